From an optimization exercise on the open Yosys and OpenROAD flow, aimed at small area; shortcuts taken in it are not production practice.
RTL that was checked went through simulation tests only; none was proved equivalent to the original.
Order is by start time. A run may have started before the one above it ended, and the first run may already hold edits.
The series may have gaps, and a smaller design here may also do less where the tests do not look.
Function not checked in run 3: the RTL went through the layout flow alone.
Power and IR drop assume default switching activity.

==> flow/design.v <==
package fifo_pkg;
  typedef logic [32-1:0] data_t;
  typedef logic [$clog2(16):0] count_t;
endpackage
package ntrpt_pkg;
  typedef logic [16-1:0] cause_t;
endpackage
module occupancy_counter (
  input  logic             clk,
  input  logic             reset,
  input  logic             push,
  input  logic             pop,
  output fifo_pkg::count_t count,
  output logic             push_ok,
  output logic             pop_ok
);
  logic is_full;
  logic is_empty;
  assign is_full  = (count == fifo_pkg::count_t'(16));
  assign is_empty = (count == '0);
  assign push_ok = push && (!is_full || (pop && !is_empty));
  assign pop_ok  = pop && !is_empty;
  always_ff @(posedge clk or posedge reset) begin
    if (reset) begin
      count <= '0;
    end else begin
      case ({push_ok, pop_ok})
        2'b10: begin
          count <= count + 1'b1;
        end
        2'b01: begin
          count <= count - 1'b1;
        end
        default: begin
          count <= count;
        end
      endcase
    end
  end
endmodule
module entry_shift_store (
  input  logic             clk,
  input  logic             reset,
  input  logic             push_ok,
  input  logic             pop_ok,
  input  fifo_pkg::data_t  din,
  input  fifo_pkg::count_t count,
  output fifo_pkg::data_t [16-1:0] entries
);
  fifo_pkg::data_t [16-1:0] shift_in;
  genvar i;
  generate
    for (i = 0; i < 16; i = i + 1) begin : g_entry
      logic clear_on_shift;
      logic clear_in_place;
      if (i == 0) begin : g_head
        assign shift_in[i] = din;
      end else begin : g_body
        assign shift_in[i] = entries[i-1];
      end
      assign clear_on_shift = pop_ok && (count == fifo_pkg::count_t'(i));
      assign clear_in_place = pop_ok && (count == fifo_pkg::count_t'(i + 1));
      always_ff @(posedge clk or posedge reset) begin
        if (reset) begin
          entries[i] <= '0;
        end else if (push_ok) begin
          if (clear_on_shift) begin
            entries[i] <= '0;
          end else begin
            entries[i] <= shift_in[i];
          end
        end else if (clear_in_place) begin
          entries[i] <= '0;
        end
      end
    end
  endgenerate
endmodule
module head_select_match (
  input  fifo_pkg::data_t [16-1:0] entries,
  input  fifo_pkg::count_t count,
  output fifo_pkg::data_t  dout,
  output logic             pndng,
  output logic             full,
  output logic             mtip
);
  logic [16-1:0] cause_hit;
  fifo_pkg::data_t        head_word;
  always_comb begin
    head_word = '0;
    for (int k = 0; k < 16; k++) begin
      if (count == fifo_pkg::count_t'(k + 1)) begin
        head_word = head_word | entries[k];
      end
    end
  end
  always_comb begin
    for (int k = 0; k < 16; k++) begin
      cause_hit[k] = (count > fifo_pkg::count_t'(k)) &&
                     (ntrpt_pkg::cause_t'(entries[k]) == ntrpt_pkg::cause_t'(16'h0080));
    end
  end
  assign dout  = head_word;
  assign pndng = (count != '0);
  assign full  = (count == fifo_pkg::count_t'(16));
  assign mtip  = |cause_hit;
endmodule
module ntrpt_cam_fifo (
  input  logic            clk,
  input  logic            reset,
  input  logic            push,
  input  logic            pop,
  input  fifo_pkg::data_t din,
  output fifo_pkg::data_t dout,
  output logic            pndng,
  output logic            full,
  output logic            mtip
);
  fifo_pkg::count_t count;
  logic             push_ok;
  logic             pop_ok;
  fifo_pkg::data_t [16-1:0] entries;
  occupancy_counter occupancy_i (
    .clk     (clk),
    .reset   (reset),
    .push    (push),
    .pop     (pop),
    .count   (count),
    .push_ok (push_ok),
    .pop_ok  (pop_ok)
  );
  entry_shift_store store_i (
    .clk     (clk),
    .reset   (reset),
    .push_ok (push_ok),
    .pop_ok  (pop_ok),
    .din     (din),
    .count   (count),
    .entries (entries)
  );
  head_select_match select_i (
    .entries (entries),
    .count   (count),
    .dout    (dout),
    .pndng   (pndng),
    .full    (full),
    .mtip    (mtip)
  );
endmodule
==> flow/run.sh <==
#!/bin/bash
# synth_recipe.tcl (not shown) runs the flow's synth.tcl, then flattens the netlist and writes it again
# the make line also repeats each setting of config.mk as NAME=value (left out here)
make -C /OpenROAD-flow-scripts/flow DESIGN_CONFIG=/design/flow/config.mk WORK_HOME=/design/flow/orfs CLKGATE_MAP_FILE= SYNTH_SCRIPT=/design/flow/synth_recipe.tcl finish
==> flow/config.mk <==
export PLATFORM = sky130hd
export DESIGN_NAME = ntrpt_cam_fifo
export DESIGN_NICKNAME = ntrpt_cam_fifo
export VERILOG_FILES = /design/flow/design.v
export SDC_FILE = /design/flow/constraint.sdc
export NUM_CORES = 4
export LEC_CHECK = 0
export CAP_MARGIN = 20
export CORE_MARGIN = 2
export CORE_UTILIZATION = 40
export SLEW_MARGIN = 20
==> flow/constraint.sdc <==
create_clock -name core_clock -period 7.0 [get_ports {clk}]
set_input_delay 1.4000 -clock core_clock [delete_from_list [all_inputs] [get_ports {clk}]]
set_output_delay 1.4000 -clock core_clock [all_outputs]
set_load 0.01 [all_outputs]
==> out/metrics.yaml, run 1 <==
layout:
  ff_latch_area_sq_um: 12900
  num-nets-final: 2230
  fillerInstances: 5565
  diodes: 0
  multi_input_area_sq_um: 9530
  areaGrowthSynthToFinish_pct: 11.5
  drive_gt1_share_pct: 7.89
  fin_cells: 3005
die:
  core-area_sq_um: 58800
  start_util_pct: 40.3
  die_h_um: 247
  die_width_um: 247
  die-area_sq_um: 61200
  io_pins: 71
  fp-row-count: 89
grt:
  grt_max_degree: 136
  grt_overflow: 0
  grt_pass1_wl_mm: 137
  antenna_found_initial: 1
  grt_pass1_vias: 20049
  track_usage_pct: 30.3
pwr:
  p_int_uw: 6880
  clkPwrFrac_pct: 27.4
  p_sw_share_pct: 39.3
  power_uw: 11300
  powerDensity_nw_per_um2: 429
  p_leak_uw: 0.0114
  p_seq_share_pct: 45.4
  comb_power_share_pct: 27.3
  vdd_drop_max_mv: 0.197
  p_sw_uw: 4450
placement:
  gp_congestion: 0.995
  pre_cts_slack_ps: 1790
  dpl.hpwl_mm: 55.8
  io_buffers: 70
  placed_cells: 2904
synthesis:
  ys_seq_area_share_pct: 54.6
  yosysTopAreaCell: "dfrtp_1"
  synth_area_leaders: "dfrtp_1 55%, a22o_1 9.4%, nand3_1 7.0%"
  yosys.area_share.xor_xnor_pct: 0.148
  ys.flop_type: "dfrtp_1"
  netlist_top_cells_count: "517 x dfrtp_1, 329 x nand3_1, 268 x nand2_1"
  yosys.area_share.simple_pct: 16.3
  syn_nets: 2288
  synth.distinct_cells: 55
  synth_comb_area_leader: "compound AO/OA/AOI/OAI gates"
  synth_compound_area_share_pct: 22.8
  ys_seq_elements: 517
  synth_edf_count: 0
  synth_top_cell_area_share_pct: 54.6
  synthAdderAreaFrac_pct: 0.370
  yosysMostFrequentCell: "dfrtp_1"
  synth_cells: 2245
  synthMuxAreaShare_pct: 0.0845
  yosys_warnings: 3
  synth_area_per_cell_sq_um: 10.6
  syn-cell-area_sq_um: 23700
  async_flop_share_pct: 100
cts:
  holdBufCountCts: 0
  insertion_delay_ps: 640
  cts_max_path_buffers: 3
  cts_resized: 0
  htree_levels: 2
  post_cts_buffers: 0
  numCtsBuffers: 54
  cts.clk_slew.worst_paths_ps: 60
  cts-root-buf: "clkbuf_16"
  cts_tree: "done"
  clock_sinks: 517
timing:
  finalHoldViolCount: 0
  slew_headroom_pct: 20.5
  tightest_slew_ps: 1190
  slew_violations: 0
  rsz0062_at_grt: "false"
  setup_viol: 0
  skew_ps: 28.5
  max_freq_ghz: 0.169
  whs_ps: 514
  setup_ws_ps: 1080
  period_needed_ps: 5920
  period_share_pct: 84.5
critical_path:
  required_ps: 5600
  start_kind: "register"
  crit_type: "reg2out"
  path_max_fanout: 21
  critPathArrivalTime_ps: 4520
  endpoint_kind: "output port"
routing:
  dr_total_vias: 20609
  viasPerCell: 6.86
  totalWireLength_mm: 93.2
  drtIter0Drc: 3094
  drc: 0
  wl_per_cell_um: 31.0
  dr.pass1.iters: 9
  ant_nets: 0
run:
  drv_cap: 0
worst_hold_path:
  min_path_type: "reg2reg"
status:
  status: "finished clean"
[critical path, stage by stage (launching register included)]
cell and delay, ps:
dfrtp_1 900, inv_1 320, ha_2 550, nor4b_1 640, nand4_1 180, o41ai_1 410, a221oi_1 170, nand4_1 140
clkdlybuf4s50_1 580
[stage by stage]
step | TNS (ps) | util [%] | area, sq um
global route | 0 | 44.9 | 26400
floorplan | -735310 | - | 23700
global placement | 0 | 41.7 | 24500
CTS | 0 | 44.9 | 26400
detailed placement | 0 | 41.7 | 24500
finish | 0 | 44.9 | 26400
[cell families after synthesis]
| family | Yosys count |
|---|---|
| fa+ha+maj | 7 |
| flops | 517 |
| simple gates | 754 |
| xor+xnor | 4 |
| mux | 2 |
| buf+inv | 231 |
| compound gates | 730 |
[sequential cells by signal, summed over array words and instances, names as in the netlist]
signal             count
store_i.entries      512
occupancy_i.count      5
[cell type report]
class	instances	area share, %
well taps	773	3.66
flip-flops and latches	517	49.0
clock buffers	74	5.78
clock inverters	27	1.40
repair buffers	110	3.95
multi-input cells	1497	36.1
inverters	7	0.142
[power by group through the flow]
stage,clock [uW],combinational [uW],sequential [uW]
global route,3230,3290,5200
finish,3100,3090,5150
global placement,0,2950,5100
CTS,3130,3010,5060
detailed placement,0,3010,5100
floorplan,0,1980,4530
[cells in the final DEF (no fill, tap or decap), types with 9 or more instances in the layout]
cell type | synthesis | routed
nand2_1 | 268 | 268
nor2_1 | 9 | 9
nand3_1 | 329 | 329
clkbuf_16 | 0 | 54
a222oi_1 | 64 | 64
clkbuf_1 | 66 | 10
and4_1 | 33 | 32
a22o_1 | 255 | 255
o21ai_1 | 121 | 121
a22oi_1 | 34 | 34
clkbuf_8 | 0 | 10
buf_4 | 44 | 36
clkdlybuf4s50_1 | 0 | 70
nand4_1 | 9 | 9
a221oi_1 | 64 | 64
o21ai_0 | 165 | 165
nor4b_1 | 16 | 16
a21oi_4 | 9 | 11
nor4_1 | 51 | 51
dfrtp_1 | 517 | 517
[per-layer routing]
metal | vias to the layer above | GRT usage [%] | part of all wire, %
li1 | 8457 | - | -
met1 | 10369 | 42.2 | 40
met2 | 1454 | 43.2 | 42
met3 | 329 | 9.15 | 13
met4 | 0 | 14.2 | 4.8
met5 | - | 0 | 0
[final timing paths]
check	from	endpoint	slack (ps)	depth (start not counted)
max	occupancy_i.count[4]	mtip	1080	8
min	store_i.entries[508]	store_i.entries[508]	510	1
max reg2reg	occupancy_i.count[1]	store_i.entries[54]	2340	8
min reg2reg	store_i.entries[508]	store_i.entries[508]	510	1
max in group asynchronous	reset	store_i.entries[68]	4250	4
min in group asynchronous	reset	store_i.entries[181]	1180	2
==> run 2, diff against run 1 <==
--- a/flow/design.v
+++ b/flow/design.v
@@ -48,34 +48,16 @@
   output fifo_pkg::data_t [16-1:0] entries
 );
-  fifo_pkg::data_t [16-1:0] shift_in;
-  genvar i;
-  generate
-    for (i = 0; i < 16; i = i + 1) begin : g_entry
-      logic clear_on_shift;
-      logic clear_in_place;
-      if (i == 0) begin : g_head
-        assign shift_in[i] = din;
-      end else begin : g_body
-        assign shift_in[i] = entries[i-1];
-      end
-      assign clear_on_shift = pop_ok && (count == fifo_pkg::count_t'(i));
-      assign clear_in_place = pop_ok && (count == fifo_pkg::count_t'(i + 1));
-      always_ff @(posedge clk or posedge reset) begin
-        if (reset) begin
-          entries[i] <= '0;
-        end else if (push_ok) begin
-          if (clear_on_shift) begin
-            entries[i] <= '0;
-          end else begin
-            entries[i] <= shift_in[i];
-          end
-        end else if (clear_in_place) begin
-          entries[i] <= '0;
-        end
-      end
+  always_ff @(posedge clk) begin
+    if (push_ok) begin
+      entries <= {entries[16-2:0], din};
     end
-  endgenerate
+  end
 endmodule
 module head_select_match (
+  input  logic             clk,
+  input  logic             reset,
+  input  logic             push_ok,
+  input  logic             pop_ok,
+  input  fifo_pkg::data_t  din,
   input  fifo_pkg::data_t [16-1:0] entries,
   input  fifo_pkg::count_t count,
@@ -85,6 +67,8 @@
   output logic             mtip
 );
-  logic [16-1:0] cause_hit;
-  fifo_pkg::data_t        head_word;
+  fifo_pkg::data_t  head_word;
+  fifo_pkg::count_t hits;
+  logic             hit_in;
+  logic             hit_out;
   always_comb begin
     head_word = '0;
@@ -95,8 +79,15 @@
     end
   end
-  always_comb begin
-    for (int k = 0; k < 16; k++) begin
-      cause_hit[k] = (count > fifo_pkg::count_t'(k)) &&
-                     (ntrpt_pkg::cause_t'(entries[k]) == ntrpt_pkg::cause_t'(16'h0080));
+  assign hit_in  = (ntrpt_pkg::cause_t'(din) == ntrpt_pkg::cause_t'(16'h0080));
+  assign hit_out = (ntrpt_pkg::cause_t'(head_word) == ntrpt_pkg::cause_t'(16'h0080));
+  always_ff @(posedge clk or posedge reset) begin
+    if (reset) begin
+      hits <= '0;
+    end else begin
+      case ({push_ok && hit_in, pop_ok && hit_out})
+        2'b10:   hits <= hits + 1'b1;
+        2'b01:   hits <= hits - 1'b1;
+        default: hits <= hits;
+      endcase
     end
   end
@@ -104,5 +95,5 @@
   assign pndng = (count != '0);
   assign full  = (count == fifo_pkg::count_t'(16));
-  assign mtip  = |cause_hit;
+  assign mtip  = (hits != '0);
 endmodule
 module ntrpt_cam_fifo (
@@ -140,4 +131,9 @@
   );
   head_select_match select_i (
+    .clk     (clk),
+    .reset   (reset),
+    .push_ok (push_ok),
+    .pop_ok  (pop_ok),
+    .din     (din),
     .entries (entries),
     .count   (count),
--- a/flow/config.mk
+++ b/flow/config.mk
@@ -8,4 +8,4 @@
 export CAP_MARGIN = 20
 export CORE_MARGIN = 2
-export CORE_UTILIZATION = 40
+export CORE_UTILIZATION = 70
 export SLEW_MARGIN = 20
==> out/metrics.yaml, run 2 <==
status:
  status: "finished clean"
cts:
  htree_levels: 2  # unchanged
  cts_max_path_buffers: 3  # unchanged
  post_cts_buffers: 0  # unchanged
  cts-root-buf: "clkbuf_16"
  holdBufCountCts: 0  # unchanged
  cts_tree: "done"
  insertion_delay_ps: 560  # -80 ps
  cts_resized: 0  # unchanged
  numCtsBuffers: 49  # -9.3%
  cts.clk_slew.worst_paths_ps: 60  # about the same
  clock_sinks: 522  # +0.97%
routing:
  dr_total_vias: 10952  # -47%
  drtIter0Drc: 1655  # -47%
  totalWireLength_mm: 44.0  # -53%
  dr.pass1.iters: 5  # -4
  wl_per_cell_um: 28.4  # -8.5%
  drc: 0  # unchanged
  ant_nets: 0  # unchanged
  viasPerCell: 7.07  # +3.0%
timing:
  slew_violations: 0  # unchanged
  slew_headroom_pct: 23.7  # +3.2 points
  setup_viol: 0  # unchanged
  whs_ps: 438  # -75.9 ps
  period_needed_ps: 5480  # -439 ps
  setup_ws_ps: 1520  # +439 ps
  rsz0062_at_grt: "false"
  finalHoldViolCount: 0  # unchanged
  tightest_slew_ps: 1140  # -43.5 ps
  skew_ps: 19.5  # -9.01 ps
  max_freq_ghz: 0.183  # +8.0%
  period_share_pct: 78.2  # -6.3 points
synthesis:
  syn-cell-area_sq_um: 19400  # -18%
  synth.distinct_cells: 58  # +5.5%
  async_flop_share_pct: 1.92  # -98 points
  syn_nets: 1109  # -52%
  ys_seq_area_share_pct: 80.6  # +26 points
  synth_area_per_cell_sq_um: 18.3  # +73%
  yosys_warnings: 3  # unchanged
  synth_cells: 1061  # -53%
  synth_edf_count: 512  # +512
  ys.flop_type: "edfxtp_1"
  yosysMostFrequentCell: "edfxtp_1"
  netlist_top_cells_count: "512 x edfxtp_1, 138 x a22oi_1, 52 x nand2_1"
  synth_area_leaders: "edfxtp_1 79%, a22oi_1 5.3%, a222oi_1 1.5%"
  ys_seq_elements: 522  # +0.97%
  synth_top_cell_area_share_pct: 79.3  # +25 points
  yosysTopAreaCell: "edfxtp_1"
pwr:
  powerDensity_nw_per_um2: 393  # -8.5%
  vdd_drop_max_mv: 0.376  # +91%
  power_uw: 8660  # -24%
  p_leak_uw: 0.00742  # -35%
die:
  io_pins: 71  # unchanged
  core-area_sq_um: 27100  # -54%
  start_util_pct: 71.5  # +31 points
  die_width_um: 170  # -31%
  die-area_sq_um: 29000  # -53%
  fp-row-count: 60  # -33%
  die_h_um: 170  # -31%
grt:
  track_usage_pct: 30.8  # +0.52 points
  grt_pass1_wl_mm: 65.4  # -52%
  grt_overflow: 0  # unchanged
  grt_max_degree: 206  # +51%
  grt_pass1_vias: 10670  # -47%
  antenna_found_initial: 0  # -1
layout:
  mostFrequentLayoutCell: "edfxtp_1"
  diodes: 0  # unchanged
  largest_reg_flops: 512  # unchanged
  fillerInstances: 1391  # -75%
  ff_latch_area_sq_um: 15600  # +21%
  areaGrowthSynthToFinish_pct: 13.6
  reg_top3: "store_i.entries (512), occupancy_i.count (5), select_i.hits (5)"
  final_cell_mix: "512 x edfxtp_1, 138 x a22oi_1, 70 x clkdlybuf4s50_1"
  fin_util_pct: 81.3  # +36 points
  multi_input_area_sq_um: 3520  # -63%
  num-nets-final: 1188  # -47%
  top_register: "store_i.entries"
  drive_gt1_share_pct: 10.2  # +2.3 points
placement:
  dpl.hpwl_mm: 24.8  # -55%
  gp_congestion: 0.863  # -13%
  io_buffers: 70  # unchanged
  pre_cts_slack_ps: 2110  # +322 ps
critical_path:
  critPathArrivalTime_ps: 4080  # -440 ps
  path_delay_family: "buffers and inverters"
  max_stage_delay_ps: 920  # +20 ps
  path_max_fanout: 18  # -14%
  path_buf_inv: 3  # +1
  path_cells: "buf_4, and3_1, ha_1, buf_4, a222oi_1, and3_1, nand2_1, clkdlybuf4s50_1"
  crit_slowest_cell: "ha_1"
  endpoint_kind: "output port"
  start_kind: "register"
  required_ps: 5600  # about the same
  crit_type: "reg2out"
worst_hold_path:
  min_path_type: "reg2reg"
run:
  drv_cap: 0  # unchanged
==> run 2: changes by cell type in the layout (fill, tap and decap cells not counted), moves of 18 or more <==
cell / delta
dfrtp_1: -508
o21ai_1: -120
and4_1: -29
nand2_1: -216
nor4_1: -46
a222oi_1: -35
a22oi_1: +104
nand4_1: +18
a22o_1: -232
nand3_1: -315
o21ai_0: -155
edfxtp_1: +512
a221oi_1: -47
==> run 2: cell families (layout without fill, tap and decap cells) <==
group,count (synthesis),in the layout,synth area share [%]
buf+inv,77,194,1.80
xor+xnor,9,9,0.407
fa+ha+maj,12,12,0.813
simple gates,163,163,4.85
mux,18,18,1.01
compound gates,260,260,10.5
flops,522,522,80.6
==> run 2: power by group <==
part	internal (uW)	total, uW	switching [uW]
clock	1370	2460	1090
combinational	928	2220	1290
sequential	3800	3980	178
==> run 2: per-layer routing <==
metal	vias to the layer above	global-route usage, %	share of wire (%)
li1	4607	-	-
met1	5475	46.0	39
met2	766	47.3	47
met3	104	5.67	11
met4	0	10.2	2.8
met5	-	0	0
==> run 2: worst reg2reg max path, delay by kind of cell, from the launching register on <==
family	cells	cell delay [ps]
AO/OA/AOI/OAI	4	690
XOR/XNOR	2	300
adder cells (fa/ha/maj)	4	1530
AND/OR/NAND/NOR	5	1810
buffers and inverters	2	120
flip-flops	1	440
==> run 2: worst paths after layout <==
kind	start	to	slack, ps	cells after the start
max in group asynchronous	reset	occupancy_i.count[3]	5510	2
worst max register to register	occupancy_i.count[0]	select_i.hits[4]	2020	17
worst max-delay path	occupancy_i.count[2]	dout[9]	1520	8
worst min-delay path	store_i.entries[139]	store_i.entries[171]	440	0
worst min register to register	store_i.entries[139]	store_i.entries[171]	440	0
min in group asynchronous	reset	occupancy_i.count[0]	1160	2
==> run 2: layout make-up <==
class | count | share of cell area (%)
Sequential cell | 522 | 70.9
Multi-Input combinational cell | 462 | 16.0
Clock buffer | 68 | 6.08
Timing Repair Buffer | 94 | 4.11
Tap cell | 372 | 2.11
Clock inverter | 21 | 0.574
Inverter | 11 | 0.204
==> run 2: per-stage QoR <==
step / cell area (sq um) / instances / setup TNS [ps]
2_1_floorplan: 19400 / 1061 / -1364570
3_3_place_gp: 20600 / 1461 / 0
3_5_place_dp: 20600 / 1461 / 0
4_1_cts: 22000 / 1550 / 0
5_1_grt: 22000 / 1550 / 0
6_report: 22000 / 1550 / 0
==> run 3, diff against run 2 <==
--- a/flow/design.v
+++ b/flow/design.v
@@ -21,19 +21,13 @@
   assign push_ok = push && (!is_full || (pop && !is_empty));
   assign pop_ok  = pop && !is_empty;
+  logic up;
+  logic down;
+  assign up   = push_ok && !pop_ok;
+  assign down = pop_ok && !push_ok;
   always_ff @(posedge clk or posedge reset) begin
     if (reset) begin
       count <= '0;
     end else begin
-      case ({push_ok, pop_ok})
-        2'b10: begin
-          count <= count + 1'b1;
-        end
-        2'b01: begin
-          count <= count - 1'b1;
-        end
-        default: begin
-          count <= count;
-        end
-      endcase
+      count <= count + {{($bits(count)-1){down}}, up || down};
     end
   end
@@ -71,23 +65,26 @@
   logic             hit_in;
   logic             hit_out;
+  logic [16-1:0] head_sel;
   always_comb begin
-    head_word = '0;
     for (int k = 0; k < 16; k++) begin
-      if (count == fifo_pkg::count_t'(k + 1)) begin
-        head_word = head_word | entries[k];
-      end
+      head_sel[k] = (count == fifo_pkg::count_t'(k + 1));
     end
   end
+  head_mux mux_i (
+    .sel     (head_sel),
+    .entries (entries),
+    .word    (head_word)
+  );
   assign hit_in  = (ntrpt_pkg::cause_t'(din) == ntrpt_pkg::cause_t'(16'h0080));
   assign hit_out = (ntrpt_pkg::cause_t'(head_word) == ntrpt_pkg::cause_t'(16'h0080));
+  logic hit_up;
+  logic hit_down;
+  assign hit_up   = push_ok && hit_in && !(pop_ok && hit_out);
+  assign hit_down = pop_ok && hit_out && !(push_ok && hit_in);
   always_ff @(posedge clk or posedge reset) begin
     if (reset) begin
       hits <= '0;
     end else begin
-      case ({push_ok && hit_in, pop_ok && hit_out})
-        2'b10:   hits <= hits + 1'b1;
-        2'b01:   hits <= hits - 1'b1;
-        default: hits <= hits;
-      endcase
+      hits <= hits + {{($bits(hits)-1){hit_down}}, hit_up || hit_down};
     end
   end
@@ -96,4 +93,50 @@
   assign full  = (count == fifo_pkg::count_t'(16));
   assign mtip  = (hits != '0);
+endmodule
+module head_mux (
+  input  logic [16-1:0]            sel,
+  input  fifo_pkg::data_t [16-1:0] entries,
+  output fifo_pkg::data_t                   word
+);
+  localparam int NG = (16 + 2) / 3;
+  fifo_pkg::data_t [NG-1:0] part_n;
+  genvar g;
+  generate
+    for (g = 0; g < NG; g = g + 1) begin : g_grp
+      if (3 * g + 2 < 16) begin : g_three
+        sel3_nor grp_i (
+          .sel (sel[3*g+2:3*g]),
+          .a   (entries[3*g]),
+          .b   (entries[3*g+1]),
+          .c   (entries[3*g+2]),
+          .y_n (part_n[g])
+        );
+      end else begin : g_rest
+        always_comb begin
+          part_n[g] = '1;
+          for (int k = 3 * g; k < 16; k++) begin
+            part_n[g] = part_n[g] & ~({32{sel[k]}} & entries[k]);
+          end
+        end
+      end
+    end
+  endgenerate
+  always_comb begin
+    word = '0;
+    for (int k = 0; k < NG; k++) begin
+      word = word | ~part_n[k];
+    end
+  end
+endmodule
+module sel3_nor (
+  input  logic [2:0]      sel,
+  input  fifo_pkg::data_t a,
+  input  fifo_pkg::data_t b,
+  input  fifo_pkg::data_t c,
+  output fifo_pkg::data_t y_n
+);
+  assign y_n = ~(({32{sel[0]}} & a) |
+                 ({32{sel[1]}} & b) |
+                 ({32{sel[2]}} & c));
 endmodule
 module ntrpt_cam_fifo (
==> flow/flow/run.sh (new file) <==
#!/bin/bash
# Standard ORFS layout, with two changes: the port buffers are the
# smallest buffer cell, and clock-tree synthesis uses clkbuf_8 clusters
# without dummy loads. The make output goes to flow_make.log here; each
# ORFS step also keeps its own log under orfs/logs/.
set -euo pipefail
export BUFFER_PORTS_ARGS="-buffer_cell sky130_fd_sc_hd__buf_1"
export CTS_ARGS="-sink_clustering_enable -repair_clock_nets -dont_use_dummy_load -buf_list sky130_fd_sc_hd__clkbuf_8 -sink_clustering_size 18 -sink_clustering_max_diameter 50"
bash standard.sh finish > flow_make.log 2>&1
==> flow/standard.sh (new file) <==
#!/bin/bash
# synth_recipe.tcl (not shown) runs the flow's synth.tcl, then flattens the netlist and writes it again
# the make line also repeats each setting of config.mk as NAME=value (left out here)
make -C /OpenROAD-flow-scripts/flow DESIGN_CONFIG=/design/flow/config.mk WORK_HOME=/design/flow/orfs CLKGATE_MAP_FILE= SYNTH_SCRIPT=/design/flow/synth_recipe.tcl "${@:-finish}"
--- a/flow/config.mk
+++ b/flow/config.mk
@@ -10,2 +10,3 @@
 export CORE_UTILIZATION = 70
 export SLEW_MARGIN = 20
+export SYNTH_HIERARCHICAL = 1
removed: flow/run.sh
==> out/metrics.yaml, run 3 <==
status:
  status: "finished clean"
synthesis:
  syn_nets: 961  # -13%
  synth_top_cell_area_share_pct: 81.8  # +2.5 points
  ys.flop_type: "edfxtp_1"
  async_flop_share_pct: 1.92  # unchanged
  synth_cells: 914  # -14%
  yosys_warnings: 10  # +7
  synth.distinct_cells: 33  # -43%
  synth_area_per_cell_sq_um: 20.6  # +13%
  ys_seq_area_share_pct: 83.1  # +2.5 points
  syn-cell-area_sq_um: 18800  # -3.0%
  ys_seq_elements: 522  # unchanged
  synth_edf_count: 512  # unchanged
  netlist_top_cells_count: "512 x edfxtp_1, 160 x a222oi_1, 36 x nand2_1"
  yosysTopAreaCell: "edfxtp_1"
  synth_area_leaders: "edfxtp_1 82%, a222oi_1 8.5%, buf_6 2.0%"
  yosysMostFrequentCell: "edfxtp_1"
timing:
  period_needed_ps: 5010  # -468 ps
  period_share_pct: 71.5  # -6.7 points
  setup_viol: 0  # unchanged
  finalHoldViolCount: 0  # unchanged
  slew_violations: 0  # unchanged
  max_freq_ghz: 0.200  # +9.4%
  whs_ps: 429  # -8.74 ps
  rsz0062_at_grt: "false"
  slew_headroom_pct: 22.9  # -0.80 points
  skew_ps: 55.3  # +35.7 ps
  setup_tns_ps: 0  # unchanged
  tightest_slew_ps: 1150  # +6.91 ps
layout:
  multi_input_area_sq_um: 2770  # -21%
  diodes: 0  # unchanged
  ff_latch_area_sq_um: 15600  # about the same
  drive_gt1_share_pct: 8.51  # -1.7 points
  mostFrequentLayoutCell: "edfxtp_1"
  num-nets-final: 1048  # -12%
  largest_reg_flops: 512  # unchanged
  areaGrowthSynthToFinish_pct: 5.72
  fillerInstances: 1468  # +5.5%
  top_register: "store_i.entries"
  final_cell_mix: "512 x edfxtp_1, 160 x a222oi_1, 70 x buf_1"
  reg_top3: "store_i.entries (512), occupancy_i.count (5), select_i.hits (5)"
grt:
  grt_pass1_vias: 10079  # -5.5%
  track_usage_pct: 28.6  # -2.3 points
  grtUsageMet2_pct: 45.8  # -1.4 points
  grt_pass1_wl_mm: 60.1  # -8.1%
  grt_overflow: 0  # unchanged
  antenna_found_initial: 0  # unchanged
  grt_busiest_layer: "met2"
  grtUsageMet1_pct: 42.0  # -4.1 points
  grt_max_degree: 214  # +3.9%
  grt_util_met3_pct: 4.72  # -0.95 points
pwr:
  vdd_drop_max_mv: 0.208  # -45%
  p_leak_uw: 0.00641  # -14%
  powerDensity_nw_per_um2: 345  # -12%
cts:
  cts_resized: 0  # unchanged
  numCtsBuffers: 39  # -20%
  insertion_delay_ps: 570  # about the same
  holdBufCountCts: 0  # unchanged
  htree_levels: 2  # unchanged
  cts.clk_slew.worst_paths_ps: 100  # +40 ps
  cts_tree: "done"
  cts_max_path_buffers: 3  # unchanged
  post_cts_buffers: 0  # unchanged
  clock_sinks: 522  # unchanged
  cts-root-buf: "clkbuf_8"
placement:
  dpl.hpwl_mm: 23.1  # -7.1%
  io_buffers: 70  # unchanged
  gp_congestion: 0.848  # -1.8%
critical_path:
  path_max_fanout: 19  # +1
  endpoint_kind: "register"
  start_kind: "register"
  critPathArrivalTime_ps: 5480  # +1400 ps
  crit_type: "reg2reg"
  max_stage_delay_ps: 600  # -320 ps
  required_ps: 7470  # +1870 ps
  path_cells: "or3b_2, nor2_2, buf_4, a222oi_1, and3_1, nand4_1, nor4b_1, nand4_1, nor4b_1, ha_1, inv_1, ha_1, fa_1, a21o_1, a21oi_1, xnor2_1"
  crit_slowest_cell: "or3b_2"
die:
  die-area_sq_um: 28200  # -2.9%
  io_pins: 71  # unchanged
  core-area_sq_um: 26200  # -3.3%
  fp-row-count: 59  # -1.7%
  die_width_um: 168  # -1.5%
  die_h_um: 168  # -1.5%
  start_util_pct: 71.7  # +0.22 points
worst_hold_path:
  min_path_type: "reg2reg"
routing:
  dr.pass1.iters: 6  # +1
  dr_total_vias: 10062  # -8.1%
  viasPerCell: 7.54  # +6.7%
  ant_nets: 0  # unchanged
  drtIter0Drc: 2264  # +37%
  wl_per_cell_um: 29.9  # +5.3%
  totalWireLength_mm: 39.9  # -9.4%
  drc: 0  # unchanged
run:
  drv_cap: 0  # unchanged
## run 3: cell count changes in the layout (fill, tap and decap cells not counted), moves of 22 or more
cell and change:
buf_1 +70, clkbuf_16 -51, a22oi_1 -138, a222oi_1 +131
clkbuf_8 +39, clkdlybuf4s50_1 -70, a22o_1 -23, and3_1 +22
## run 3: report_power, final
part	leakage [uW]	internal, uW	switching (uW)
registers	0.00512	3830	205
clock network	0.000280	503	866
logic	0.00101	499	952
total	0.00641	4830	2020
## run 3: through the flow
| stage | util (%) | area [sq um] | setup slack, ps | total power (uW) | cells |
|---|---|---|---|---|---|
| global placement | 73.8 | 19300 | 2140 | 5470 | 1295 |
| CTS | 75.8 | 19900 | 2020 | 6860 | 1334 |
| global route | 75.9 | 19900 | 1730 | 7110 | 1334 |
| floorplan | - | 18800 | 161 | 4950 | 914 |
| detailed placement | 73.8 | 19300 | 2030 | 5520 | 1295 |
| finish | 75.9 | 19900 | 1990 | 6850 | 1334 |
## run 3: path summary, 6_finish.rpt
kind	end	from	cells past startpoint	slack (ps)
worst min-delay path	store_i.entries[222]	store_i.entries[190]	0	430
max in group asynchronous	select_i.hits[1]	reset	2	6050
min in group asynchronous	occupancy_i.count[1]	reset	2	720
worst min register to register	store_i.entries[222]	store_i.entries[190]	0	430
worst max register to register	select_i.hits[4]	occupancy_i.count[4]	16	1990
worst max-delay path	select_i.hits[4]	occupancy_i.count[4]	16	1990
## run 3: Yosys stat by module, one instance, submodules excluded, excerpt
module | flip-flops and latches | copies in the design
occupancy_counter | 5 | 1
head_mux | 0 | 1
entry_shift_store | 512 | 1
sel3_nor | 0 | 5
head_select_match | 5 | 1
## run 3: cells by family after synthesis
kind of cell | synth area share, %
AO/OA/AOI/OAI | 8.88
buffers and inverters | 2.56
flip-flops | 83.1
AND/OR/NAND/NOR | 4.32
XOR/XNOR | 0.326
adder cells (fa/ha/maj) | 0.812
## run 3: worst max-delay path, delay by kind of cell, from the launching register on
| kind | cells | cell delay, ps |
|---|---|---|
| buffers and inverters | 2 | 470 |
| AOI/OAI and AO/OA | 3 | 540 |
| and+or+nand+nor | 7 | 2430 |
| DFF | 1 | 530 |
| adders and majority gates | 3 | 800 |
| xor gates and xnor gates | 1 | 150 |
## run 3: metal layers
layer | vias up | share of wire (%) | routed length, um
li1 | 4180 | - | -
met1 | 5044 | 38 | 15000
met2 | 759 | 48 | 19000
met3 | 79 | 12 | 4870
met4 | 0 | 2.5 | 996
met5 | - | 0 | 0
## run 3: cell type report
type	instances	area share (%)
sequential	522	78.6
tap	335	2.11
inverter	9	0.170
timing repair buffer	94	2.50
multi-input combinational	335	13.9
clock buffer	39	2.70
==> run 4, diff against run 3 <==
--- a/flow/design.v
+++ b/flow/design.v
@@ -29,5 +29,5 @@
       count <= '0;
     end else begin
-      count <= count + {{($bits(count)-1){down}}, up || down};
+      count <= count + {{$clog2(16){down}}, up || down};
     end
   end
@@ -86,5 +86,5 @@
       hits <= '0;
     end else begin
-      hits <= hits + {{($bits(hits)-1){hit_down}}, hit_up || hit_down};
+      hits <= hits + {{$clog2(16){hit_down}}, hit_up || hit_down};
     end
   end
==> out/metrics.yaml, run 4 <==
timing:
  period_share_pct: 71.5  # unchanged
  rsz0062_at_grt: "false"
  max_freq_ghz: 0.200  # unchanged
  setup_viol: 0  # unchanged
  slew_headroom_pct: 22.9  # unchanged
  finalHoldViolCount: 0  # unchanged
  setup_tns_ps: 0  # unchanged
  tightest_slew_ps: 1150  # unchanged
  period_needed_ps: 5010  # unchanged
  skew_ps: 55.3  # unchanged
  slew_violations: 0  # unchanged
pwr:
  clkPwrFrac_pct: 20.0  # about the same
  p_int_uw: 4830  # unchanged
  powerDensity_nw_per_um2: 345  # unchanged
  comb_power_share_pct: 21.2  # about the same
  p_leak_uw: 0.00641  # unchanged
  power_uw: 6850  # unchanged
  p_sw_share_pct: 29.5  # unchanged
  vdd_drop_max_mv: 0.208  # unchanged
  p_sw_uw: 2020  # unchanged
  p_seq_share_pct: 58.9  # about the same
die:
  die_width_um: 168  # unchanged
  core-area_sq_um: 26200  # unchanged
  die_h_um: 168  # unchanged
  fp-row-count: 59  # unchanged
  die-area_sq_um: 28200  # unchanged
  start_util_pct: 71.7  # unchanged
  io_pins: 71  # unchanged
grt:
  grt_max_degree: 214  # unchanged
  grt_pass1_wl_mm: 60.1  # unchanged
  antenna_found_initial: 0  # unchanged
  grt_pass1_vias: 10079  # unchanged
  track_usage_pct: 28.6  # unchanged
  grt_overflow: 0  # unchanged
layout:
  drive_gt1_share_pct: 8.51  # unchanged
  areaGrowthSynthToFinish_pct: 5.72  # unchanged
  fin_util_pct: 75.9  # unchanged
  final_cell_mix: "512 x edfxtp_1, 160 x a222oi_1, 70 x buf_1"
  top_register: "store_i.entries"
  num-nets-final: 1048  # unchanged
  mostFrequentLayoutCell: "edfxtp_1"
  diodes: 0  # unchanged
  fin_cells: 1334  # unchanged
  largest_reg_flops: 512  # unchanged
  reg_top3: "store_i.entries (512), occupancy_i.count (5), select_i.hits (5)"
synthesis:
  synthAdderAreaFrac_pct: 0.812  # unchanged
  ys.flop_type: "edfxtp_1"
  yosysMostFrequentCell: "edfxtp_1"
  synth_top_cell_area_share_pct: 81.8  # unchanged
  yosys.area_share.xor_xnor_pct: 0.326  # unchanged
  netlist_top_cells_count: "512 x edfxtp_1, 160 x a222oi_1, 36 x nand2_1"
  synthMuxAreaShare_pct: 0  # unchanged
  async_flop_share_pct: 1.92  # unchanged
  synth_comb_area_leader: "compound AO/OA/AOI/OAI gates"
  synth_edf_count: 512  # unchanged
  ys_seq_area_share_pct: 83.1  # unchanged
  syn_nets: 961  # unchanged
  yosys_warnings: 10  # unchanged
  synth_area_leaders: "edfxtp_1 82%, a222oi_1 8.5%, buf_6 2.0%"
  yosysTopAreaCell: "edfxtp_1"
  synth_compound_area_share_pct: 8.88  # unchanged
  synth_cells: 914  # unchanged
  synth_area_per_cell_sq_um: 20.6  # unchanged
  syn-cell-area_sq_um: 18800  # unchanged
  yosys.area_share.simple_pct: 4.32  # unchanged
  ys_seq_elements: 522  # unchanged
  synth.distinct_cells: 33  # unchanged
routing:
  top_layer_used: "met4"
  drtIter0Drc: 2264  # unchanged
  drc: 0  # unchanged
  ant_nets: 0  # unchanged
  dr_wl_met2_mm: 19.0  # unchanged
  met1_length_mm: 15.0  # unchanged
  viasPerCell: 7.54  # unchanged
  totalWireLength_mm: 39.9  # unchanged
  dr.pass1.iters: 6  # unchanged
  wl_per_cell_um: 29.9  # unchanged
  dr_total_vias: 10062  # unchanged
  routed-wl-met3_mm: 4.87  # unchanged
placement:
  io_buffers: 70  # unchanged
  dpl.hpwl_mm: 23.1  # unchanged
  gp_congestion: 0.848  # unchanged
  placed_cells: 1295  # unchanged
cts:
  clock_sinks: 522  # unchanged
  cts_tree: "done"
  holdBufCountCts: 0  # unchanged
  cts-root-buf: "clkbuf_8"
  cts.clk_slew.worst_paths_ps: 100  # about the same
  post_cts_buffers: 0  # unchanged
  numCtsBuffers: 39  # unchanged
  cts_resized: 0  # unchanged
  htree_levels: 2  # unchanged
  insertion_delay_ps: 570  # about the same
  cts_max_path_buffers: 3  # unchanged
status:
  status: "finished clean"
worst_hold_path:
  min_path_type: "reg2reg"
critical_path:
  path_buf_inv: 2  # unchanged
  path_max_fanout: 19  # unchanged
  max_stage_delay_ps: 600  # about the same
  required_ps: 7470  # about the same
  path_cells: "or3b_2, nor2_2, buf_4, a222oi_1, and3_1, nand4_1, nor4b_1, nand4_1, nor4b_1, ha_1, inv_1, ha_1, fa_1, a21o_1, a21oi_1, xnor2_1"
  path_delay_family: "simple AND/OR/NAND/NOR gates"
  endpoint_kind: "register"
  critPathArrivalTime_ps: 5480  # about the same
  crit_slowest_cell: "or3b_2"
  crit_type: "reg2reg"
  start_kind: "register"
run:
  drv_cap: 0  # unchanged
run 4: cell counts after synthesis:
Identical to the previous run, type by type.
run 4: cell families (layout without fill, tap and decap cells):
family	after synthesis	count (layout)
flip-flops	522	522
buffers and inverters	57	142
AND/OR/NAND/NOR	146	146
XOR/XNOR	7	7
AO/OA/AOI/OAI	171	171
adder cells (fa/ha/maj)	11	11
run 4: power by group through the flow:
stage / registers, uW / logic [uW] / clock network (uW)
after floorplan: 4030 / 920 / 0
final: 4030 / 1450 / 1370
after CTS: 4030 / 1440 / 1390
after global routing: 4070 / 1540 / 1510
after global placement: 4070 / 1400 / 0
after detailed placement: 4090 / 1430 / 0
run 4: worst paths after layout:
check | endpoint | cells past startpoint | slack (ps) | from
setup / recovery | select_i.hits[4] | 16 | 1990 | occupancy_i.count[4]
hold / removal | store_i.entries[222] | 0 | 430 | store_i.entries[190]
setup reg to reg | select_i.hits[4] | 16 | 1990 | occupancy_i.count[4]
hold reg to reg | store_i.entries[222] | 0 | 430 | store_i.entries[190]
max in group asynchronous | select_i.hits[1] | 2 | 6050 | reset
min in group asynchronous | occupancy_i.count[1] | 2 | 720 | reset
run 4: Yosys stat by module (local to each module, per instance), a selection:
module / flops+latches / area, sq um / cells
entry_shift_store: 512 / 15400 / 512
head_mux: 0 / 554 / 99
head_select_match: 5 / 504 / 62
sel3_nor: 0 / 403 / 41
occupancy_counter: 5 / 354 / 36
run 4: metal layers:
layer  up-vias  GRT usage, %
li1       4180             -
met1      5044          42.0
met2       759          45.8
met3        79          4.72
met4         0          8.05
met5         -             0
run 4: cell type report:
cell class / count / area, sq um
sequential: 522 / 15600
fill: 1468 / 6330
multi-input combinational: 335 / 2770
clock buffer: 39 / 537
timing repair buffer: 94 / 497
tap: 335 / 419
inverter: 9 / 33.8
run 4: through the flow:
step	setup slack, ps	hold WS [ps]	cell area, sq um
2_1_floorplan	161	425	18800
6_report	1990	429	19900
5_1_grt	1730	432	19900
4_1_cts	2020	429	19900
3_5_place_dp	2030	432	19300
3_3_place_gp	2140	431	19300
==> run 5, diff against run 4 <==
--- a/flow/config.mk
+++ b/flow/config.mk
@@ -8,5 +8,5 @@
 export CAP_MARGIN = 20
 export CORE_MARGIN = 2
-export CORE_UTILIZATION = 70
+export CORE_UTILIZATION = 85
 export SLEW_MARGIN = 20
 export SYNTH_HIERARCHICAL = 1
==> out/metrics.yaml, run 5 <==
routing:
  wl_per_cell_um: 33.3  # +11%
  drc: 0  # unchanged
  dr.pass1.iters: 9  # +3
  dr_total_vias: 10485  # +4.2%
  ant_nets: 0  # unchanged
  viasPerCell: 8.22  # +8.9%
  drtIter0Drc: 2219  # -2.0%
  totalWireLength_mm: 42.5  # +6.5%
layout:
  drive_gt1_share_pct: 8.23  # -0.28 points
  reg_top3: "store_i.entries (512), occupancy_i.count (5), select_i.hits (5)"
  diodes: 0  # unchanged
  largest_reg_flops: 512  # unchanged
  mostFrequentLayoutCell: "edfxtp_1"
  areaGrowthSynthToFinish_pct: 4.90
  top_register: "store_i.entries"
  fillerInstances: 712  # -51%
  num-nets-final: 1045  # -0.29%
  final_cell_mix: "512 x edfxtp_1, 160 x a222oi_1, 70 x buf_1"
critical_path:
  cp.depth: 16  # unchanged
  path_buf_inv: 2  # unchanged
  endpoint_kind: "register"
  r2r_cells: 16  # unchanged
  start_kind: "register"
  path_max_fanout: 23  # +4
  max_stage_delay_ps: 630  # +30 ps
  path_cells: "or3b_2, nor2_2, buf_4, a222oi_1, and3_1, nand4_1, nor4b_1, nand4_1, nor4b_1, ha_1, inv_1, ha_1, fa_1, a21o_1, a21oi_1, xnor2_1"
  rr_endpoint: "select_i.hits[4]"
  crit_slowest_cell: "nor2_2"
  r2r_start: "occupancy_i.count[4]"
  rrSetupSlack_ps: 1730  # -260 ps
  required_ps: 7490  # +20 ps
  path_delay_family: "simple AND/OR/NAND/NOR gates"
  critPathArrivalTime_ps: 5750  # +270 ps
  crit_type: "reg2reg"
timing:
  period_share_pct: 75.2  # +3.7 points
  slew_violations: 0  # unchanged
  max_freq_ghz: 0.190  # -4.9%
  setup_tns_ps: 0  # unchanged
  finalHoldViolCount: 0  # unchanged
  setup_ws_ps: 1730  # -259 ps
  rsz0062_at_grt: "false"
  setup_viol: 0  # unchanged
  tightest_slew_ps: 1240  # +91.1 ps
  skew_ps: 27.0  # -28.2 ps
  whs_ps: 441  # +11.7 ps
  period_needed_ps: 5270  # +259 ps
  slew_headroom_pct: 17.1  # -5.8 points
pwr:
  vdd_drop_max_mv: 0.274  # +32%
  p_leak_uw: 0.00638  # -0.53%
  powerDensity_nw_per_um2: 349  # +1.2%
cts:
  holdBufCountCts: 0  # unchanged
  cts.clk_slew.worst_paths_ps: 100  # about the same
  post_cts_buffers: 0  # unchanged
  insertion_delay_ps: 560  # about the same
  clock_sinks: 522  # unchanged
  cts-root-buf: "clkbuf_8"
  cts_tree: "done"
  htree_levels: 2  # unchanged
  cts_max_path_buffers: 3  # unchanged
  cts_resized: 0  # unchanged
  numCtsBuffers: 36  # -7.7%
die:
  fp-row-count: 54  # -8.5%
  start_util_pct: 86.4  # +15 points
  io_pins: 71  # unchanged
  core-area_sq_um: 21800  # -17%
  die-area_sq_um: 23300  # -17%
  die_h_um: 153  # -9.0%
  die_width_um: 153  # -9.0%
synthesis:
  syn-cell-area_sq_um: 18800  # unchanged
  yosysTopAreaCell: "edfxtp_1"
  synth_area_per_cell_sq_um: 20.6  # unchanged
  yosys_warnings: 10  # unchanged
  netlist_top_cells_count: "512 x edfxtp_1, 160 x a222oi_1, 36 x nand2_1"
  syn_nets: 961  # unchanged
  ys_seq_elements: 522  # unchanged
  synth_edf_count: 512  # unchanged
  synth_top_cell_area_share_pct: 81.8  # unchanged
  async_flop_share_pct: 1.92  # unchanged
  synth_cells: 914  # unchanged
  synth_area_leaders: "edfxtp_1 82%, a222oi_1 8.5%, buf_6 2.0%"
  synth.distinct_cells: 33  # unchanged
  ys_seq_area_share_pct: 83.1  # unchanged
  ys.flop_type: "edfxtp_1"
  yosysMostFrequentCell: "edfxtp_1"
run:
  drv_cap: 0  # unchanged
placement:
  gp_congestion: 0.873  # +2.9%
  io_buffers: 70  # unchanged
  pre_cts_slack_ps: 1900  # -137 ps
  dpl.hpwl_mm: 25.1  # +8.7%
worst_hold_path:
  whs_path_depth: 0  # unchanged
  worstHoldStart: "store_i.entries[476]"
  hold_end: "store_i.entries[508]"
  min_path_type: "reg2reg"
grt:
  track_usage_pct: 36.3  # +7.7 points
  grt_max_degree: 189  # -12%
  antenna_found_initial: 1  # +1
  grt_pass1_vias: 10607  # +5.2%
  grt_pass1_wl_mm: 62.6  # +4.0%
  grt_overflow: 0  # unchanged
status:
  status: "finished clean"
## run 5: metal layers
metal,vias up,global-route usage (%),part of all wire [%]
met5,-,0,0
met4,0,19.2,5.0
met3,189,7.74,15
met2,1120,57.2,48
met1,5010,49.4,31
li1,4166,-,-
## run 5: worst max path at each step
stage / to / from
3_3_place_gp: select_i.hits[4] / occupancy_i.count[4]
3_5_place_dp: select_i.hits[4] / occupancy_i.count[1]
2_1_floorplan: select_i.hits[4] / push
5_1_grt: select_i.hits[4] / occupancy_i.count[4]
6_report: select_i.hits[4] / occupancy_i.count[4]
4_1_cts: select_i.hits[4] / occupancy_i.count[4]
## run 5: where the power goes
group          internal (uW)  total [uW]  leakage, uW  switching [uW]
Clock                    466        1330     0.000259             862
Sequential              3830        4050      0.00512             221
Combinational            492        1500     0.000998            1010
## run 5: cell type report
type | instances | area (sq um) | share of cell area, %
Sequential cell | 522 | 15600 | 79.2
Multi-Input combinational cell | 335 | 2760 | 14.0
Clock buffer | 36 | 495 | 2.51
Timing Repair Buffer | 94 | 459 | 2.33
Tap cell | 280 | 350 | 1.78
Inverter | 9 | 33.8 | 0.171
## run 5: cell families (layout without fill, tap and decap cells)
| logic type | Yosys count | after routing | share of synthesized area (%) |
|---|---|---|---|
| fa+ha+maj | 11 | 11 | 0.812 |
| compound gates | 171 | 171 | 8.88 |
| simple gates | 146 | 146 | 4.32 |
| buf+inv | 57 | 139 | 2.56 |
| xor+xnor | 7 | 7 | 0.326 |
| flops | 522 | 522 | 83.1 |
## run 5: metrics by stage
| step | cells | area, sq um | utilization [%] | power [uW] |
|---|---|---|---|---|
| after floorplan | 914 | 18800 | - | 4950 |
| after global placement | 1240 | 19200 | 88.4 | 5410 |
| after detailed placement | 1240 | 19200 | 88.4 | 5540 |
| after CTS | 1276 | 19700 | 90.6 | 6820 |
| after global routing | 1276 | 19700 | 90.7 | 7050 |
| final | 1276 | 19700 | 90.7 | 6880 |
## run 5: modules after synthesis, one instance, submodules excluded, a selection
module             cells  copies in the design
entry_shift_store    512                     1
head_mux              99                     1
head_select_match     62                     1
occupancy_counter     36                     1
sel3_nor              41                     5
## run 5: worst reg2reg max path, cell delays in order (launching register included)
cell,delay [ps]
dfrtp_1,520
or3b_2,580
nor2_2,630
buf_4,500
a222oi_1,200
and3_1,240
nand4_1,120
nor4b_1,290
nand4_1,220
nor4b_1,380
ha_1,210
inv_1,70
ha_1,230
fa_1,440
a21o_1,200
a21oi_1,210
xnor2_1,150
==> run 6, diff against run 5 <==
--- a/flow/config.mk
+++ b/flow/config.mk
@@ -6,7 +6,7 @@
 export NUM_CORES = 4
 export LEC_CHECK = 0
-export CAP_MARGIN = 20
+export CAP_MARGIN = 5
 export CORE_MARGIN = 2
-export CORE_UTILIZATION = 85
-export SLEW_MARGIN = 20
+export CORE_UTILIZATION = 70
+export SLEW_MARGIN = 5
 export SYNTH_HIERARCHICAL = 1
==> out/metrics.yaml, run 6 <==
routing:
  drtIter0Drc: 2230  # +0.50%
  dr_total_vias: 9997  # -4.7%
  drc: 0  # unchanged
  viasPerCell: 7.49  # -8.8%
  dr.pass1.iters: 9  # unchanged
  wl_per_cell_um: 29.9  # -10%
  ant_nets: 0  # unchanged
  totalWireLength_mm: 39.9  # -6.1%
synthesis:
  synth_area_per_cell_sq_um: 20.6  # unchanged
  synth_area_leaders: "edfxtp_1 82%, a222oi_1 8.5%, buf_6 2.0%"
  synth_top_cell_area_share_pct: 81.8  # unchanged
  syn_nets: 961  # unchanged
  netlist_top_cells_count: "512 x edfxtp_1, 160 x a222oi_1, 36 x nand2_1"
  synth_edf_count: 512  # unchanged
  yosys_warnings: 10  # unchanged
  yosysTopAreaCell: "edfxtp_1"
  async_flop_share_pct: 1.92  # unchanged
  yosysMostFrequentCell: "edfxtp_1"
  synth.distinct_cells: 33  # unchanged
  ys.flop_type: "edfxtp_1"
  ys_seq_elements: 522  # unchanged
  synth_cells: 914  # unchanged
  ys_seq_area_share_pct: 83.1  # unchanged
  syn-cell-area_sq_um: 18800  # unchanged
worst_hold_path:
  worstHoldStart: "store_i.entries[190]"
  min_path_type: "reg2reg"
timing:
  max_freq_ghz: 0.199  # +4.9%
  skew_ps: 63.2  # +36.2 ps
  slew_headroom_pct: 15.4  # -1.7 points
  tightest_slew_ps: 1270  # +26.0 ps
  setup_viol: 0  # unchanged
  period_share_pct: 71.7  # -3.5 points
  setup_tns_ps: 0  # unchanged
  rsz0062_at_grt: "false"
  period_needed_ps: 5020  # -247 ps
  slew_violations: 0  # unchanged
  finalHoldViolCount: 0  # unchanged
layout:
  fillerInstances: 1470  # +110%
  diodes: 0  # unchanged
  final_cell_mix: "512 x edfxtp_1, 160 x a222oi_1, 70 x buf_1"
  top_register: "store_i.entries"
  fin_area_sq_um: 19900  # +0.74%
  num-nets-final: 1048  # +0.29%
  mostFrequentLayoutCell: "edfxtp_1"
  largest_reg_flops: 512  # unchanged
  drive_gt1_share_pct: 8.51  # +0.28 points
  areaGrowthSynthToFinish_pct: 5.68
  reg_top3: "store_i.entries (512), occupancy_i.count (5), select_i.hits (5)"
critical_path:
  r2r_start: "occupancy_i.count[4]"
  required_ps: 7460  # -30 ps
  critPathArrivalTime_ps: 5480  # -270 ps
  path_max_fanout: 19  # -17%
  max_stage_delay_ps: 970  # +340 ps
  start_kind: "register"
  path_cells: "or3b_2, nor2_2, buf_12, a222oi_1, nand4_1, nor4b_1, nand4_1, nor4b_1, ha_1, inv_1, ha_1, fa_1, a21o_1, a21oi_1, xnor2_1"
  crit_type: "reg2reg"
  cp-startpoint: "occupancy_i.count[4]"
  crit_slowest_cell: "nor2_2"
  endpoint_kind: "register"
cts:
  holdBufCountCts: 0  # unchanged
  htree_levels: 2  # unchanged
  cts_tree: "done"
  clock_sinks: 522  # unchanged
  insertion_delay_ps: 570  # about the same
  cts_max_path_buffers: 3  # unchanged
  numCtsBuffers: 39  # +8.3%
  cts-root-buf: "clkbuf_8"
  post_cts_buffers: 0  # unchanged
  cts.clk_slew.worst_paths_ps: 100  # about the same
  cts_resized: 0  # unchanged
grt:
  grt_overflow: 0  # unchanged
  grt_max_degree: 214  # +13%
  track_usage_pct: 28.6  # -7.7 points
  grt_pass1_wl_mm: 60.1  # -3.9%
  grt_pass1_vias: 10079  # -5.0%
  antenna_found_initial: 0  # -1
die:
  die_width_um: 168  # +9.9%
  io_pins: 71  # unchanged
  die_h_um: 168  # +9.9%
  die-area_sq_um: 28200  # +21%
  core-area_sq_um: 26200  # +20%
  fp-row-count: 59  # +9.3%
  start_util_pct: 71.7  # -15 points
pwr:
  powerDensity_nw_per_um2: 345  # -1.2%
  vdd_drop_max_mv: 0.207  # -25%
  p_leak_uw: 0.00641  # +0.51%
placement:
  placed_area_sq_um: 19300  # +0.56%
  dpl.hpwl_mm: 23.1  # -8.0%
  io_buffers: 70  # unchanged
  gp_congestion: 0.848  # -2.9%
run:
  drv_cap: 0  # unchanged
status:
  status: "finished clean"
==> run 6: area by class of cell <==
type	instances	area (sq um)	area share (%)
Sequential cell	522	15600	78.6
Multi-Input combinational cell	335	2760	13.9
Clock buffer	39	537	2.70
Timing Repair Buffer	94	493	2.48
Tap cell	335	419	2.11
Inverter	9	33.8	0.170
==> run 6: cells by family after synthesis <==
kind of cell,synth area share (%)
DFF,83.1
AOI/OAI and AO/OA,8.88
and+or+nand+nor,4.32
buffers and inverters,2.56
adders and majority gates,0.812
xor gates and xnor gates,0.326
==> run 6: routing by layer <==
layer | routed length, um | global-route usage, %
met1 | 15000 | 42.0
met4 | 917 | 8.05
met5 | 0 | 0
met3 | 4800 | 4.72
met2 | 19100 | 45.8
==> run 6: final timing paths <==
check / cells past startpoint / to / slack (ps)
min in group asynchronous: 2 / occupancy_i.count[1] / 730
min reg2reg: 0 / store_i.entries[222] / 420
max reg2reg: 15 / select_i.hits[4] / 1980
min: 0 / store_i.entries[222] / 420
max: 15 / select_i.hits[4] / 1980
max in group asynchronous: 2 / select_i.hits[1] / 6040
==> run 6: Yosys stat by module (local to each module, per instance), a selection <==
module | times used | flip-flops and latches | cells | cell area (sq um)
entry_shift_store | 1 | 512 | 512 | 15400
head_mux | 1 | 0 | 99 | 554
head_select_match | 1 | 5 | 62 | 504
sel3_nor | 5 | 0 | 41 | 403
occupancy_counter | 1 | 5 | 36 | 354
==> run 6: power by group <==
group          switching, uW  internal (uW)  leakage (uW)  total [uW]
registers                205           3830       0.00512        4030
logic                    949            498       0.00101        1450
clock network            864            503      0.000280        1370
==> run 6: critical path, delay by kind of cell, from the launching register on <==
family | cells | cell delay (ps)
AOI/OAI and AO/OA | 3 | 480
xor gates and xnor gates | 1 | 150
adders and majority gates | 3 | 800
buffers and inverters | 2 | 320
DFF | 1 | 530
and+or+nand+nor | 6 | 2650
==> run 6: stage by stage <==
| step | utilization, % | hold slack [ps] | instances | power (uW) | setup slack [ps] |
|---|---|---|---|---|---|
| finish | 75.8 | 416 | 1334 | 6850 | 1980 |
| detailed placement | 73.8 | 432 | 1295 | 5520 | 2030 |
| global placement | 73.8 | 431 | 1295 | 5470 | 2140 |
| floorplan | - | 425 | 914 | 4950 | 161 |
| CTS | 75.8 | 429 | 1334 | 6860 | 2020 |
| global route | 75.8 | 432 | 1334 | 7110 | 1750 |
==> run 7, diff against run 6 <==
--- a/flow/design.v
+++ b/flow/design.v
@@ -17,7 +17,7 @@
   logic is_full;
   logic is_empty;
-  assign is_full  = (count == fifo_pkg::count_t'(16));
+  assign is_full  = count[$clog2(16)];
   assign is_empty = (count == '0);
-  assign push_ok = push && (!is_full || (pop && !is_empty));
+  assign push_ok = push && (!is_full || pop);
   assign pop_ok  = pop && !is_empty;
   logic up;
@@ -67,7 +67,8 @@
   logic [16-1:0] head_sel;
   always_comb begin
-    for (int k = 0; k < 16; k++) begin
-      head_sel[k] = (count == fifo_pkg::count_t'(k + 1));
+    for (int k = 0; k < 16 - 1; k++) begin
+      head_sel[k] = (count[$clog2(16)-1:0] == ($clog2(16))'(k + 1));
     end
+    head_sel[16-1] = count[$clog2(16)];
   end
   head_mux mux_i (
@@ -91,5 +92,5 @@
   assign dout  = head_word;
   assign pndng = (count != '0);
-  assign full  = (count == fifo_pkg::count_t'(16));
+  assign full  = count[$clog2(16)];
   assign mtip  = (hits != '0);
 endmodule
--- a/flow/config.mk
+++ b/flow/config.mk
@@ -6,7 +6,7 @@
 export NUM_CORES = 4
 export LEC_CHECK = 0
-export CAP_MARGIN = 5
+export CAP_MARGIN = 20
 export CORE_MARGIN = 2
 export CORE_UTILIZATION = 70
-export SLEW_MARGIN = 5
+export SLEW_MARGIN = 20
 export SYNTH_HIERARCHICAL = 1
==> out/metrics.yaml, run 7 <==
routing:
  totalWireLength_mm: 38.7  # -2.9%
  dr_total_vias: 10039  # +0.42%
  wl_per_cell_um: 29.1  # -2.7%
  viasPerCell: 7.54  # +0.65%
  dr.pass1.iters: 9  # unchanged
  drc: 0  # unchanged
  drtIter0Drc: 1846  # -17%
  ant_nets: 0  # unchanged
layout:
  fillerInstances: 1426  # -3.0%
  num-nets-final: 1046  # -0.19%
  largest_reg_flops: 512  # unchanged
  multi_input_area_sq_um: 2740  # -0.91%
  areaGrowthSynthToFinish_pct: 5.69  # about the same
  ff_latch_area_sq_um: 15600  # unchanged
  reg_top3: "store_i.entries (512), occupancy_i.count (5), select_i.hits (5)"
  final_cell_mix: "512 x edfxtp_1, 160 x a222oi_1, 70 x buf_1"
  mostFrequentLayoutCell: "edfxtp_1"
  drive_gt1_share_pct: 9.14  # +0.63 points
  diodes: 0  # unchanged
  top_register: "store_i.entries"
cts:
  htree_levels: 2  # unchanged
  cts_tree: "done"
  numCtsBuffers: 39  # unchanged
  cts-root-buf: "clkbuf_8"
  post_cts_buffers: 0  # unchanged
  cts.clk_slew.worst_paths_ps: 100  # about the same
  cts_max_path_buffers: 3  # unchanged
  cts_resized: 0  # unchanged
  holdBufCountCts: 0  # unchanged
  insertion_delay_ps: 580  # about the same
  clock_sinks: 522  # unchanged
synthesis:
  netlist_top_cells_count: "512 x edfxtp_1, 160 x a222oi_1, 36 x nand2_1"
  ys_seq_elements: 522  # unchanged
  ys.flop_type: "edfxtp_1"
  synth_edf_count: 512  # unchanged
  yosys_warnings: 10  # unchanged
  yosysMostFrequentCell: "edfxtp_1"
  syn_nets: 958  # -0.31%
  syn-cell-area_sq_um: 18800  # -0.16%
  synth_area_leaders: "edfxtp_1 82%, a222oi_1 8.5%, buf_6 2.0%"
  yosysTopAreaCell: "edfxtp_1"
  synth_top_cell_area_share_pct: 81.9  # +0.13 points
  synth.distinct_cells: 26  # -21%
  synth_area_per_cell_sq_um: 20.6  # +0.28%
  async_flop_share_pct: 1.92  # unchanged
  synth_cells: 910  # -0.44%
  ys_seq_area_share_pct: 83.2  # +0.13 points
grt:
  grt_pass1_wl_mm: 58.5  # -2.6%
  grt_overflow: 0  # unchanged
  grt_util_met3_pct: 4.47  # -0.26 points
  grtUsageMet1_pct: 40.7  # -1.2 points
  grt_busiest_layer: "met2"
  grt_pass1_vias: 9999  # -0.79%
  grtUsageMet2_pct: 43.7  # -2.1 points
  grt_max_degree: 201  # -6.1%
  track_usage_pct: 27.6  # -0.96 points
  antenna_found_initial: 0  # unchanged
timing:
  slew_headroom_pct: 27.9  # +13 points
  period_needed_ps: 4740  # -285 ps
  skew_ps: 53.0  # -10.2 ps
  slew_violations: 0  # unchanged
  finalHoldViolCount: 0  # unchanged
  setup_viol: 0  # unchanged
  max_freq_ghz: 0.211  # +6.0%
  setup_ws_ps: 2260  # +285 ps
  rsz0062_at_grt: "false"
  whs_ps: 428  # +11.3 ps
  tightest_slew_ps: 1080  # -187 ps
  period_share_pct: 67.7  # -4.1 points
die:
  die_h_um: 168  # about the same
  die_width_um: 168  # about the same
  io_pins: 71  # unchanged
  die-area_sq_um: 28100  # -0.16%
  core-area_sq_um: 26200  # unchanged
  start_util_pct: 71.6  # -0.11 points
  fp-row-count: 59  # unchanged
critical_path:
  cp-startpoint: "occupancy_i.count[3]"
  timing.critical_path.mode_cell: "nand4_1"
  r2r_cells: 16  # +1
  crit_type: "reg2reg"
  start_kind: "register"
  r2r_start: "occupancy_i.count[3]"
  path_cells: "nand2b_1, nor3_2, buf_4, a222oi_1, and3_1, nand4_1, nor4_1, nand4_1, nor4b_1, ha_1, inv_2, ha_4, fa_2, a21o_1, a21oi_2, xnor2_1"
  required_ps: 7440  # -20 ps
  critPathArrivalTime_ps: 5180  # -300 ps
  max_stage_delay_ps: 550  # -420 ps
  path_max_fanout: 28  # +9
  crit_slowest_cell: "dfrtp_1"
  endpoint_kind: "register"
pwr:
  p_leak_uw: 0.00631  # -1.5%
  vdd_drop_max_mv: 0.272  # +32%
  powerDensity_nw_per_um2: 385  # +12%
placement:
  io_buffers: 70  # unchanged
  dpl.hpwl_mm: 22.1  # -4.1%
  gp_congestion: 0.871  # +2.7%
  pre_cts_slack_ps: 2330  # +294 ps
worst_hold_path:
  whs_path_depth: 0  # unchanged
  min_path_type: "reg2reg"
  worstHoldStart: "store_i.entries[253]"
run:
  drv_cap: 0  # unchanged
status:
  status: "finished clean"
-- run 7: metal layers --
| metal | wire (um) | up-vias | share of wire, % |
|---|---|---|---|
| met3 | 4500 | 87 | 12 |
| met5 | 0 | - | 0 |
| met2 | 18600 | 763 | 48 |
| li1 | - | 4154 | - |
| met4 | 1000 | 0 | 2.6 |
| met1 | 14600 | 5035 | 38 |
-- run 7: worst max-delay path, delay by kind of cell (launching register included) --
kind,cells,cell delay [ps]
AO/OA/AOI/OAI,3,760
XOR/XNOR,1,140
adder cells (fa/ha/maj),3,740
buffers and inverters,2,360
flip-flops,1,550
AND/OR/NAND/NOR,7,2080
-- run 7: where the power goes --
| group | leakage (uW) | internal [uW] | switching [uW] |
|---|---|---|---|
| clock | 0.000280 | 502 | 865 |
| sequential | 0.00503 | 4110 | 305 |
| combinational | 0.00101 | 616 | 1230 |
| total | 0.00631 | 5230 | 2400 |
-- run 7: kinds of logic (layout without fill, tap and decap cells) --
group,after synthesis,count (layout),share of synthesized area [%]
fa+ha+maj,12,12,0.880
flops,522,522,83.2
compound gates,169,169,8.86
buf+inv,60,146,2.66
simple gates,139,139,3.99
xor+xnor,8,8,0.373
-- run 7: final timing paths --
path	endpoint	slack (ps)
worst max-delay path	select_i.hits[4]	2260
worst min-delay path	store_i.entries[285]	430
worst max register to register	select_i.hits[4]	2260
worst min register to register	store_i.entries[285]	430
max in group asynchronous	select_i.hits[2]	6060
min in group asynchronous	occupancy_i.count[2]	740
-- run 7: Yosys stat by module (local to each module, per instance), a selection --
module             copies in the design  cells  flip-flops and latches
occupancy_counter                     1     33                       5
sel3_nor                              5     41                       0
head_select_match                     1     61                       5
entry_shift_store                     1    512                     512
head_mux                              1     99                       0
-- run 7: layout make-up --
class                      count  share of cell area (%)
clock buffer                  39                    2.71
inverter                      10                   0.208
multi-input combinational    328                    13.8
sequential                   522                    78.8
tap                          335                    2.11
timing repair buffer          97                    2.43
-- run 7: per-stage QoR --
stage	instance area (sq um)	total power (uW)	setup TNS, ps	utilization (%)	instances
3_5_place_dp	19300	6300	0	73.6	1292
5_1_grt	19800	7950	0	75.7	1331
2_1_floorplan	18800	5720	-1362620	-	910
4_1_cts	19800	7650	0	75.7	1331
3_3_place_gp	19300	6230	0	73.6	1292
6_report	19800	7640	0	75.7	1331
==> run 8, diff against run 7 <==
--- a/flow/config.mk
+++ b/flow/config.mk
@@ -8,5 +8,5 @@
 export CAP_MARGIN = 20
 export CORE_MARGIN = 2
-export CORE_UTILIZATION = 70
+export CORE_UTILIZATION = 85
 export SLEW_MARGIN = 20
 export SYNTH_HIERARCHICAL = 1
==> out/metrics.yaml, run 8 <==
cts:
  cts.clk_slew.worst_paths_ps: 100  # about the same
  cts_resized: 0  # unchanged
  cts_tree: "done"
  post_cts_buffers: 0  # unchanged
  htree_levels: 2  # unchanged
  numCtsBuffers: 37  # -5.1%
  insertion_delay_ps: 570  # about the same
  cts-root-buf: "clkbuf_8"
  cts_max_path_buffers: 3  # unchanged
  clock_sinks: 522  # unchanged
  holdBufCountCts: 0  # unchanged
layout:
  fin_util_pct: 91.0  # +15 points
  mostFrequentLayoutCell: "edfxtp_1"
  reg_top3: "store_i.entries (512), occupancy_i.count (5), select_i.hits (5)"
  diodes: 0  # unchanged
  fillerInstances: 667  # -53%
  largest_reg_flops: 512  # unchanged
  num-nets-final: 1046  # unchanged
  top_register: "store_i.entries"
  drive_gt1_share_pct: 9.14  # unchanged
  final_cell_mix: "512 x edfxtp_1, 160 x a222oi_1, 70 x buf_1"
  areaGrowthSynthToFinish_pct: 5.42
die:
  io_pins: 71  # unchanged
  core-area_sq_um: 21800  # -17%
  die-area_sq_um: 23300  # -17%
  start_util_pct: 86.3  # +15 points
  fp-row-count: 54  # -8.5%
  die_h_um: 153  # -9.0%
  die_width_um: 153  # -9.0%
timing:
  finalHoldViolCount: 0  # unchanged
  max_freq_ghz: 0.203  # -3.7%
  setup_tns_ps: 0  # unchanged
  period_needed_ps: 4920  # +182 ps
  skew_ps: 41.7  # -11.3 ps
  rsz0062_at_grt: "false"
  slew_violations: 0  # unchanged
  slew_headroom_pct: 21.0  # -6.9 points
  period_share_pct: 70.3  # +2.6 points
  tightest_slew_ps: 1180  # +101 ps
  whs_ps: 431  # +3.51 ps
  setup_viol: 0  # unchanged
synthesis:
  synth.distinct_cells: 26  # unchanged
  ys_seq_elements: 522  # unchanged
  yosysMostFrequentCell: "edfxtp_1"
  yosysTopAreaCell: "edfxtp_1"
  syn_nets: 958  # unchanged
  synth_area_leaders: "edfxtp_1 82%, a222oi_1 8.5%, buf_6 2.0%"
  async_flop_share_pct: 1.92  # unchanged
  synth_cells: 910  # unchanged
  yosys_warnings: 10  # unchanged
  synth_area_per_cell_sq_um: 20.6  # unchanged
  synth_top_cell_area_share_pct: 81.9  # unchanged
  netlist_top_cells_count: "512 x edfxtp_1, 160 x a222oi_1, 36 x nand2_1"
  ys_seq_area_share_pct: 83.2  # unchanged
  syn-cell-area_sq_um: 18800  # unchanged
  synth_edf_count: 512  # unchanged
  ys.flop_type: "edfxtp_1"
worst_hold_path:
  hold_end: "store_i.entries[194]"
  whs_path_depth: 0  # unchanged
  min_path_type: "reg2reg"
  worstHoldStart: "store_i.entries[162]"
pwr:
  vdd_drop_max_mv: 0.298  # +9.4%
  p_leak_uw: 0.00632  # about the same
  powerDensity_nw_per_um2: 394  # +2.5%
routing:
  dr.pass1.iters: 12  # +3
  dr_total_vias: 10718  # +6.8%
  viasPerCell: 8.40  # +11%
  drtIter0Drc: 2699  # +46%
  drc: 0  # unchanged
  totalWireLength_mm: 44.8  # +16%
  ant_nets: 0  # unchanged
  wl_per_cell_um: 35.1  # +21%
critical_path:
  critPathArrivalTime_ps: 5400  # +220 ps
  rr_endpoint: "select_i.hits[4]"
  path_max_fanout: 32  # +14%
  endpoint_kind: "register"
  crit_type: "reg2reg"
  r2r_start: "occupancy_i.count[2]"
  start_kind: "register"
  rrSetupSlack_ps: 2080  # -180 ps
  r2r_cells: 15  # -1
  required_ps: 7480  # +40 ps
grt:
  antenna_found_initial: 0  # unchanged
  grt_max_degree: 94  # -53%
  track_usage_pct: 38.0  # +10 points
  grt_pass1_wl_mm: 65.2  # +11%
  grt_overflow: 0  # unchanged
  grt_pass1_vias: 10746  # +7.5%
run:
  drv_cap: 0  # unchanged
placement:
  dpl.hpwl_mm: 24.4  # +10%
  gp_congestion: 0.877  # +0.75%
  io_buffers: 70  # unchanged
status:
  status: "finished clean"
run 8: cell types whose count changed in the layout (fill, tap and decap cells not counted), sizes merged:
| cell | before | now |
|---|---|---|
| buf | 97 | 99 |
| clkbuf | 39 | 37 |
run 8: cell type report:
cell class	instances	area, sq um	area share, %
multi-input cells	328	2750	13.9
well taps	280	350	1.77
flip-flops and latches	522	15600	79.0
repair buffers	99	512	2.59
inverters	10	41.3	0.209
clock buffers	37	509	2.57
run 8: cells by family (layout without fill, tap and decap cells):
| kind of cell | Yosys count | count (layout) | share of synthesized area [%] |
|---|---|---|---|
| compound gates | 169 | 169 | 8.86 |
| xor+xnor | 8 | 8 | 0.373 |
| flops | 522 | 522 | 83.2 |
| fa+ha+maj | 12 | 12 | 0.880 |
| buf+inv | 60 | 146 | 2.66 |
| simple gates | 139 | 139 | 3.99 |
run 8: worst max-delay path, cell delays in order (launching register included):
cell      delay (ps)
dfrtp_1          520
nand2b_1         360
nor2_4           960
a222oi_1         310
and3_1           290
nand4_1          110
nor4b_1          430
nand4_1          240
nor4b_1          340
ha_1             200
inv_2             50
ha_4             160
fa_2             410
a21o_1           190
a21oi_2          150
xnor2_1          120
run 8: per-layer routing:
layer,track usage [%],part of all wire [%]
met3,8.19,15
met4,18.8,5.2
met2,60.0,48
met1,52.5,31
met5,0,0
run 8: worst max-delay path by stage:
stage,endpoint,from
after CTS,select_i.hits[4],occupancy_i.count[1]
final,select_i.hits[4],occupancy_i.count[2]
after global placement,select_i.hits[4],occupancy_i.count[2]
after floorplan,select_i.hits[4],pop
after global routing,select_i.hits[4],occupancy_i.count[0]
after detailed placement,select_i.hits[4],occupancy_i.count[1]
run 8: through the flow:
step / cell area [sq um] / std cells / power [uW] / setup slack (ps)
after CTS: 19700 / 1274 / 7700 / 2050
after global routing: 19800 / 1276 / 7980 / 1920
after detailed placement: 19200 / 1237 / 6340 / 2080
final: 19800 / 1276 / 7800 / 2080
after global placement: 19200 / 1237 / 6180 / 2400
after floorplan: 18800 / 910 / 5720 / -3350
run 8: report_power, final:
| part | switching [uW] | internal [uW] |
|---|---|---|
| logic | 1370 | 626 |
| clock network | 874 | 479 |
| registers | 339 | 4120 |
| total | 2580 | 5220 |
run 8: Yosys stat by module (local to each module, per instance), excerpt:
module / cells inside / area [sq um]
entry_shift_store: 512 / 15400
head_mux: 99 / 554
head_select_match: 61 / 490
sel3_nor: 41 / 403
occupancy_counter: 33 / 338

## what the ideal ports hide
The results above use ideal ports. As a check the final layouts listed here were re-extracted and re-timed, cells and wires unchanged.
Step 1 assumes that a clkbuf_16 drives the clock port and a buf_2 every other input.
Step 2 adds t to the input delays and takes it off the output delays; t is the mean of the earliest and latest rising clock arrival at the registers after step 1. Input paths then give back, and output paths get back, about the clock's delay inside the block.
Three values: no drivers, after step 1, after step 2; two values: the first two.
| run | t (ns) | setup slack, ns | worst setup path after step 2 | slew at the worst register clock pin (ns) | pins driven straight from the clock port |
|---|---|---|---|---|---|
| run 1 | 0.683 | 1.084 / 1.027 / 1.710 | register to output | 0.07 / 0.07 | 1 |
| run 2 | 0.599 | 1.523 / 1.472 / 2.025 | register to register | 0.06 / 0.06 | 1 |
| run 3 | 0.595 | 1.992 / 1.992 / 1.992 | register to register | 0.11 / 0.11 | 1 |
| run 4 | 0.595 | 1.992 / 1.992 / 1.992 | register to register | 0.11 / 0.11 | 1 |
| run 5 | 0.591 | 1.733 / 1.733 / 1.733 | register to register | 0.11 / 0.11 | 1 |
| run 6 | 0.592 | 1.980 / 1.960 / 1.980 | register to register | 0.11 / 0.11 | 1 |
| run 7 | 0.595 | 2.264 / 2.264 / 2.264 | register to register | 0.11 / 0.11 | 1 |
| run 8 | 0.603 | 2.082 / 2.082 / 2.082 | register to register | 0.11 / 0.11 | 1 |
After both steps every run listed still meets setup and hold.
